Background: an optimization exercise with open tools, aiming at small area and few clock cycles per item. Do not read the settings as production practice.
The RTL was checked by simulation tests, not by an equivalence proof against the original design.
Order is by start time. A run may have started before the one above it ended, and the first run may already hold edits.
Not every run is shown, and edits may drop behaviour that the tests do not exercise.
No activity file was given, so power comes from the tool's default toggle rates.

File: design.v
`default_nettype none
package tlbpt_pkg;
   localparam int ADDR_BITS     = 16;
   localparam int OFFSET_BITS   = 8;
   localparam int TLB_ENTRIES   = 16;
   localparam int PAGE_COUNT    = 256;
   localparam int FRAME_BITS    = 8;
   localparam int FRAME_CTR_BITS = 9;
   localparam int COUNT_BITS    = 16;
   localparam int PAGE_IDX_BITS = $clog2(PAGE_COUNT);
   localparam int TLB_IDX_BITS  = $clog2(TLB_ENTRIES);
   typedef logic [PAGE_IDX_BITS-1:0] page_idx_type;
   typedef logic [FRAME_BITS-1:0]    frame_type;
   typedef struct packed {
      logic [ADDR_BITS-1:0] logical_address;
   } req_type;
   typedef struct packed {
      logic [ADDR_BITS-1:0]  physical_address;
      logic                  tlb_hit;
      logic                  page_fault;
      logic [COUNT_BITS-1:0] hit_count;
      logic [COUNT_BITS-1:0] fault_count;
   } rsp_type;
endpackage
`default_nettype wire
`default_nettype none
module tlb_page_table_translator (
   input  wire logic                            clock,
   input  wire logic                            reset,
   input  wire logic                            req_valid,
   output wire logic                            req_ready,
   input  wire logic [tlbpt_pkg::ADDR_BITS-1:0]  req_logical_address,
   output wire logic                            rsp_valid,
   input  wire logic                            rsp_ready,
   output wire logic [tlbpt_pkg::ADDR_BITS-1:0]  rsp_physical_address,
   output wire logic                            rsp_tlb_hit,
   output wire logic                            rsp_page_fault,
   output wire logic [tlbpt_pkg::COUNT_BITS-1:0] rsp_hit_count,
   output wire logic [tlbpt_pkg::COUNT_BITS-1:0] rsp_fault_count
);
   logic s1_valid_ff;
   logic rsp_valid_ff;
   logic advance;         
   logic accept;          
   assign advance = s1_valid_ff && (!rsp_valid_ff || rsp_ready);
   assign req_ready = !s1_valid_ff || advance;
   assign accept = req_valid && req_ready;
   logic [tlbpt_pkg::ADDR_BITS-1:0] s1_addr_ff;
   tlbpt_pkg::page_idx_type         in_page;
   tlbpt_pkg::page_idx_type         s1_page;
   logic [tlbpt_pkg::OFFSET_BITS-1:0] s1_offset;
   assign in_page   = req_logical_address[tlbpt_pkg::OFFSET_BITS +:
                                                      tlbpt_pkg::PAGE_IDX_BITS];
   assign s1_page   = s1_addr_ff[tlbpt_pkg::OFFSET_BITS +: tlbpt_pkg::PAGE_IDX_BITS];
   assign s1_offset = s1_addr_ff[tlbpt_pkg::OFFSET_BITS-1:0];
   always_ff @(posedge clock) begin
      if (reset) begin
         s1_valid_ff <= 1'b0;
      end else if (accept) begin
         s1_valid_ff <= 1'b1;
      end else if (advance) begin
         s1_valid_ff <= 1'b0;
      end
   end
   always_ff @(posedge clock) begin
      if (accept) begin
         s1_addr_ff <= req_logical_address;
      end
   end
   logic [tlbpt_pkg::FRAME_CTR_BITS-1:0] next_frame_ff;
   logic [tlbpt_pkg::COUNT_BITS-1:0]     hits_ff;
   logic [tlbpt_pkg::COUNT_BITS-1:0]     faults_ff;
   logic [tlbpt_pkg::COUNT_BITS-1:0]     hits_in;
   logic [tlbpt_pkg::COUNT_BITS-1:0]     faults_in;
   tlbpt_pkg::frame_type            page_table [tlbpt_pkg::PAGE_COUNT];
   logic [tlbpt_pkg::PAGE_COUNT-1:0] page_valid_ff;
   tlbpt_pkg::frame_type            pt_rd_ff;
   logic                            fwd_hit_ff;
   tlbpt_pkg::frame_type            fwd_frame_ff;
   logic                 pt_wr_en;
   tlbpt_pkg::frame_type new_frame;
   tlbpt_pkg::frame_type frame;
   assign new_frame = next_frame_ff[tlbpt_pkg::FRAME_BITS-1:0];
   always_ff @(posedge clock) begin
      if (pt_wr_en) begin
         page_table[s1_page] <= new_frame;
      end
      if (accept) begin
         pt_rd_ff <= page_table[in_page];
      end
   end
   always_ff @(posedge clock) begin
      if (accept) begin
         fwd_hit_ff   <= pt_wr_en && (s1_page == in_page);
         fwd_frame_ff <= new_frame;
      end
   end
   always_ff @(posedge clock) begin
      if (reset) begin
         page_valid_ff <= '0;
      end else if (pt_wr_en) begin
         page_valid_ff[s1_page] <= 1'b1;
      end
   end
   tlbpt_pkg::page_idx_type           tlb_page_ff  [tlbpt_pkg::TLB_ENTRIES];
   tlbpt_pkg::frame_type              tlb_frame_ff [tlbpt_pkg::TLB_ENTRIES];
   logic [tlbpt_pkg::TLB_ENTRIES-1:0] tlb_valid_ff;
   logic                 tlb_hit;
   tlbpt_pkg::frame_type tlb_frame;
   always_comb begin
      tlb_hit   = 1'b0;
      tlb_frame = '0;
      for (int k = tlbpt_pkg::TLB_ENTRIES - 1; k >= 0; k--) begin
         if (tlb_valid_ff[k] && (tlb_page_ff[k] == s1_page)) begin
            tlb_hit   = 1'b1;
            tlb_frame = tlb_frame_ff[k];
         end
      end
   end
   logic page_present;
   logic fault;
   assign page_present = page_valid_ff[s1_page];
   assign fault        = !tlb_hit && !page_present;
   assign pt_wr_en     = advance && fault;
   always_comb begin
      if (tlb_hit) begin
         frame = tlb_frame;
      end else if (page_present) begin
         frame = fwd_hit_ff ? fwd_frame_ff : pt_rd_ff;
      end else begin
         frame = new_frame;
      end
   end
   always_ff @(posedge clock) begin
      if (advance && !tlb_hit) begin
         for (int k = tlbpt_pkg::TLB_ENTRIES - 1; k > 0; k--) begin
            tlb_page_ff[k]  <= tlb_page_ff[k-1];
            tlb_frame_ff[k] <= tlb_frame_ff[k-1];
         end
         tlb_page_ff[0]  <= s1_page;
         tlb_frame_ff[0] <= frame;
      end
   end
   always_ff @(posedge clock) begin
      if (reset) begin
         tlb_valid_ff <= '0;
      end else if (advance && !tlb_hit) begin
         tlb_valid_ff <= {tlb_valid_ff[tlbpt_pkg::TLB_ENTRIES-2:0], 1'b1};
      end
   end
   always_comb begin
      hits_in   = hits_ff;
      faults_in = faults_ff;
      if (tlb_hit && (hits_ff != '1)) begin
         hits_in = hits_ff + 1'b1;
      end
      if (fault && (faults_ff != '1)) begin
         faults_in = faults_ff + 1'b1;
      end
   end
   always_ff @(posedge clock) begin
      if (reset) begin
         next_frame_ff <= '0;
         hits_ff       <= '0;
         faults_ff     <= '0;
      end else if (advance) begin
         if (fault) begin
            next_frame_ff <= next_frame_ff + 1'b1;    
         end
         hits_ff   <= hits_in;
         faults_ff <= faults_in;
      end
   end
   tlbpt_pkg::rsp_type rsp_data_ff;
   always_ff @(posedge clock) begin
      if (reset) begin
         rsp_valid_ff <= 1'b0;
      end else if (advance) begin
         rsp_valid_ff <= 1'b1;
      end else if (rsp_ready) begin
         rsp_valid_ff <= 1'b0;
      end
   end
   always_ff @(posedge clock) begin
      if (advance) begin
         rsp_data_ff.physical_address <= tlbpt_pkg::ADDR_BITS'({frame, s1_offset});
         rsp_data_ff.tlb_hit          <= tlb_hit;
         rsp_data_ff.page_fault       <= fault;
         rsp_data_ff.hit_count        <= hits_in;
         rsp_data_ff.fault_count      <= faults_in;
      end
   end
   assign rsp_valid            = rsp_valid_ff;
   assign rsp_physical_address = rsp_data_ff.physical_address;
   assign rsp_tlb_hit          = rsp_data_ff.tlb_hit;
   assign rsp_page_fault       = rsp_data_ff.page_fault;
   assign rsp_hit_count        = rsp_data_ff.hit_count;
   assign rsp_fault_count      = rsp_data_ff.fault_count;
endmodule
`default_nettype wire
File: run.sh
#!/bin/bash
# synth_recipe.tcl (not shown) runs the flow's synth.tcl, then flattens the netlist and writes it again
# the make line also repeats each setting of config.mk as NAME=value (left out here)
make -C /OpenROAD-flow-scripts/flow DESIGN_CONFIG=/design/flow/config.mk WORK_HOME=/design/flow/orfs CLKGATE_MAP_FILE= SYNTH_SCRIPT=/design/flow/synth_recipe.tcl finish
File: config.mk
export PLATFORM = sky130hd
export DESIGN_NAME = tlb_page_table_translator
export DESIGN_NICKNAME = tlb_page_table_translator
export VERILOG_FILES = /design/flow/design.v
export SDC_FILE = /design/flow/constraint.sdc
export NUM_CORES = 4
export LEC_CHECK = 0
export CAP_MARGIN = 20
export CORE_MARGIN = 2
export CORE_UTILIZATION = 40
export SLEW_MARGIN = 20
File: constraint.sdc
create_clock -name core_clock -period 6.0 [get_ports {clock}]
set_input_delay 1.2000 -clock core_clock [delete_from_list [all_inputs] [get_ports {clock}]]
set_output_delay 1.2000 -clock core_clock [all_outputs]
set_load 0.01 [all_outputs]
==> impl_metrics.py, run 1 <==
metrics = {
    "place": {
        "place.port_buffers": 71,
        "dpl.hpwl_mm": 151,
        "placedCellCount": 8946,
        "place_congestion": 0.812,
    },
    "drt": {
        "dr.pass1.iters": 6,
        "route.detailed.drc": 0,
        "wire_per_inst_um": 27.0,
        "ant_nets": 0,
        "dr_total_vias": 53568,
        "viasPerCell": 5.67,
        "routed_wirelength_mm": 255,
        "drtIter0Drc": 5858,
    },
    "finish": {
        "drive_above_1_share": 0.238,
        "regArea_um2": 78000,
        "nNetsFinal": 5726,
        "fin_cells": 9447,
        "syn_to_final_growth_pct": 14.0,
        "layout_commonest_cell": "edfxtp_1",
        "multi_input_area_um2": 26500,
        "final_cell_mix": "edfxtp_1 (2387), mux4_2 (739), nor2_1 (459)",
        "fill_cells": 22242,
    },
    "logic_synthesis": {
        "synth_top_area_frac": 0.676,
        "yosysWarnings": 3,
        "ys_async_sr_fraction": 0,
        "syn_inst": 5477,
        "synth-edff-count": 2387,
        "synth.area.top_cells": "edfxtp_1 (68%), mux4_2 (16%), dfxtp_1 (5.9%), nor2_1 (1.6%), xnor2_1 (1.1%)",
        "synth_top_area_cell": "edfxtp_1",
        "synth.avg_cell_area_um2": 19.4,
        "ys.flop_type": "edfxtp_1",
        "synth.distinct_cells": 78,
        "synth_area_um2": 106000,
        "yosysSeqAreaShare": 0.735,
        "synth-seq-cells": 2701,
    },
    "grt": {
        "grt_max_degree": 196,
        "grt_use_total": 0.186,
        "grt_pass1_wl_mm": 376,
        "grt_pass1_vias": 54084,
        "grt-ovfl-total": 0,
        "antenna_found_initial": 7,
    },
    "power": {
        "p_leak_nw": 39.5,
        "switchingPower_mw": 8.09,
        "clkPwrFrac": 0.446,
        "internal-power_mw": 31.1,
        "sw_frac_of_total": 0.206,
        "comb_power_share": 0.033,
        "vdd_drop_max_uv": 235,
        "powerDensity_nw_per_um2": 324,
        "power_frac_seq": 0.522,
    },
    "clock_network": {
        "cts_tree": "built",
        "ctsHoldBuffers": 0,
        "postCtsSetupBuffers": 0,
        "numClockSinks": 2701,
        "clock_latency_ps": 860,
        "cts_made_buffers": 283,
        "cts.root.buffer_cell": "clkbuf_16",
        "path_clk_slew_ps": 60,
        "cts_resized": 0,
        "htreeDepth": 5,
        "clk_path_buf_depth": 4,
    },
    "floorplanning": {
        "die_h_um": 519,
        "die_area_um2": 269000,
        "core_region_area_um2": 264000,
        "rows": 189,
        "die_w_um": 519,
        "start_util": 0.401,
        "ios": 72,
    },
    "timing": {
        "fin_crit_sh": 0.844,
        "worst_slew_pin_slew_ps": 1180,
        "slew_violations": 0,
        "relSlewSlack": 0.216,
        "rsz0062_at_grt": "false",
        "tns_ps": 0,
        "max_freq_mhz": 197,
        "hold_viol_final": 0,
        "skew_ps": 67.8,
        "period_minus_slack_ps": 5060,
        "setup_viol": 0,
    },
    "critical_path": {
        "crit_type": "flop to flop",
        "cp.arrival_ps": 5530,
        "cp_common_cell": "buf_4",
        "slowest_delay_ps": 1020,
        "start_kind": "flop",
        "crit_fanout": 48,
        "cpMaxStageDelayCell": "edfxtp_1",
        "worst_ep_required_time_ps": 6470,
        "cp_cell_sequence": "xnor2_1 > nand3_1 > nor3_1 > buf_4 > or4_1 > nor3_2 > o2111a_1 > buf_4 > nand2_4 > buf_12 > nor2_1",
        "cp-end-kind": "flop",
    },
    "worst_hold_path": {
        "hp-class": "flop to flop",
    },
    "run": {
        "maxCapViolCount": 0,
    },
    "status": {
        "status": "timing/DRC/antenna clean",
    },
}
-- registers in the layout (all words and copies together) (netlist names), 50 cells and up --
name / flops
tlb_frame_ff: 128
tlb_page_ff: 128
page_valid_ff: 256
rsp_data_ff: 50
page_table: 2048
-- power groups by stage --
stage	Sequential (mW)	Combinational, mW	Clock (mW)
detailed placement	20.9	1.29	0
global placement	20.9	1.29	0
floorplan	20.9	0.803	0
CTS	20.5	1.30	17.8
global route	20.5	1.35	18.5
finish	20.5	1.28	17.5
-- stage by stage --
step | setup WS [ps] | hold slack, ps | total power [mW] | util | instance area (µm²)
after floorplan | 25.4 | 400 | 21.7 | - | 106000
after global placement | 1080 | 401 | 22.2 | 0.423 | 112000
after detailed placement | 966 | 405 | 22.2 | 0.423 | 112000
after CTS | 935 | 404 | 39.6 | 0.457 | 121000
after global routing | 657 | 414 | 40.3 | 0.457 | 121000
final | 936 | 397 | 39.2 | 0.457 | 121000
-- final cells by class --
class	instances	area share
clock buffer	349	0.0624
tap	3533	0.0366
antenna	3	0.0000621
sequential	2701	0.645
inverter	17	0.000548
clock inverter	149	0.0132
multi-input combinational	2413	0.219
timing repair buffer	282	0.0232
-- worst paths after layout --
check / cells past startpoint / slack (ps) / from / to
worst max-delay path: 11 / 940 / s1_addr_ff[12] / page_table[100][7]
worst min-delay path: 0 / 400 / s1_addr_ff[5] / rsp_data_ff[39]
worst max register to register: 11 / 940 / s1_addr_ff[12] / page_table[100][7]
worst min register to register: 0 / 400 / s1_addr_ff[5] / rsp_data_ff[39]
-- cell families (layout without fill, tap and decap cells) --
kind of cell | after synthesis | after routing | synth area share
DFF | 2701 | 2701 | 0.735
and+or+nand+nor | 965 | 965 | 0.0406
muxes | 783 | 783 | 0.161
AOI/OAI and AO/OA | 474 | 474 | 0.0312
buffers and inverters | 363 | 797 | 0.0155
xor gates and xnor gates | 183 | 183 | 0.0151
adders and majority gates | 8 | 8 | 0.000944
other | 0 | 3 | 0
-- critical path, delay by kind of cell, from the launching register on --
| kind | cells | cell delay [ps] |
|---|---|---|
| xor+xnor | 1 | 170 |
| flops | 1 | 1020 |
| compound gates | 1 | 710 |
| simple gates | 6 | 1950 |
| buf+inv | 3 | 740 |
-- synthesized netlist by cell type, types with 41 or more instances --
cell	count
a21oi_1	107
a31oi_1	69
buf_1	69
buf_2	46
clkbuf_1	192
dfxtp_1	314
edfxtp_1	2387
mux4_2	739
nand2_1	231
nand3_1	57
nand4_1	44
nor2_1	460
nor3_1	41
o21ai_0	54
o2bb2ai_1	131
xnor2_1	139
xor2_1	44
-- per-layer routing --
layer | vias to the layer above | track usage | share of wire
met5 | - | 0 | 0
met2 | 2023 | 0.300 | 0.48
met4 | 0 | 0.0477 | 0.024
met3 | 353 | 0.0286 | 0.068
li1 | 22730 | - | -
met1 | 28462 | 0.266 | 0.43
Testbench counts, summed over its fixed seeds: cycles 32,016, items 32,000.
==> run 2: changes to the inputs <==
==> design.v (replaced) <==
`default_nettype none
package tlbpt_pkg;
   localparam int ADDR_BITS     = 16;
   localparam int OFFSET_BITS   = 8;
   localparam int TLB_ENTRIES   = 16;
   localparam int PAGE_COUNT    = 256;
   localparam int FRAME_BITS    = 8;
   localparam int FRAME_CTR_BITS = 9;
   localparam int COUNT_BITS    = 16;
   localparam int PAGE_IDX_BITS = $clog2(PAGE_COUNT);
   localparam int TLB_IDX_BITS  = $clog2(TLB_ENTRIES);
   typedef logic [PAGE_IDX_BITS-1:0] page_idx_type;
   typedef logic [FRAME_BITS-1:0]    frame_type;
   typedef struct packed {
      logic [ADDR_BITS-1:0] logical_address;
   } req_type;
   typedef struct packed {
      logic [ADDR_BITS-1:0]  physical_address;
      logic                  tlb_hit;
      logic                  page_fault;
      logic [COUNT_BITS-1:0] hit_count;
      logic [COUNT_BITS-1:0] fault_count;
   } rsp_type;
endpackage
`default_nettype wire
`default_nettype none
module tlb_page_table_translator (
   input  wire logic                            clock,
   input  wire logic                            reset,
   input  wire logic                            req_valid,
   output wire logic                            req_ready,
   input  wire logic [tlbpt_pkg::ADDR_BITS-1:0]  req_logical_address,
   output wire logic                            rsp_valid,
   input  wire logic                            rsp_ready,
   output wire logic [tlbpt_pkg::ADDR_BITS-1:0]  rsp_physical_address,
   output wire logic                            rsp_tlb_hit,
   output wire logic                            rsp_page_fault,
   output wire logic [tlbpt_pkg::COUNT_BITS-1:0] rsp_hit_count,
   output wire logic [tlbpt_pkg::COUNT_BITS-1:0] rsp_fault_count
);
   localparam int NP = tlbpt_pkg::PAGE_COUNT;
   localparam int NT = tlbpt_pkg::TLB_ENTRIES;
   localparam int FB = tlbpt_pkg::FRAME_BITS;
   localparam int OB = tlbpt_pkg::OFFSET_BITS;
   localparam int PB = tlbpt_pkg::PAGE_IDX_BITS;
   localparam int CB = tlbpt_pkg::COUNT_BITS;
   localparam int RB = FB + 1;    
   logic rsp_valid_ff;
   logic accept;
   assign req_ready = !rsp_valid_ff || rsp_ready;
   assign accept    = req_valid && req_ready;
   tlbpt_pkg::page_idx_type page;
   assign page = req_logical_address[OB +: PB];
   logic [NP-1:0][FB-1:0] pt_frame_ff;
   logic [NP-1:0]         pt_valid_ff;
   logic [15:0] sel_lo;       
   logic [15:0] sel_lo_n;
   logic [15:0] sel_hi;       
   logic [15:0] wsel_hi_n;    
   logic        wr_en;
   always_comb begin
      for (int i = 0; i < 16; i++) begin
         sel_lo[i] = (page[3:0] == 4'(i));
         sel_hi[i] = (page[7:4] == 4'(i));
      end
   end
   assign sel_lo_n = ~sel_lo;
   logic [15:0][RB-1:0] grp_n;     
   logic [RB-1:0]       rd;        
   for (genvar g = 0; g < 16; g++) begin : g_grp
      for (genvar b = 0; b < RB; b++) begin : g_bit
         logic [15:0] d;
         for (genvar l = 0; l < 16; l++) begin : g_row
            if (b == FB) begin : g_v
               assign d[l] = pt_valid_ff[g*16+l];
            end else begin : g_f
               assign d[l] = pt_frame_ff[g*16+l][b];
            end
         end
         logic [5:0] t_n;
         logic [1:0] h;
         tlbpt_aoi222 u_t0 (.a1(d[0]),  .a2(sel_lo[0]),  .b1(d[1]),  .b2(sel_lo[1]),
                            .c1(d[2]),  .c2(sel_lo[2]),  .y(t_n[0]));
         tlbpt_aoi222 u_t1 (.a1(d[3]),  .a2(sel_lo[3]),  .b1(d[4]),  .b2(sel_lo[4]),
                            .c1(d[5]),  .c2(sel_lo[5]),  .y(t_n[1]));
         tlbpt_aoi222 u_t2 (.a1(d[6]),  .a2(sel_lo[6]),  .b1(d[7]),  .b2(sel_lo[7]),
                            .c1(d[8]),  .c2(sel_lo[8]),  .y(t_n[2]));
         tlbpt_aoi222 u_t3 (.a1(d[9]),  .a2(sel_lo[9]),  .b1(d[10]), .b2(sel_lo[10]),
                            .c1(d[11]), .c2(sel_lo[11]), .y(t_n[3]));
         tlbpt_aoi222 u_t4 (.a1(d[12]), .a2(sel_lo[12]), .b1(d[13]), .b2(sel_lo[13]),
                            .c1(d[14]), .c2(sel_lo[14]), .y(t_n[4]));
         tlbpt_nand2  u_t5 (.a(d[15]), .b(sel_lo[15]), .y(t_n[5]));
         tlbpt_nand3  u_h0 (.a(t_n[0]), .b(t_n[1]), .c(t_n[2]), .y(h[0]));
         tlbpt_nand3  u_h1 (.a(t_n[3]), .b(t_n[4]), .c(t_n[5]), .y(h[1]));
         tlbpt_o21ai  u_g  (.a1(h[0]), .a2(h[1]), .b1(sel_hi[g]), .y(grp_n[g][b]));
      end
   end
   for (genvar b = 0; b < RB; b++) begin : g_rd
      logic [3:0] q;
      for (genvar k = 0; k < 4; k++) begin : g_q
         tlbpt_nand4 u_q (.a(grp_n[4*k][b]), .b(grp_n[4*k+1][b]), .c(grp_n[4*k+2][b]),
                          .d(grp_n[4*k+3][b]), .y(q[k]));
      end
      assign rd[b] = |q;
   end
   tlbpt_pkg::frame_type pt_frame;
   logic                 pt_valid;
   assign {pt_valid, pt_frame} = rd;
   tlbpt_pkg::page_idx_type tlb_page_ff [NT];
   logic [NT-1:0]           tlb_eq;
   logic                    tlb_match;
   for (genvar k = 0; k < NT; k++) begin : g_tlb
      tlbpt_eq8 u_eq (.a(tlb_page_ff[k]), .b(page), .y(tlb_eq[k]));
   end
   assign tlb_match = |tlb_eq;
   logic [FB:0]          next_frame_ff;    
   logic [CB-1:0]        hits_ff;
   logic                 hit;
   logic                 fault;
   tlbpt_pkg::frame_type frame;
   assign hit   = pt_valid && tlb_match;
   assign fault = !pt_valid;
   assign frame = pt_valid ? pt_frame : next_frame_ff[FB-1:0];
   assign wr_en = accept && fault;
   logic [NP-1:0] row_we;
   for (genvar g = 0; g < 16; g++) begin : g_wg
      tlbpt_nand2 u_w (.a(sel_hi[g]), .b(wr_en), .y(wsel_hi_n[g]));
      for (genvar l = 0; l < 16; l++) begin : g_wr
         tlbpt_nor2 u_we (.a(wsel_hi_n[g]), .b(sel_lo_n[l]), .y(row_we[g*16+l]));
      end
   end
   always_ff @(posedge clock) begin
      for (int i = 0; i < NP; i++) begin
         if (row_we[i]) pt_frame_ff[i] <= next_frame_ff[FB-1:0];
      end
   end
   always_ff @(posedge clock) begin
      if (reset) begin
         pt_valid_ff <= '0;
      end else begin
         pt_valid_ff <= pt_valid_ff | row_we;
      end
   end
   always_ff @(posedge clock) begin
      if (accept && !hit) begin
         for (int k = NT - 1; k > 0; k--) tlb_page_ff[k] <= tlb_page_ff[k-1];
         tlb_page_ff[0] <= page;
      end
   end
   always_ff @(posedge clock) begin
      if (reset) begin
         next_frame_ff <= '0;
         hits_ff       <= '0;
      end else if (accept) begin
         if (fault) next_frame_ff <= next_frame_ff + 1'b1;
         if (hit && (hits_ff != '1)) hits_ff <= hits_ff + 1'b1;
      end
   end
   tlbpt_pkg::frame_type rsp_frame_ff;
   logic [OB-1:0]        rsp_offset_ff;
   logic                 rsp_hit_ff;
   logic                 rsp_fault_ff;
   always_ff @(posedge clock) begin
      if (reset) begin
         rsp_valid_ff <= 1'b0;
      end else if (accept) begin
         rsp_valid_ff <= 1'b1;
      end else if (rsp_ready) begin
         rsp_valid_ff <= 1'b0;
      end
   end
   always_ff @(posedge clock) begin
      if (accept) begin
         rsp_frame_ff  <= frame;
         rsp_offset_ff <= req_logical_address[OB-1:0];
         rsp_hit_ff    <= hit;
         rsp_fault_ff  <= fault;
      end
   end
   assign rsp_valid            = rsp_valid_ff;
   assign rsp_physical_address = {rsp_frame_ff, rsp_offset_ff};
   assign rsp_tlb_hit          = rsp_hit_ff;
   assign rsp_page_fault       = rsp_fault_ff;
   assign rsp_hit_count        = hits_ff;
   assign rsp_fault_count      = CB'(next_frame_ff);
endmodule
module tlbpt_aoi222 (
   input  wire logic a1, a2, b1, b2, c1, c2,
   output wire logic y
);
   assign y = !((a1 && a2) || (b1 && b2) || (c1 && c2));
endmodule
module tlbpt_nand2 (
   input  wire logic a, b,
   output wire logic y
);
   assign y = !(a && b);
endmodule
module tlbpt_nand3 (
   input  wire logic a, b, c,
   output wire logic y
);
   assign y = !(a && b && c);
endmodule
module tlbpt_nand4 (
   input  wire logic a, b, c, d,
   output wire logic y
);
   assign y = !(a && b && c && d);
endmodule
module tlbpt_nor2 (
   input  wire logic a, b,
   output wire logic y
);
   assign y = !(a || b);
endmodule
module tlbpt_o21ai (
   input  wire logic a1, a2, b1,
   output wire logic y
);
   assign y = !((a1 || a2) && b1);
endmodule
module tlbpt_eq8 (
   input  wire logic [7:0] a,
   input  wire logic [7:0] b,
   output wire logic       y
);
   assign y = (a == b);
endmodule
`default_nettype wire
--- a/config.mk
+++ b/config.mk
@@ -8,4 +8,8 @@
 export CAP_MARGIN = 20
 export CORE_MARGIN = 2
 export CORE_UTILIZATION = 40
+export CTS_CLUSTER_DIAMETER = 50
+export CTS_CLUSTER_SIZE = 25
 export SLEW_MARGIN = 20
+export SYNTH_HIERARCHICAL = 1
+export SYNTH_MINIMUM_KEEP_SIZE = 0
==> run 2 against run 1 <==
Net effect:
- still clean
- fmax down 5.8%
- area after synthesis down 18%
- utilization up 2.3 points
- count of clock-buffer cells in the layout down 118
- register-to-register slack better by 1200 ps
- synthesized cell count down 8.3%
- cell count down 5.7%
- clock power down 19%
- sequential cell count down 225
- combinational power down 19%
- clock skew down 9.1 ps
- critical endpoint is now pt_frame_ff[1112]
==> impl_metrics.py, run 2 <==
metrics = {
    "status": {
        "status": "timing/DRC/antenna clean",
    },
    "logic_synthesis": {
        "ys.flop_type": "edfxtp_1",
        "ys_async_sr_fraction": 0,
        "synth_top_area_frac": 0.754,
        "synth.distinct_cells": 40,
        "synthTopCellsByCount": "edfxtp_1 (2194), nor2_1 (815), a222oi_1 (720)",
        "yosysWarnings": 9,
        "yosysSeqAreaShare": 0.818,
        "synth-seq-cells": 2476,
        "synth-edff-count": 2194,
        "synth.area.top_cells": "edfxtp_1 (75%), a222oi_1 (8.2%), dfxtp_1 (6.5%), nor2_1 (3.5%), nand3_1 (1.8%)",
        "syn_inst": 5024,
        "yosysMostFrequentCell": "edfxtp_1",
        "synth_top_area_cell": "edfxtp_1",
        "synth_area_um2": 87400,
        "synth.avg_cell_area_um2": 17.4,
    },
    "place": {
        "pre_cts_ws_ps": -151,
        "placed_area_um2": 96900,
        "placedCellCount": 8514,
        "place.port_buffers": 64,
        "place_congestion": 0.838,
        "dpl.hpwl_mm": 151,
    },
    "critical_path": {
        "crit_type": "primary input to flop",
        "worst_ep_required_time_ps": 6560,
        "cp-end-kind": "flop",
        "cp.arrival_ps": 5940,
        "start_kind": "primary input",
        "crit_fanout": 45,
    },
    "finish": {
        "fin_cells": 8912,
        "regArea_um2": 71600,
        "top_register": "pt_frame_ff",
        "layout_commonest_cell": "edfxtp_1",
        "drive_above_1_share": 0.171,
        "nNetsFinal": 5890,
        "syn_to_final_growth_pct": 19.3,
        "fin_util": 0.480,
        "fill_cells": 18111,
        "final_cell_mix": "edfxtp_1 (2194), nor2_1 (812), a222oi_1 (720)",
        "multi_input_area_um2": 15800,
        "largestRegisters": "pt_frame_ff x2048, pt_valid_ff x256, tlb_page_ff x128",
        "finalInstanceArea_um2": 104000,
        "largest_reg_flops": 2048,
    },
    "grt": {
        "grt_max_degree": 184,
        "grt_use_total": 0.218,
        "grt_pass1_vias": 51238,
        "grt_pass1_wl_mm": 357,
        "antenna_found_initial": 9,
        "grt-ovfl-total": 0,
    },
    "clock_network": {
        "postCtsSetupBuffers": 0,
        "cts_resized": 0,
        "cts.root.buffer_cell": "clkbuf_16",
        "ctsHoldBuffers": 0,
        "numClockSinks": 2476,
        "clock_latency_ps": 900,
        "htreeDepth": 4,
        "clk_path_buf_depth": 3,
        "cts_tree": "built",
        "path_clk_slew_ps": 60,
        "cts_made_buffers": 206,
    },
    "floorplanning": {
        "die_h_um": 471,
        "ios": 72,
        "start_util": 0.402,
        "core_region_area_um2": 217000,
        "die_w_um": 471,
        "die_area_um2": 222000,
        "rows": 171,
    },
    "timing": {
        "tns_ps": 0,
        "period_minus_slack_ps": 5380,
        "worst_hold_slack_ps": 468,
        "fin_crit_sh": 0.896,
        "hold_viol_final": 0,
        "setup_viol": 0,
        "slew_violations": 0,
        "skew_ps": 58.6,
        "fin_ws_ps": 623,
        "max_freq_mhz": 186,
        "relSlewSlack": 0.154,
        "rsz0062_at_grt": "false",
        "worst_slew_pin_slew_ps": 1270,
    },
    "power": {
        "powerDensity_nw_per_um2": 326,
        "vdd_drop_max_uv": 289,
        "power_mw": 34.0,
        "p_leak_nw": 35.4,
    },
    "drt": {
        "ant_nets": 0,
        "routed_wirelength_mm": 249,
        "drtIter0Drc": 9481,
        "dr.pass1.iters": 14,
        "dr_total_vias": 53017,
        "route.detailed.drc": 0,
        "viasPerCell": 5.95,
        "wire_per_inst_um": 27.9,
    },
    "run": {
        "maxCapViolCount": 0,
    },
    "worst_hold_path": {
        "hp-class": "flop to flop",
    },
}
[run 2: path summary, 6_finish.rpt]
check                         start                end  slack, ps  cells after the start
max          req_logical_address[9]  pt_frame_ff[1112]        620                     16
min                 pt_valid_ff[73]    pt_valid_ff[73]        470                      2
max reg2reg        pt_valid_ff[140]  pt_frame_ff[1112]       2180                     11
min reg2reg         pt_valid_ff[73]    pt_valid_ff[73]        470                      2
[run 2: area by class of cell]
class / instances / area share
inverters: 19 / 0.00127
flip-flops and latches: 2476 / 0.686
clock inverters: 163 / 0.0195
well taps: 2854 / 0.0342
diodes: 4 / 0.0000960
repair buffers: 676 / 0.0564
multi-input cells: 2489 / 0.151
clock buffers: 231 / 0.0508
[run 2: metal layers]
| metal | vias up | share of wire | track usage |
|---|---|---|---|
| met5 | - | 0.000052 | 0 |
| met1 | 26963 | 0.40 | 0.301 |
| met2 | 2800 | 0.47 | 0.345 |
| met3 | 387 | 0.099 | 0.0416 |
| li1 | 22865 | - | - |
| met4 | 2 | 0.036 | 0.0813 |
[run 2: Yosys stat by module (local to each module, per instance)]
module	cell area [µm²]	flops+latches	copies in the design	cells
tlb_page_table_translator	74900	2476	1	3244
tlbpt_aoi222	10.0	0	720	1
tlbpt_eq8	86.3	0	16	11
tlbpt_nand2	3.75	0	160	1
tlbpt_nand3	5.00	0	288	1
tlbpt_nand4	6.26	0	36	1
tlbpt_nor2	3.75	0	256	1
tlbpt_o21ai	5.00	0	144	1
[run 2: where the power goes]
part | switching (mW) | leakage (nW) | internal, mW | total [mW]
sequential | 0.0685 | 23.7 | 18.7 | 18.8
combinational | 0.730 | 8.19 | 0.308 | 1.04
clock | 6.86 | 3.50 | 7.35 | 14.2
total | 7.66 | 35.4 | 26.3 | 34.0
[run 2: logic make-up after synthesis]
logic type | share of synthesized area
multiplexers | 0.000601
other | 0.0000429
XOR/XNOR | 0.0140
adder cells (fa/ha/maj) | 0.000286
flip-flops | 0.818
AND/OR/NAND/NOR | 0.0706
AO/OA/AOI/OAI | 0.0924
buffers and inverters | 0.00355
[run 2: critical path, cell delays in order]
cell	delay, ps
clkdlybuf4s50_1	760
nor2_2	200
nand2_4	130
clkinvlp_4	380
buf_12	330
a222oi_1	620
nand3_1	160
o21ai_1	260
nand4_1	330
nor4_4	280
and3_2	300
buf_4	210
nand2_1	130
buf_4	190
nor2_1	130
buf_4	200
Testbench counts for the RTL of run 2, summed over its fixed seeds: cycles 32,008, items 32,000.
==> run 3: changes to the inputs <==
--- a/design.v
+++ b/design.v
@@ -45,26 +45,45 @@
    localparam int PB = tlbpt_pkg::PAGE_IDX_BITS;
    localparam int CB = tlbpt_pkg::COUNT_BITS;
    localparam int RB = FB + 1;    
-   logic rsp_valid_ff;
-   logic accept;
-   assign req_ready = !rsp_valid_ff || rsp_ready;
+   logic                    s1_valid_ff;
+   tlbpt_pkg::page_idx_type s1_page_ff;
+   logic [OB-1:0]           s1_offset_ff;
+   logic                    accept;
+   logic                    take;
+   assign take      = s1_valid_ff && rsp_ready;
+   assign req_ready = !s1_valid_ff || rsp_ready;
    assign accept    = req_valid && req_ready;
-   tlbpt_pkg::page_idx_type page;
-   assign page = req_logical_address[OB +: PB];
+   always_ff @(posedge clock) begin
+      if (reset) begin
+         s1_valid_ff <= 1'b0;
+      end else if (accept) begin
+         s1_valid_ff <= 1'b1;
+      end else if (take) begin
+         s1_valid_ff <= 1'b0;
+      end
+   end
+   always_ff @(posedge clock) begin
+      if (accept) begin
+         s1_page_ff   <= req_logical_address[OB +: PB];
+         s1_offset_ff <= req_logical_address[OB-1:0];
+      end
+   end
    logic [NP-1:0][FB-1:0] pt_frame_ff;
    logic [NP-1:0]         pt_valid_ff;
+   tlbpt_pkg::page_idx_type in_page;
    logic [15:0] sel_lo;       
-   logic [15:0] sel_lo_n;
    logic [15:0] sel_hi;       
+   logic [15:0] wsel_lo_n;    
    logic [15:0] wsel_hi_n;    
-   logic        wr_en;
+   assign in_page = req_logical_address[OB +: PB];
    always_comb begin
       for (int i = 0; i < 16; i++) begin
-         sel_lo[i] = (page[3:0] == 4'(i));
-         sel_hi[i] = (page[7:4] == 4'(i));
-      end
-   end
-   assign sel_lo_n = ~sel_lo;
+         sel_lo[i]    = (in_page[3:0] == 4'(i));
+         sel_hi[i]    = (in_page[7:4] == 4'(i));
+         wsel_lo_n[i] = !(s1_page_ff[3:0] == 4'(i));
+         wsel_hi_n[i] = !(take && (s1_page_ff[7:4] == 4'(i)));
+      end
+   end
    logic [15:0][RB-1:0] grp_n;     
    logic [RB-1:0]       rd;        
    for (genvar g = 0; g < 16; g++) begin : g_grp
@@ -103,36 +122,50 @@
       end
       assign rd[b] = |q;
    end
+   logic [FB:0]          next_frame_ff;    
+   logic [RB-1:0]        rd_ff;
+   logic                 fwd;
+   logic                 fault;
+   assign fwd = take && fault && (in_page == s1_page_ff);
+   always_ff @(posedge clock) begin
+      if (accept) begin
+         rd_ff <= fwd ? {1'b1, next_frame_ff[FB-1:0]} : rd;
+      end
+   end
    tlbpt_pkg::frame_type pt_frame;
    logic                 pt_valid;
-   assign {pt_valid, pt_frame} = rd;
+   assign {pt_valid, pt_frame} = rd_ff;
    tlbpt_pkg::page_idx_type tlb_page_ff [NT];
    logic [NT-1:0]           tlb_eq;
    logic                    tlb_match;
    for (genvar k = 0; k < NT; k++) begin : g_tlb
-      tlbpt_eq8 u_eq (.a(tlb_page_ff[k]), .b(page), .y(tlb_eq[k]));
+      tlbpt_eq8 u_eq (.a(tlb_page_ff[k]), .b(s1_page_ff), .y(tlb_eq[k]));
    end
    assign tlb_match = |tlb_eq;
-   logic [FB:0]          next_frame_ff;    
    logic [CB-1:0]        hits_ff;
+   logic [FB:0]          faults_next;
+   logic [CB-1:0]        hits_next;
    logic                 hit;
-   logic                 fault;
    tlbpt_pkg::frame_type frame;
    assign hit   = pt_valid && tlb_match;
    assign fault = !pt_valid;
    assign frame = pt_valid ? pt_frame : next_frame_ff[FB-1:0];
-   assign wr_en = accept && fault;
+   assign faults_next = fault ? next_frame_ff + 1'b1 : next_frame_ff;
+   assign hits_next   = (hit && (hits_ff != '1)) ? hits_ff + 1'b1 : hits_ff;
    logic [NP-1:0] row_we;
    for (genvar g = 0; g < 16; g++) begin : g_wg
-      tlbpt_nand2 u_w (.a(sel_hi[g]), .b(wr_en), .y(wsel_hi_n[g]));
       for (genvar l = 0; l < 16; l++) begin : g_wr
-         tlbpt_nor2 u_we (.a(wsel_hi_n[g]), .b(sel_lo_n[l]), .y(row_we[g*16+l]));
-      end
-   end
-   always_ff @(posedge clock) begin
-      for (int i = 0; i < NP; i++) begin
-         if (row_we[i]) pt_frame_ff[i] <= next_frame_ff[FB-1:0];
-      end
+         tlbpt_nor3 u_we (.a(wsel_hi_n[g]), .b(wsel_lo_n[l]), .c(pt_valid_ff[g*16+l]),
+                          .y(row_we[g*16+l]));
+      end
+   end
+   logic [NP-1:0][FB-1:0] pt_frame_d;
+   for (genvar i = 0; i < NP; i++) begin : g_fd
+      tlbpt_row_next u_d (.q(pt_frame_ff[i]), .keep({FB{pt_valid_ff[i]}}), .we({FB{row_we[i]}}),
+                          .wd(next_frame_ff[FB-1:0]), .d(pt_frame_d[i]));
+   end
+   always_ff @(posedge clock) begin
+      pt_frame_ff <= pt_frame_d;
    end
    always_ff @(posedge clock) begin
       if (reset) begin
@@ -142,47 +175,26 @@
       end
    end
    always_ff @(posedge clock) begin
-      if (accept && !hit) begin
+      if (take && !hit) begin
          for (int k = NT - 1; k > 0; k--) tlb_page_ff[k] <= tlb_page_ff[k-1];
-         tlb_page_ff[0] <= page;
+         tlb_page_ff[0] <= s1_page_ff;
       end
    end
    always_ff @(posedge clock) begin
       if (reset) begin
          next_frame_ff <= '0;
          hits_ff       <= '0;
-      end else if (accept) begin
-         if (fault) next_frame_ff <= next_frame_ff + 1'b1;
-         if (hit && (hits_ff != '1)) hits_ff <= hits_ff + 1'b1;
-      end
-   end
-   tlbpt_pkg::frame_type rsp_frame_ff;
-   logic [OB-1:0]        rsp_offset_ff;
-   logic                 rsp_hit_ff;
-   logic                 rsp_fault_ff;
-   always_ff @(posedge clock) begin
-      if (reset) begin
-         rsp_valid_ff <= 1'b0;
-      end else if (accept) begin
-         rsp_valid_ff <= 1'b1;
-      end else if (rsp_ready) begin
-         rsp_valid_ff <= 1'b0;
-      end
-   end
-   always_ff @(posedge clock) begin
-      if (accept) begin
-         rsp_frame_ff  <= frame;
-         rsp_offset_ff <= req_logical_address[OB-1:0];
-         rsp_hit_ff    <= hit;
-         rsp_fault_ff  <= fault;
-      end
-   end
-   assign rsp_valid            = rsp_valid_ff;
-   assign rsp_physical_address = {rsp_frame_ff, rsp_offset_ff};
-   assign rsp_tlb_hit          = rsp_hit_ff;
-   assign rsp_page_fault       = rsp_fault_ff;
-   assign rsp_hit_count        = hits_ff;
-   assign rsp_fault_count      = CB'(next_frame_ff);
+      end else if (take) begin
+         next_frame_ff <= faults_next;
+         hits_ff       <= hits_next;
+      end
+   end
+   assign rsp_valid            = s1_valid_ff;
+   assign rsp_physical_address = {frame, s1_offset_ff};
+   assign rsp_tlb_hit          = hit;
+   assign rsp_page_fault       = fault;
+   assign rsp_hit_count        = hits_next;
+   assign rsp_fault_count      = CB'(faults_next);
 endmodule
 module tlbpt_aoi222 (
    input  wire logic a1, a2, b1, b2, c1, c2,
@@ -190,6 +202,15 @@
 );
    assign y = !((a1 && a2) || (b1 && b2) || (c1 && c2));
 endmodule
+module tlbpt_row_next (
+   input  wire logic [7:0] q,
+   input  wire logic [7:0] keep,    
+   input  wire logic [7:0] we,      
+   input  wire logic [7:0] wd,
+   output wire logic [7:0] d
+);
+   assign d = (q & keep) | (wd & we);
+endmodule
 module tlbpt_nand2 (
    input  wire logic a, b,
    output wire logic y
@@ -213,6 +234,12 @@
    output wire logic y
 );
    assign y = !(a || b);
+endmodule
+module tlbpt_nor3 (
+   input  wire logic a, b, c,
+   output wire logic y
+);
+   assign y = !(a || b || c);
 endmodule
 module tlbpt_o21ai (
    input  wire logic a1, a2, b1,
--- a/config.mk
+++ b/config.mk
@@ -10,6 +10,7 @@
 export CORE_UTILIZATION = 40
 export CTS_CLUSTER_DIAMETER = 50
 export CTS_CLUSTER_SIZE = 25
+export GPL_TIMING_DRIVEN = 0
 export SLEW_MARGIN = 20
 export SYNTH_HIERARCHICAL = 1
 export SYNTH_MINIMUM_KEEP_SIZE = 0
==> run 3 against run 2 <==
Net effect:
- still clean on timing, DRC and antenna
- count of clock-buffer cells in the layout is 12 lower
- fmax decreased by 8.2%
- via count grew 34%
- non-clock buffer count fell by 317
- power shrank 6.4%
- setup slack worse by 480 ps
- routed wire length up 22%
- global-route usage grew 4.2 points
- utilization decreased by 0.35 points
- largest cell class unchanged
==> impl_metrics.py, run 3 <==
metrics = {
    "status": {
        "status": "timing/DRC/antenna clean",
    },
    "floorplanning": {
        "start_util": 0.403,
        "die_area_um2": 222000,
        "core_region_area_um2": 217000,
        "ios": 72,
        "die_w_um": 472,
        "die_h_um": 472,
        "rows": 171,
    },
    "grt": {
        "grt-ovfl-total": 0,
        "grt_pass1_vias": 67483,
        "grt_pass1_wl_mm": 448,
        "antenna_found_initial": 9,
        "grt_max_degree": 61,
        "grt_use_total": 0.261,
    },
    "finish": {
        "top_register": "pt_frame_ff",
        "finalInstanceArea_um2": 104000,
        "syn_to_final_growth_pct": 18.4,
        "multi_input_area_um2": 36300,
        "regArea_um2": 51300,
        "drive_above_1_share": 0.122,
        "largest_reg_flops": 2048,
        "layout_commonest_cell": "dfxtp_1",
        "final_cell_mix": "dfxtp_1 (2322), a22o_1 (2048), a222oi_1 (720)",
        "nNetsFinal": 7703,
        "largestRegisters": "pt_frame_ff x2048, pt_valid_ff x256, tlb_page_ff x128",
        "fill_cells": 19183,
    },
    "place": {
        "place.port_buffers": 64,
        "dpl.hpwl_mm": 196,
        "placed_area_um2": 96000,
        "place_congestion": 0.874,
    },
    "drt": {
        "dr_total_vias": 70855,
        "drtIter0Drc": 11203,
        "routed_wirelength_mm": 304,
        "dr.pass1.iters": 15,
        "ant_nets": 0,
        "viasPerCell": 6.61,
        "route.detailed.drc": 0,
        "wire_per_inst_um": 28.3,
    },
    "critical_path": {
        "cp-end-kind": "flop",
        "crit_end": "rd_ff[4]",
        "timing.rr.start": "s1_valid_ff",
        "reg2regPathDepth": 7,
        "start_kind": "primary input",
        "cp.arrival_ps": 6480,
        "startpoint": "req_logical_address[10]",
        "r2r-end": "pt_frame_ff[1136]",
        "worst_ep_required_time_ps": 6630,
        "crit_type": "primary input to flop",
        "regToRegSetupSlack_ps": 1680,
        "crit_fanout": 28,
    },
    "run": {
        "maxCapViolCount": 0,
    },
    "power": {
        "p_leak_nw": 36.6,
        "vdd_drop_max_uv": 267,
        "power_mw": 31.8,
        "powerDensity_nw_per_um2": 307,
    },
    "logic_synthesis": {
        "synth.area.top_cells": "dfxtp_1 (53%), a22o_1 (21%), a222oi_1 (8.2%), edfxtp_1 (5.3%), nor3_2 (2.9%)",
        "yosysSeqAreaShare": 0.586,
        "synth.avg_cell_area_um2": 12.2,
        "syn_inst": 7183,
        "synth.distinct_cells": 45,
        "ys_async_sr_fraction": 0,
        "synth_top_area_frac": 0.533,
        "synth_area_um2": 87400,
        "synth_top_area_cell": "dfxtp_1",
        "yosysMostFrequentCell": "dfxtp_1",
        "ys.flop_type": "dfxtp_1",
        "synth-seq-cells": 2483,
        "yosysWarnings": 9,
        "synthTopCellsByCount": "dfxtp_1 (2330), a22o_1 (2048), a222oi_1 (720)",
        "synth-edff-count": 153,
    },
    "timing": {
        "worst_slew_pin_slew_ps": 1270,
        "rsz0062_at_grt": "false",
        "fin_crit_sh": 0.976,
        "worst_hold_slack_ps": 470,
        "slew_violations": 0,
        "max_freq_mhz": 171,
        "relSlewSlack": 0.146,
        "period_minus_slack_ps": 5860,
        "skew_ps": 64.2,
        "hold_viol_final": 0,
        "setup_viol": 0,
    },
    "clock_network": {
        "ctsHoldBuffers": 0,
        "cts_resized": 0,
        "cts_made_buffers": 199,
        "numClockSinks": 2483,
        "clk_path_buf_depth": 3,
        "path_clk_slew_ps": 90,
        "clock_latency_ps": 870,
        "htreeDepth": 4,
        "cts.root.buffer_cell": "clkbuf_16",
        "cts_tree": "built",
    },
    "worst_hold_path": {
        "hp-class": "flop to flop",
    },
}
## run 3: changes by cell type after synthesis, sizes merged, moves of 9 or more
cell    change
nor3      +274
mux2       +26
nor2b       +9
xor2       +16
edfxtp   -2041
or4        +12
dfxtp    +2048
a22o     +2048
clkbuf     +30
nor2      -244
inv        -14
## run 3: per-stage QoR
stage | setup slack, ps | std cells | setup TNS [ps] | util
final | 143 | 10715 | 0 | 0.477
after global routing | 108 | 10713 | 0 | 0.477
after CTS | 40.7 | 10702 | 0 | 0.476
after detailed placement | -572 | 10309 | -3330 | 0.442
after global placement | -6320 | 10107 | -167610 | 0.423
after floorplan | 144 | 7189 | 0 | -
## run 3: layout make-up
class	count	area share
multi-input cells	4633	0.350
inverters	5	0.000181
clock inverters	158	0.0194
clock buffers	219	0.0505
plain buffers	68	0.00291
flip-flops and latches	2483	0.495
diodes	4	0.0000967
well taps	2854	0.0345
repair buffers	291	0.0467
## run 3: worst min-delay path by stage
| stage | from | to | slack, ps | cells after the start |
|---|---|---|---|---|
| 2_1_floorplan | tlb_page_ff[9][0] | tlb_page_ff[10][0] | 450 | 0 |
| 3_3_place_gp | tlb_page_ff[12][2] | tlb_page_ff[13][2] | 450 | 0 |
| 3_5_place_dp | tlb_page_ff[5][0] | tlb_page_ff[6][0] | 460 | 0 |
| 4_1_cts | tlb_page_ff[6][6] | tlb_page_ff[7][6] | 470 | 0 |
| 5_1_grt | tlb_page_ff[14][3] | tlb_page_ff[15][3] | 480 | 0 |
| 6_report | tlb_page_ff[6][3] | tlb_page_ff[7][3] | 470 | 0 |
## run 3: worst max-delay path: stages
cell and delay, ps:
clkdlybuf4s50_1 560, clkbuf_1 590, nand2b_1 460, nor2_4 220
buf_16 220, buf_16 170, buf_12 190, buf_12 180
a222oi_1 550, nand3_1 170, o21ai_1 540, nand4_1 470
or4_1 610, mux2_2 270
## run 3: per-module statistics from Yosys (local to each module, per instance)
module | copies in the design | flops+latches | cell area [µm²] | cells inside
tlb_page_table_translator | 1 | 2483 | 55400 | 3371
tlbpt_aoi222 | 720 | 0 | 10.0 | 1
tlbpt_eq8 | 16 | 0 | 86.3 | 11
tlbpt_nand2 | 144 | 0 | 3.75 | 1
tlbpt_nand3 | 288 | 0 | 5.00 | 1
tlbpt_nand4 | 36 | 0 | 6.26 | 1
tlbpt_nor3 | 256 | 0 | 10.0 | 1
tlbpt_o21ai | 144 | 0 | 5.00 | 1
tlbpt_row_next | 256 | 0 | 70.1 | 8
## run 3: timing repair
| item | 4_1_cts | 5_1_grt |
|---|---|---|
| setup buffers | 16 | 7 |
| pin swaps | 0 | 1 |
| endpoints found under the hold margin | 0 | 0 |
| endpoints found under the setup margin | 15 | 14 |
## run 3: per-layer routing
| layer | GRT usage | share of wire |
|---|---|---|
| met4 | 0.110 | 0.045 |
| met1 | 0.361 | 0.42 |
| met3 | 0.0552 | 0.094 |
| met2 | 0.391 | 0.44 |
| met5 | 0 | 0.00015 |
## run 3: logic make-up after synthesis
family,count (synthesis),synth area share
AO/OA/AOI/OAI,2936,0.298
XOR/XNOR,163,0.0163
adder cells (fa/ha/maj),2,0.000286
buffers and inverters,73,0.00363
flip-flops,2483,0.586
multiplexers,29,0.00372
other,1,0.0000429
AND/OR/NAND/NOR,1496,0.0923
## run 3: power breakdown
part	switching, mW	internal [mW]	total [mW]
clock network	7.04	7.29	14.3
logic	0.558	0.241	0.800
registers	0.0356	16.7	16.7
Testbench counts for the RTL of run 3, summed over its fixed seeds: cycles 32,008, items 32,000.
==> run 4: changes to the inputs <==
==> flow/run.sh (new file) <==
#!/bin/bash
set -euo pipefail
export CTS_ARGS="-sink_clustering_enable -repair_clock_nets -dont_use_dummy_load -sink_clustering_size 14 -sink_clustering_max_diameter 50 -buf_list sky130_fd_sc_hd__clkbuf_8"
bash standard.sh finish > flow_make.log 2>&1
==> standard.sh (new file) <==
#!/bin/bash
# synth_recipe.tcl (not shown) runs the flow's synth.tcl, then flattens the netlist and writes it again
# the make line also repeats each setting of config.mk as NAME=value (left out here)
make -C /OpenROAD-flow-scripts/flow DESIGN_CONFIG=/design/flow/config.mk WORK_HOME=/design/flow/orfs CLKGATE_MAP_FILE= SYNTH_SCRIPT=/design/flow/synth_recipe.tcl "${@:-finish}"
removed: run.sh
==> run 4 against run 3 <==
Net effect:
- still clean on timing, DRC and antenna
- power down 18%
- sequential share of layout area up 2.1 points
- first-iteration DRC count down 2.9%
- critical path depth down 1
- non-clock buffer count unchanged
- clock power down about 40%
- utilization down 2.0 points
- cell count down 1.4%
- global-route usage about the same
- design area down 4.1%
- sequential power about the same
- largest cell class unchanged
- largest power group unchanged
==> impl_metrics.py, run 4 <==
metrics = {
    "critical_path": {
        "cp-end-kind": "primary output",
        "cp.arrival_ps": 4620,
        "crit_cells": 13,
        "cp_cell_sequence": "buf_8 > buf_8 > xnor2_1 > nand4_1 > nor2_1 > or4_1 > o41ai_4 > buf_4 > buf_6 > buf_4 > nor3_1 > xor2_1 > clkdlybuf4s50_1",
        "cp_num_buf_inv": 6,
        "cpMaxStageDelayCell": "or4_1",
        "reg2regPathDepth": 7,
        "timing.rr.start": "s1_valid_ff",
        "cp_top_family": "buffers and inverters",
        "worst_ep_required_time_ps": 4800,
        "regToRegSetupSlack_ps": 1640,
        "startpoint": "s1_page_ff[5]",
        "crit_type": "flop to primary output",
        "crit_fanout": 10,
        "start_kind": "flop",
        "crit_end": "rsp_hit_count[10]",
        "slowest_delay_ps": 600,
        "r2r-end": "pt_frame_ff[1109]",
    },
    "clock_network": {
        "cts.root.buffer_cell": "clkbuf_8",
        "clk_path_buf_depth": 3,
        "numClockSinks": 2483,
        "cts_tree": "built",
        "htreeDepth": 4,
        "clock_latency_ps": 1010,
        "path_clk_slew_ps": 90,
        "cts_made_buffers": 217,
    },
    "drt": {
        "dr.pass1.iters": 14,
        "met1_length_mm": 129,
        "viasPerCell": 6.69,
        "route.detailed.drc": 0,
        "wire_per_inst_um": 28.7,
        "wl_met3_mm": 28.5,
        "routed_wirelength_mm": 303,
        "drtIter0Drc": 10883,
        "dr_total_vias": 70602,
        "dr.max_layer_used": "met5",
        "ant_nets": 0,
        "met2_length_mm": 132,
    },
    "finish": {
        "syn_to_final_growth_pct": 13.5,
        "top_register": "pt_frame_ff",
        "multi_input_area_um2": 36300,
        "fin_util": 0.457,
        "largest_reg_flops": 2048,
        "largestRegisters": "pt_frame_ff x2048, pt_valid_ff x256, tlb_page_ff x128",
        "finalInstanceArea_um2": 99300,
        "drive_above_1_share": 0.104,
        "final_cell_mix": "dfxtp_1 (2322), a22o_1 (2048), a222oi_1 (720)",
        "regArea_um2": 51300,
        "nNetsFinal": 7721,
        "layout_commonest_cell": "dfxtp_1",
        "fill_cells": 19581,
    },
    "timing": {
        "fin_crit_sh": 0.970,
        "period_minus_slack_ps": 5820,
        "setup_viol": 0,
        "slew_violations": 0,
        "max_freq_mhz": 172,
        "tns_ps": 0,
        "relSlewSlack": 0.171,
        "rsz0062_at_grt": "false",
        "fin_ws_ps": 180,
        "skew_ps": 139,
        "worst_hold_slack_ps": 359,
        "worst_slew_pin_slew_ps": 1230,
        "hold_viol_final": 0,
    },
    "logic_synthesis": {
        "synthTopCellsByCount": "dfxtp_1 (2330), a22o_1 (2048), a222oi_1 (720)",
        "synth-seq-cells": 2483,
        "yosysSeqAreaShare": 0.586,
        "synth_area_um2": 87400,
        "ys.flop_type": "dfxtp_1",
        "yosysMostFrequentCell": "dfxtp_1",
        "syn_inst": 7183,
        "yosysWarnings": 9,
        "synth.distinct_cells": 45,
        "synth.avg_cell_area_um2": 12.2,
        "ys_async_sr_fraction": 0,
        "synth_top_area_cell": "dfxtp_1",
        "synth.area.top_cells": "dfxtp_1 (53%), a22o_1 (21%), a222oi_1 (8.2%), edfxtp_1 (5.3%), nor3_2 (2.9%)",
        "synth-edff-count": 153,
        "synth_top_area_frac": 0.533,
    },
    "grt": {
        "grt_use_total": 0.260,
        "grt_pass1_wl_mm": 447,
        "grt_max_degree": 61,
        "antenna_found_initial": 8,
        "grt-ovfl-total": 0,
        "grt_pass1_vias": 67330,
    },
    "power": {
        "vdd_drop_max_uv": 249,
        "power_frac_seq": 0.642,
        "switchingPower_mw": 5.92,
        "sw_frac_of_total": 0.228,
        "clkPwrFrac": 0.328,
        "internal-power_mw": 20.1,
        "comb_power_share": 0.031,
        "p_leak_nw": 34.7,
        "powerDensity_nw_per_um2": 262,
    },
    "place": {
        "placed_area_um2": 96000,
        "pre_cts_ws_ps": -572,
        "place_congestion": 0.874,
        "dpl.hpwl_mm": 196,
        "place.port_buffers": 64,
    },
    "floorplanning": {
        "start_util": 0.403,
        "die_area_um2": 222000,
        "rows": 171,
        "ios": 72,
        "die_h_um": 472,
        "die_w_um": 472,
        "core_region_area_um2": 217000,
    },
    "worst_hold_path": {
        "hp-class": "flop to flop",
    },
    "status": {
        "status": "timing/DRC/antenna clean",
    },
    "run": {
        "maxCapViolCount": 0,
    },
}
[run 4: cell count changes in the layout (fill, tap and decap cells not counted), sizes merged]
cell | before | now
clkbuf | 274 | 272
clkinvlp | 18 | 0
bufinv | 14 | 0
inv | 69 | 5
clkinv | 62 | 0
diode | 4 | 9
[run 4: power by group through the flow]
stage	combinational, mW	sequential (mW)	clock, mW
finish	0.799	16.7	8.53
floorplan	0.276	17.1	0
global placement	0.548	17.2	0
CTS	0.781	16.7	8.72
global route	0.819	16.7	9.32
detailed placement	0.742	17.1	0
[run 4: final cells by class]
cell class / instances / area share
antenna: 9 / 0.000227
buffer: 68 / 0.00304
clock buffer: 217 / 0.0301
inverter: 5 / 0.000189
multi-input combinational: 4633 / 0.365
sequential: 2483 / 0.516
tap: 2854 / 0.0360
timing repair buffer: 291 / 0.0487
[run 4: repair_timing]
action                                  in CTS  in global routing
setup buffers                               23                  0
hold buffers                                 0                  0
endpoints found under the setup margin      17                  0
endpoints found under the hold margin        0                  0
gates resized for setup                      0                  0
[run 4: modules after synthesis, one instance, submodules excluded]
module	cell area [µm²]	times used	flip-flops and latches
tlbpt_nand2	3.75	144	0
tlbpt_nor3	10.0	256	0
tlbpt_nand3	5.00	288	0
tlb_page_table_translator	55400	1	2483
tlbpt_nand4	6.26	36	0
tlbpt_o21ai	5.00	144	0
tlbpt_eq8	86.3	16	0
tlbpt_aoi222	10.0	720	0
tlbpt_row_next	70.1	256	0
[run 4: kinds of logic after synthesis]
logic type / count (synthesis) / share of synthesized area
flops: 2483 / 0.586
mux: 29 / 0.00372
buf+inv: 73 / 0.00363
xor+xnor: 163 / 0.0163
other cells: 1 / 0.0000429
fa+ha+maj: 2 / 0.000286
simple gates: 1496 / 0.0923
compound gates: 2936 / 0.298
[run 4: worst min path at each step]
stage	from	end	slack [ps]	cells past startpoint
6_report	tlb_page_ff[6][6]	tlb_page_ff[7][6]	360	0
3_3_place_gp	tlb_page_ff[12][2]	tlb_page_ff[13][2]	450	0
2_1_floorplan	tlb_page_ff[9][0]	tlb_page_ff[10][0]	450	0
4_1_cts	tlb_page_ff[6][6]	tlb_page_ff[7][6]	340	0
5_1_grt	tlb_page_ff[6][6]	tlb_page_ff[7][6]	360	0
3_5_place_dp	tlb_page_ff[5][0]	tlb_page_ff[6][0]	460	0
[run 4: metal layers]
layer | vias to the layer above | track usage
met4 | 4 | 0.118
met2 | 3631 | 0.386
met1 | 35432 | 0.363
met5 | - | 0
li1 | 30952 | -
met3 | 583 | 0.0543
[run 4: stage by stage]
stage               cells  total power, mW
floorplan            7189             17.4
global placement    10107             17.7
detailed placement  10309             17.8
CTS                 10549             26.2
global route        10557             26.8
finish              10560             26.0
==> run 5: changes to the inputs <==
--- a/design.v
+++ b/design.v
@@ -73,15 +73,15 @@
    tlbpt_pkg::page_idx_type in_page;
    logic [15:0] sel_lo;       
    logic [15:0] sel_hi;       
-   logic [15:0] wsel_lo_n;    
-   logic [15:0] wsel_hi_n;    
+   logic [15:0] wsel_lo;      
+   logic [15:0] wsel_hi;      
    assign in_page = req_logical_address[OB +: PB];
    always_comb begin
       for (int i = 0; i < 16; i++) begin
          sel_lo[i]    = (in_page[3:0] == 4'(i));
          sel_hi[i]    = (in_page[7:4] == 4'(i));
-         wsel_lo_n[i] = !(s1_page_ff[3:0] == 4'(i));
-         wsel_hi_n[i] = !(take && (s1_page_ff[7:4] == 4'(i)));
+         wsel_lo[i]   = (s1_page_ff[3:0] == 4'(i));
+         wsel_hi[i]   = take && (s1_page_ff[7:4] == 4'(i));
       end
    end
    logic [15:0][RB-1:0] grp_n;     
@@ -155,8 +155,9 @@
    logic [NP-1:0] row_we;
    for (genvar g = 0; g < 16; g++) begin : g_wg
       for (genvar l = 0; l < 16; l++) begin : g_wr
-         tlbpt_nor3 u_we (.a(wsel_hi_n[g]), .b(wsel_lo_n[l]), .c(pt_valid_ff[g*16+l]),
-                          .y(row_we[g*16+l]));
+         logic row_sel_n;
+         tlbpt_nand2 u_sel (.a(wsel_hi[g]), .b(wsel_lo[l]), .y(row_sel_n));
+         tlbpt_nor2  u_we  (.a(row_sel_n), .b(pt_valid_ff[g*16+l]), .y(row_we[g*16+l]));
       end
    end
    logic [NP-1:0][FB-1:0] pt_frame_d;
@@ -235,12 +236,6 @@
 );
    assign y = !(a || b);
 endmodule
-module tlbpt_nor3 (
-   input  wire logic a, b, c,
-   output wire logic y
-);
-   assign y = !(a || b || c);
-endmodule
 module tlbpt_o21ai (
    input  wire logic a1, a2, b1,
    output wire logic y
--- a/config.mk
+++ b/config.mk
@@ -7,7 +7,7 @@
 export LEC_CHECK = 0
 export CAP_MARGIN = 20
 export CORE_MARGIN = 2
-export CORE_UTILIZATION = 40
+export CORE_UTILIZATION = 60
 export CTS_CLUSTER_DIAMETER = 50
 export CTS_CLUSTER_SIZE = 25
 export GPL_TIMING_DRIVEN = 0
==> run 5 against run 4 <==
Net effect:
- sequential cell count stayed put
- global-route usage is 11 points higher
- non-clock buffer count grew 16
- via count is 1.6% higher
- critical path type is now primary input to flop
- largest cell class unchanged
==> impl_metrics.py, run 5 <==
metrics = {
    "critical_path": {
        "reg2regPathDepth": 12,
        "cp-end-kind": "flop",
        "cpMaxStageDelayCell": "or4_1",
        "slowest_delay_ps": 800,
        "crit_type": "primary input to flop",
        "cp_common_cell": "buf_12",
        "start_kind": "primary input",
        "worst_ep_required_time_ps": 6660,
        "cp_cell_sequence": "clkdlybuf4s50_1 > clkbuf_1 > nand2b_1 > nor2_4 > buf_12 > buf_16 > buf_12 > a222oi_1 > nand3_1 > o21ai_1 > nand4_1 > or4_1 > mux2_2",
        "regToRegSetupSlack_ps": 1730,
        "crit_fanout": 27,
        "cp.arrival_ps": 6480,
    },
    "place": {
        "place.port_buffers": 64,
        "dpl.hpwl_mm": 188,
        "pre_cts_ws_ps": -516,
        "place_congestion": 0.870,
        "placed_area_um2": 94200,
        "placedCellCount": 9636,
    },
    "power": {
        "power_mw": 25.7,
        "p_leak_nw": 35.6,
        "powerDensity_nw_per_um2": 264,
        "vdd_drop_max_uv": 255,
    },
    "grt": {
        "antenna_found_initial": 7,
        "grt_pass1_vias": 67079,
        "grt_max_degree": 59,
        "grt_use_total": 0.371,
        "grt_pass1_wl_mm": 425,
        "grt-ovfl-total": 0,
    },
    "timing": {
        "skew_ps": 66.8,
        "relSlewSlack": 0.218,
        "fin_ws_ps": 182,
        "worst_slew_pin_slew_ps": 1160,
        "fin_crit_sh": 0.970,
        "setup_viol": 0,
        "max_freq_mhz": 172,
        "period_minus_slack_ps": 5820,
        "slew_violations": 0,
        "hold_viol_final": 0,
        "tns_ps": 0,
        "rsz0062_at_grt": "false",
    },
    "logic_synthesis": {
        "synth_top_area_frac": 0.537,
        "ys.flop_type": "dfxtp_1",
        "yosysSeqAreaShare": 0.590,
        "ys_async_sr_fraction": 0,
        "synth-edff-count": 153,
        "synthTopCellsByCount": "dfxtp_1 (2330), a22o_1 (2048), nor2_1 (847)",
        "synth.area.top_cells": "dfxtp_1 (54%), a22o_1 (21%), a222oi_1 (8.3%), edfxtp_1 (5.3%), nor2_1 (3.7%)",
        "synth.avg_cell_area_um2": 11.7,
        "yosysWarnings": 9,
        "synth_top_area_cell": "dfxtp_1",
        "syn_inst": 7439,
        "yosysMostFrequentCell": "dfxtp_1",
        "synth-seq-cells": 2483,
        "synth.distinct_cells": 44,
        "synth_area_um2": 86800,
    },
    "clock_network": {
        "cts_resized": 0,
        "cts_made_buffers": 205,
        "clk_path_buf_depth": 3,
        "cts.root.buffer_cell": "clkbuf_8",
        "ctsHoldBuffers": 0,
        "htreeDepth": 4,
        "clock_latency_ps": 960,
        "cts_tree": "built",
        "numClockSinks": 2483,
        "path_clk_slew_ps": 90,
    },
    "drt": {
        "dr.pass1.iters": 33,
        "wire_per_inst_um": 29.0,
        "routed_wirelength_mm": 286,
        "ant_nets": 0,
        "route.detailed.drc": 0,
        "drtIter0Drc": 11782,
        "viasPerCell": 7.27,
        "dr_total_vias": 71766,
    },
    "finish": {
        "final_cell_mix": "dfxtp_1 (2322), a22o_1 (2048), nor2_1 (816)",
        "fill_cells": 11129,
        "largest_reg_flops": 2048,
        "fin_cells": 9866,
        "largestRegisters": "pt_frame_ff x2048, pt_valid_ff x256, tlb_page_ff x128",
        "top_register": "pt_frame_ff",
        "nNetsFinal": 7982,
        "syn_to_final_growth_pct": 12.0,
        "layout_commonest_cell": "dfxtp_1",
        "drive_above_1_share": 0.0695,
        "finalInstanceArea_um2": 97300,
    },
    "floorplanning": {
        "die_h_um": 384,
        "ios": 72,
        "rows": 139,
        "start_util": 0.604,
        "die_area_um2": 148000,
        "die_w_um": 384,
        "core_region_area_um2": 144000,
    },
    "status": {
        "status": "timing/DRC/antenna clean",
    },
    "worst_hold_path": {
        "hp-class": "flop to flop",
        "worstHoldPathCells": 0,
    },
    "run": {
        "maxCapViolCount": 0,
    },
}
-- run 5: changes by cell type in the layout (fill, tap and decap cells not counted), moves of 12 or more --
cell      previous run  this run
nor3_2             260        14
buf_4               33        54
nand2_1            166       419
nor2_2               0        12
buf_8               66        54
clkbuf_8           217       205
nor2_1             561       816
-- run 5: kinds of logic after synthesis --
group           after synthesis  synth area share
fa+ha+maj                     2          0.000288
other cells                   1         0.0000432
compound gates             2936             0.300
simple gates               1753            0.0858
buf+inv                      72           0.00360
xor+xnor                    163            0.0164
mux                          29           0.00375
flops                      2483             0.590
-- run 5: power breakdown --
part / total (mW) / switching [mW] / internal, mW
Clock: 8.24 / 5.21 / 3.03
Combinational: 0.759 / 0.523 / 0.236
Sequential: 16.7 / 0.0369 / 16.7
-- run 5: routing by layer --
| metal | up-vias | GRT usage | share of wire |
|---|---|---|---|
| li1 | 31449 | - | - |
| met3 | 574 | 0.0783 | 0.11 |
| met2 | 4107 | 0.551 | 0.43 |
| met5 | - | 0 | 0.00014 |
| met1 | 35630 | 0.534 | 0.42 |
| met4 | 6 | 0.134 | 0.039 |
-- run 5: layout make-up --
cell class | count | area [µm²] | share of cell area
clock buffer | 205 | 2820 | 0.0290
buffer | 67 | 295 | 0.00304
sequential | 2483 | 51300 | 0.527
antenna | 5 | 12.5 | 0.000129
tap | 1903 | 2380 | 0.0245
timing repair buffer | 308 | 4830 | 0.0497
inverter | 5 | 18.8 | 0.000193
multi-input combinational | 4890 | 35600 | 0.366
-- run 5: worst paths after layout --
kind / startpoint / to
max: req_logical_address[8] / rd_ff[3]
min: tlb_page_ff[12][4] / tlb_page_ff[13][4]
max reg2reg: s1_page_ff[4] / tlb_page_ff[5][5]
min reg2reg: tlb_page_ff[12][4] / tlb_page_ff[13][4]
-- run 5: stage by stage --
stage           util  hold WS, ps
3_5_place_dp   0.656          457
3_3_place_gp   0.626          451
5_1_grt        0.677          454
2_1_floorplan      -          449
6_report       0.677          451
4_1_cts        0.677          416
-- run 5: worst max-delay path, delay by kind of cell --
family / cells / cell delay, ps
AOI/OAI and AO/OA: 2 / 1090
buffers and inverters: 5 / 1620
muxes: 1 / 340
and+or+nand+nor: 5 / 2130
-- run 5: what timing repair did --
action,4_1_cts,5_1_grt
endpoints found under the hold margin,0,0
setup endpoints to repair,17,0
setup buffers,20,0
-- run 5: per-module statistics from Yosys, one instance, submodules excluded --
module | times used | area [µm²]
tlbpt_row_next | 256 | 70.1
tlbpt_nand3 | 288 | 5.00
tlbpt_nand2 | 400 | 3.75
tlbpt_aoi222 | 720 | 10.0
tlbpt_nand4 | 36 | 6.26
tlbpt_nor2 | 256 | 3.75
tlb_page_table_translator | 1 | 55400
tlbpt_eq8 | 16 | 86.3
tlbpt_o21ai | 144 | 5.00
Testbench counts for the RTL of run 5, summed over its fixed seeds: cycles 32,008, items 32,000.
==> run 6: changes to the inputs <==
--- a/config.mk
+++ b/config.mk
@@ -7,7 +7,7 @@
 export LEC_CHECK = 0
 export CAP_MARGIN = 20
 export CORE_MARGIN = 2
-export CORE_UTILIZATION = 60
+export CORE_UTILIZATION = 70
 export CTS_CLUSTER_DIAMETER = 50
 export CTS_CLUSTER_SIZE = 25
 export GPL_TIMING_DRIVEN = 0
==> run 6 against run 5 <==
Net effect:
- register-to-register slack got worse by 220 ps
- synthesized cell count did not move
- first-iteration DRC count rose by 24%
- highest routed layer unchanged
- clock power barely moved
- sequential cell count did not move
- routed wire length rose by 0.26%
==> impl_metrics.py, run 6 <==
metrics = {
    "timing": {
        "worst_slew_pin_slew_ps": 1110,
        "rsz0062_at_grt": "false",
        "fin_crit_sh": 0.976,
        "relSlewSlack": 0.262,
        "max_freq_mhz": 171,
        "hold_viol_final": 0,
        "slew_violations": 0,
        "period_minus_slack_ps": 5850,
        "skew_ps": 74.0,
        "worst_hold_slack_ps": 468,
        "setup_viol": 0,
    },
    "drt": {
        "route.detailed.drc": 0,
        "dr_total_vias": 74093,
        "ant_nets": 0,
        "drtIter0Drc": 14663,
        "dr.pass1.iters": 14,
        "wire_per_inst_um": 29.8,
        "routed_wirelength_mm": 287,
        "viasPerCell": 7.71,
    },
    "logic_synthesis": {
        "synth.area.top_cells": "dfxtp_1 (54%), a22o_1 (21%), a222oi_1 (8.3%), edfxtp_1 (5.3%), nor2_1 (3.7%)",
        "ys_async_sr_fraction": 0,
        "yosysSeqAreaShare": 0.590,
        "synth.avg_cell_area_um2": 11.7,
        "synth_area_um2": 86800,
        "yosysMostFrequentCell": "dfxtp_1",
        "synth-edff-count": 153,
        "synth-seq-cells": 2483,
        "synth_top_area_frac": 0.537,
        "synth_top_area_cell": "dfxtp_1",
        "syn_inst": 7439,
        "ys.flop_type": "dfxtp_1",
        "synthTopCellsByCount": "dfxtp_1 (2330), a22o_1 (2048), nor2_1 (847)",
        "yosysWarnings": 9,
        "synth.distinct_cells": 44,
    },
    "clock_network": {
        "cts_made_buffers": 204,
        "clock_latency_ps": 990,
        "cts.root.buffer_cell": "clkbuf_8",
        "path_clk_slew_ps": 100,
        "htreeDepth": 4,
        "cts_resized": 0,
        "ctsHoldBuffers": 0,
        "cts_tree": "built",
        "numClockSinks": 2483,
        "clk_path_buf_depth": 3,
        "postCtsSetupBuffers": 30,
    },
    "grt": {
        "antenna_found_initial": 15,
        "grt-ovfl-total": 0,
        "use_met2": 0.635,
        "grt_use_total": 0.434,
        "grt.busiest_layer": "met2",
        "use_met3": 0.112,
        "grt_pass1_wl_mm": 428,
        "grt_pass1_vias": 69305,
        "grt_max_degree": 62,
        "use_met1": 0.592,
    },
    "finish": {
        "layout_commonest_cell": "dfxtp_1",
        "nNetsFinal": 7986,
        "top_register": "pt_frame_ff",
        "finalInstanceArea_um2": 96900,
        "regArea_um2": 51300,
        "largestRegisters": "pt_frame_ff x2048, pt_valid_ff x256, tlb_page_ff x128",
        "syn_to_final_growth_pct": 11.6,
        "largest_reg_flops": 2048,
        "drive_above_1_share": 0.0702,
        "fill_cells": 7940,
        "multi_input_area_um2": 35600,
        "final_cell_mix": "dfxtp_1 (2322), a22o_1 (2048), nor2_1 (816)",
    },
    "place": {
        "place.port_buffers": 64,
        "placed_area_um2": 93700,
        "dpl.hpwl_mm": 184,
        "place_congestion": 0.930,
    },
    "power": {
        "vdd_drop_max_uv": 274,
        "switchingPower_mw": 5.80,
        "comb_power_share": 0.030,
        "sw_frac_of_total": 0.225,
        "internal-power_mw": 19.9,
        "power_frac_seq": 0.649,
        "clkPwrFrac": 0.320,
        "powerDensity_nw_per_um2": 265,
        "p_leak_nw": 35.6,
    },
    "critical_path": {
        "cp-end-kind": "primary output",
        "crit_type": "flop to primary output",
        "crit_fanout": 13,
        "cp.arrival_ps": 4650,
        "start_kind": "flop",
        "regToRegSetupSlack_ps": 1510,
        "worst_ep_required_time_ps": 4800,
    },
    "floorplanning": {
        "ios": 72,
        "start_util": 0.704,
        "rows": 129,
        "core_region_area_um2": 123000,
        "die_h_um": 356,
        "die_w_um": 356,
        "die_area_um2": 127000,
    },
    "run": {
        "maxCapViolCount": 0,
    },
    "status": {
        "status": "timing/DRC/antenna clean",
    },
    "worst_hold_path": {
        "hp-class": "flop to flop",
    },
}
run 6: area by class of cell:
class,instances,share of cell area
Sequential cell,2483,0.529
Multi-Input combinational cell,4890,0.368
Timing Repair Buffer,313,0.0495
Clock buffer,204,0.0290
Tap cell,1637,0.0211
Buffer,67,0.00306
Inverter,5,0.000194
Antenna cell,7,0.000181
run 6: metrics by stage:
step	util	instances	setup slack [ps]	total power, mW	TNS, ps
CTS	0.785	9599	268	25.6	0
floorplan	-	7445	144	17.4	0
detailed placement	0.760	9365	-438	17.8	-2950
finish	0.786	9606	147	25.7	0
global placement	0.727	9146	-5340	17.6	-1462410
global route	0.786	9601	145	26.3	0
run 6: power by group through the flow:
stage | sequential [mW] | clock [mW] | combinational [mW]
after floorplan | 17.1 | 0 | 0.266
after global placement | 17.1 | 0 | 0.496
after detailed placement | 17.1 | 0 | 0.680
after CTS | 16.7 | 8.19 | 0.735
after global routing | 16.7 | 8.84 | 0.784
final | 16.7 | 8.23 | 0.782
run 6: final timing paths:
check | startpoint | to | depth (start not counted)
setup reg to reg | s1_page_ff[5] | tlb_page_ff[2][4] | 14
hold reg to reg | tlb_page_ff[3][7] | tlb_page_ff[4][7] | 0
hold / removal | tlb_page_ff[3][7] | tlb_page_ff[4][7] | 0
setup / recovery | s1_page_ff[5] | rsp_hit_count[15] | 11
run 6: worst max-delay path, cell delays in order (launching register included):
cell and delay (ps):
edfxtp_1 720, buf_8 260, xnor2_1 130, nand4_1 120, nor2_1 70, or4_1 570
o41ai_4 340, buf_4 220, buf_2 250, nor4_1 110, xnor2_1 290, clkdlybuf4s50_1 600
run 6: per-module statistics from Yosys (local to each module, per instance):
module,flops+latches,cell area [µm²],copies in the design,cells inside
tlbpt_eq8,0,86.3,16,11
tlbpt_o21ai,0,5.00,144,1
tlbpt_nor2,0,3.75,256,1
tlbpt_nand2,0,3.75,400,1
tlbpt_aoi222,0,10.0,720,1
tlbpt_nand4,0,6.26,36,1
tlb_page_table_translator,2483,55400,1,3371
tlbpt_row_next,0,70.1,256,8
tlbpt_nand3,0,5.00,288,1
run 6: routing by layer:
metal | part of all wire | wire (µm)
met1 | 0.38 | 108000
met2 | 0.43 | 123000
met3 | 0.13 | 38500
met4 | 0.060 | 17300
met5 | 0.00040 | 115
run 6: cell families (layout without fill, tap and decap cells):
family	after synthesis	after routing	share of synthesized area
compound gates	2936	2936	0.300
flops	2483	2483	0.590
simple gates	1753	1753	0.0858
xor+xnor	163	163	0.0164
buf+inv	72	589	0.00360
mux	29	29	0.00375
fa+ha+maj	2	2	0.000288
other cells	1	14	0.0000432
==> run 7: changes to the inputs <==
==> flow/run.sh (replaced) <==
#!/bin/bash
set -euo pipefail
export CTS_ARGS="-sink_clustering_enable -repair_clock_nets -dont_use_dummy_load -sink_clustering_size 16 -sink_clustering_max_diameter 60 -buf_list sky130_fd_sc_hd__clkbuf_8"
bash standard.sh finish > flow_make.log 2>&1
--- a/config.mk
+++ b/config.mk
@@ -5,12 +5,12 @@
 export SDC_FILE = /design/flow/constraint.sdc
 export NUM_CORES = 4
 export LEC_CHECK = 0
-export CAP_MARGIN = 20
+export CAP_MARGIN = 10
 export CORE_MARGIN = 2
-export CORE_UTILIZATION = 70
+export CORE_UTILIZATION = 60
 export CTS_CLUSTER_DIAMETER = 50
 export CTS_CLUSTER_SIZE = 25
 export GPL_TIMING_DRIVEN = 0
-export SLEW_MARGIN = 20
+export SLEW_MARGIN = 10
 export SYNTH_HIERARCHICAL = 1
 export SYNTH_MINIMUM_KEEP_SIZE = 0
==> run 7 against run 6 <==
Net effect:
- sequential share of layout area is 0.15 points higher
- fmax rose by 1.1%
- clock skew fell by 16 ps
- global-route usage down 6.3 points
- largest cell class unchanged
- routed wire length is 0.52% lower
- via count fell by 3.7%
- first-iteration DRC count is 20% lower
- combinational power is 4.0% lower
- synthesized cell count stayed put
- critical path type is now primary input to flop
- hold slack improved by 7.3 ps
- power fell by 2.0%
- clock power down 5.8%
==> impl_metrics.py, run 7 <==
metrics = {
    "grt": {
        "grt-ovfl-total": 0,
        "grt_pass1_vias": 66553,
        "grt_max_degree": 67,
        "antenna_found_initial": 7,
        "grt_pass1_wl_mm": 424,
        "grt_use_total": 0.371,
    },
    "critical_path": {
        "crit_type": "primary input to flop",
        "cp.arrival_ps": 6440,
        "worst_ep_required_time_ps": 6660,
        "cp-end-kind": "flop",
        "crit_fanout": 19,
        "start_kind": "primary input",
    },
    "drt": {
        "drtIter0Drc": 11771,
        "dr_total_vias": 71322,
        "wire_per_inst_um": 29.1,
        "dr.pass1.iters": 30,
        "route.detailed.drc": 0,
        "ant_nets": 0,
        "routed_wirelength_mm": 285,
        "viasPerCell": 7.27,
    },
    "logic_synthesis": {
        "ys_async_sr_fraction": 0,
        "yosysSeqAreaShare": 0.590,
        "synth.avg_cell_area_um2": 11.7,
        "synth_top_area_cell": "dfxtp_1",
        "syn_inst": 7439,
        "synth-seq-cells": 2483,
        "synth.area.top_cells": "dfxtp_1 (54%), a22o_1 (21%), a222oi_1 (8.3%), edfxtp_1 (5.3%), nor2_1 (3.7%)",
        "synth_top_area_frac": 0.537,
        "ys.flop_type": "dfxtp_1",
        "synth.distinct_cells": 44,
        "yosysWarnings": 9,
        "synth-edff-count": 153,
        "synthTopCellsByCount": "dfxtp_1 (2330), a22o_1 (2048), nor2_1 (847)",
        "yosysMostFrequentCell": "dfxtp_1",
        "synth_area_um2": 86800,
    },
    "floorplanning": {
        "rows": 139,
        "die_w_um": 384,
        "core_region_area_um2": 144000,
        "die_area_um2": 148000,
        "ios": 72,
        "die_h_um": 384,
        "start_util": 0.604,
    },
    "finish": {
        "final_cell_mix": "dfxtp_1 (2322), a22o_1 (2048), nor2_1 (820)",
        "layout_commonest_cell": "dfxtp_1",
        "syn_to_final_growth_pct": 11.3,
        "largest_reg_flops": 2048,
        "drive_above_1_share": 0.0628,
        "largestRegisters": "pt_frame_ff x2048, pt_valid_ff x256, tlb_page_ff x128",
        "top_register": "pt_frame_ff",
        "nNetsFinal": 7933,
    },
    "timing": {
        "setup_viol": 0,
        "slew_violations": 0,
        "period_minus_slack_ps": 5790,
        "hold_viol_final": 0,
        "fin_crit_sh": 0.964,
        "worst_slew_pin_slew_ps": 1340,
        "relSlewSlack": 0.107,
        "rsz0062_at_grt": "false",
        "fin_ws_ps": 213,
        "worst_hold_slack_ps": 475,
        "tns_ps": 0,
        "max_freq_mhz": 173,
        "skew_ps": 58.0,
    },
    "power": {
        "comb_power_share": 0.030,
        "powerDensity_nw_per_um2": 261,
        "power_mw": 25.2,
        "clkPwrFrac": 0.307,
        "switchingPower_mw": 5.65,
        "sw_frac_of_total": 0.224,
        "p_leak_nw": 35.2,
        "power_frac_seq": 0.663,
        "vdd_drop_max_uv": 223,
        "internal-power_mw": 19.6,
    },
    "place": {
        "place_congestion": 0.870,
        "pre_cts_ws_ps": -471,
        "place.port_buffers": 64,
        "dpl.hpwl_mm": 186,
    },
    "clock_network": {
        "cts_tree": "built",
        "numClockSinks": 2483,
        "htreeDepth": 4,
        "clock_latency_ps": 920,
        "cts_made_buffers": 178,
        "path_clk_slew_ps": 100,
        "ctsHoldBuffers": 0,
        "cts.root.buffer_cell": "clkbuf_8",
        "postCtsSetupBuffers": 22,
        "clk_path_buf_depth": 3,
        "cts_resized": 0,
    },
    "run": {
        "maxCapViolCount": 0,
    },
    "worst_hold_path": {
        "hp-class": "flop to flop",
    },
    "status": {
        "status": "timing/DRC/antenna clean",
    },
}
-- run 7: cell counts after synthesis --
No cell type changed its count.
-- run 7: cell families (layout without fill, tap and decap cells) --
family          count (synthesis)  count (layout)  synth area share
compound gates               2936            2936             0.300
xor+xnor                      163             163            0.0164
fa+ha+maj                       2               2          0.000288
buf+inv                        72             536           0.00360
flops                        2483            2483             0.590
mux                            29              29           0.00375
other cells                     1               9         0.0000432
simple gates                 1753            1753            0.0858
-- run 7: metrics by stage --
| step | util | std cells | cell area [µm²] |
|---|---|---|---|
| after global placement | 0.626 | 9412 | 90000 |
| after global routing | 0.673 | 9813 | 96600 |
| after floorplan | - | 7445 | 87000 |
| final | 0.673 | 9814 | 96600 |
| after detailed placement | 0.653 | 9611 | 93900 |
| after CTS | 0.672 | 9811 | 96600 |
-- run 7: critical path: stages --
cell             delay, ps
clkdlybuf4s50_1        510
clkbuf_1               590
nand2b_1               460
nor3_4                 200
buf_8                  250
buf_16                 170
buf_8                  170
buf_8                  170
a222oi_1               400
nand3_1                220
o21ai_1                520
nand4_1                370
or4_1                  810
mux2_2                 340
-- run 7: path summary, 6_finish.rpt --
| path | start | endpoint | slack [ps] | cells past startpoint |
|---|---|---|---|---|
| setup / recovery | req_logical_address[11] | rd_ff[3] | 210 | 14 |
| hold / removal | tlb_page_ff[0][7] | tlb_page_ff[1][7] | 480 | 0 |
| setup reg to reg | s1_page_ff[4] | tlb_page_ff[1][1] | 1670 | 12 |
| hold reg to reg | tlb_page_ff[0][7] | tlb_page_ff[1][7] | 480 | 0 |
-- run 7: power groups by stage --
stage               Sequential, mW  Clock, mW  Combinational [mW]
finish                        16.7       7.75               0.751
global route                  16.7       8.39               0.766
CTS                           16.7       7.84               0.727
detailed placement            17.1          0               0.673
global placement              17.2          0               0.512
floorplan                     17.1          0               0.266
-- run 7: Yosys stat by module, one instance, submodules excluded --
module,area [µm²],flops+latches
tlbpt_row_next,70.1,0
tlbpt_nand3,5.00,0
tlb_page_table_translator,55400,2483
tlbpt_aoi222,10.0,0
tlbpt_nand2,3.75,0
tlbpt_o21ai,5.00,0
tlbpt_nand4,6.26,0
tlbpt_eq8,86.3,0
tlbpt_nor2,3.75,0
-- run 7: layer usage --
layer / vias to the layer above / wire length, µm / global-route usage / part of all wire
met5: - / 26 / 0 / 0.000091
met4: 4 / 10800 / 0.135 / 0.038
met3: 546 / 31900 / 0.0780 / 0.11
met2: 4066 / 124000 / 0.547 / 0.44
met1: 35370 / 118000 / 0.536 / 0.41
li1: 31336 / - / - / -
-- run 7: final cells by class --
type	count	area, µm²
timing repair buffer	286	4590
tap	1903	2380
fill	11177	47000
multi-input combinational	4890	35600
sequential	2483	51300
antenna	2	5.00
buffer	67	295
clock buffer	178	2450
inverter	5	18.8
==> run 8: changes to the inputs <==
--- a/config.mk
+++ b/config.mk
@@ -7,7 +7,7 @@
 export LEC_CHECK = 0
 export CAP_MARGIN = 10
 export CORE_MARGIN = 2
-export CORE_UTILIZATION = 60
+export CORE_UTILIZATION = 70
 export CTS_CLUSTER_DIAMETER = 50
 export CTS_CLUSTER_SIZE = 25
 export GPL_TIMING_DRIVEN = 0
==> run 8 against run 7 <==
Net effect:
- register-to-register slack got worse by 60 ps
- sequential share of layout area is 0.24 points higher
- fmax decreased by 1.1%
- sequential cell count unchanged
- critical endpoint is now rsp_hit_count[8]
==> impl_metrics.py, run 8 <==
metrics = {
    "power": {
        "vdd_drop_max_uv": 267,
        "clkPwrFrac": 0.304,
        "power_frac_seq": 0.666,
        "sw_frac_of_total": 0.222,
        "switchingPower_mw": 5.58,
        "power_mw": 25.1,
        "p_leak_nw": 35.2,
        "comb_power_share": 0.030,
        "internal-power_mw": 19.5,
        "powerDensity_nw_per_um2": 261,
    },
    "drt": {
        "route.detailed.drc": 0,
        "routed_wirelength_mm": 282,
        "ant_nets": 0,
        "dr_total_vias": 73278,
        "drtIter0Drc": 14227,
        "dr.pass1.iters": 14,
        "wire_per_inst_um": 29.6,
        "viasPerCell": 7.68,
    },
    "logic_synthesis": {
        "ys_async_sr_fraction": 0,
        "muxShareOfSynthArea": 0.00375,
        "synth.avg_cell_area_um2": 11.7,
        "synth.area.top_cells": "dfxtp_1 (54%), a22o_1 (21%), a222oi_1 (8.3%), edfxtp_1 (5.3%), nor2_1 (3.7%)",
        "yosysWarnings": 9,
        "synth_comb_area_leader": "compound AO/OA/AOI/OAI gates",
        "synth_area_um2": 86800,
        "syn_inst": 7439,
        "ys.flop_type": "dfxtp_1",
        "synthAdderAreaFrac": 0.000288,
        "synth_compound_area_frac": 0.300,
        "synth.distinct_cells": 44,
        "synth-edff-count": 153,
        "synth_top_area_frac": 0.537,
        "synth-seq-cells": 2483,
        "yosysSeqAreaShare": 0.590,
        "synthTopCellsByCount": "dfxtp_1 (2330), a22o_1 (2048), nor2_1 (847)",
        "synth_top_area_cell": "dfxtp_1",
        "synthSimpleGateAreaFrac": 0.0858,
        "synthXorXnorAreaFrac": 0.0164,
        "yosysMostFrequentCell": "dfxtp_1",
    },
    "finish": {
        "final_cell_mix": "dfxtp_1 (2322), a22o_1 (2048), nor2_1 (816)",
        "largest_reg_flops": 2048,
        "top_register": "pt_frame_ff",
        "drive_above_1_share": 0.0619,
        "fill_cells": 8048,
        "syn_to_final_growth_pct": 10.8,
        "layout_commonest_cell": "dfxtp_1",
        "nNetsFinal": 7920,
        "largestRegisters": "pt_frame_ff x2048, pt_valid_ff x256, tlb_page_ff x128",
    },
    "floorplanning": {
        "rows": 129,
        "die_w_um": 356,
        "start_util": 0.704,
        "ios": 72,
        "core_region_area_um2": 123000,
        "die_h_um": 356,
        "die_area_um2": 127000,
    },
    "critical_path": {
        "cp_cell_sequence": "buf_4 > buf_8 > xnor2_1 > nand4_1 > nor2_1 > or4_1 > o41ai_4 > buf_6 > buf_4 > nor2_1 > xor2_1 > clkdlybuf4s50_1",
        "r2r-end": "tlb_page_ff[0][6]",
        "crit_type": "flop to primary output",
        "crit_fanout": 11,
        "regToRegSetupSlack_ps": 1610,
        "timing.rr.start": "s1_page_ff[4]",
        "slowest_delay_ps": 720,
        "reg2regPathDepth": 13,
        "worst_ep_required_time_ps": 4800,
        "cp-end-kind": "primary output",
        "cpMaxStageDelayCell": "o41ai_4",
        "startpoint": "s1_page_ff[4]",
        "start_kind": "flop",
        "crit_end": "rsp_hit_count[8]",
        "cp.arrival_ps": 4650,
    },
    "clock_network": {
        "clock_latency_ps": 960,
        "ctsHoldBuffers": 0,
        "path_clk_slew_ps": 110,
        "clk_path_buf_depth": 3,
        "cts_resized": 0,
        "cts_tree": "built",
        "cts.root.buffer_cell": "clkbuf_8",
        "numClockSinks": 2483,
        "htreeDepth": 4,
        "cts_made_buffers": 175,
    },
    "timing": {
        "worst_slew_pin_slew_ps": 1300,
        "slew_violations": 0,
        "period_minus_slack_ps": 5850,
        "skew_ps": 57.1,
        "fin_ws_ps": 148,
        "rsz0062_at_grt": "false",
        "tns_ps": 0,
        "fin_crit_sh": 0.975,
        "relSlewSlack": 0.127,
        "setup_viol": 0,
        "hold_viol_final": 0,
        "max_freq_mhz": 171,
    },
    "grt": {
        "grt_use_total": 0.426,
        "antenna_found_initial": 12,
        "grt-ovfl-total": 0,
        "grt_pass1_wl_mm": 422,
        "grt_max_degree": 69,
        "grt_pass1_vias": 68280,
    },
    "run": {
        "maxCapViolCount": 0,
    },
    "place": {
        "place_congestion": 0.930,
        "place.port_buffers": 64,
        "pre_cts_ws_ps": -294,
        "dpl.hpwl_mm": 182,
    },
    "worst_hold_path": {
        "worstHoldPathCells": 0,
        "hp-class": "flop to flop",
    },
    "status": {
        "status": "timing/DRC/antenna clean",
    },
}
run 8: cell counts after synthesis:
Identical to the previous run, type by type.
run 8: final cells by class:
type                            instances  area (µm²)  area share
Inverter                                5        18.8    0.000195
Timing Repair Buffer                  276        4500      0.0468
Sequential cell                      2483       51300       0.533
Clock buffer                          175        2410      0.0250
Buffer                                 67         295     0.00307
Tap cell                             1637        2050      0.0213
Multi-Input combinational cell       4890       35600       0.370
Antenna cell                            4        10.0    0.000104
run 8: worst min path at each step:
stage,startpoint,end,slack (ps)
final,tlb_page_ff[0][6],tlb_page_ff[1][6],460
after global routing,tlb_page_ff[0][6],tlb_page_ff[1][6],470
after CTS,tlb_page_ff[0][6],tlb_page_ff[1][6],460
after detailed placement,tlb_page_ff[0][4],tlb_page_ff[1][4],460
after global placement,tlb_page_ff[1][3],tlb_page_ff[2][3],450
after floorplan,tlb_page_ff[9][0],tlb_page_ff[10][0],450
run 8: modules after synthesis (local to each module, per instance), excerpt:
| module | times used | cell area [µm²] | cells inside |
|---|---|---|---|
| tlbpt_row_next | 256 | 70.1 | 8 |
| tlbpt_aoi222 | 720 | 10.0 | 1 |
| tlbpt_nand2 | 400 | 3.75 | 1 |
| tlbpt_o21ai | 144 | 5.00 | 1 |
| tlbpt_nand3 | 288 | 5.00 | 1 |
| tlbpt_nor2 | 256 | 3.75 | 1 |
| tlbpt_nand4 | 36 | 6.26 | 1 |
run 8: cell families after synthesis:
family                   after synthesis
AO/OA/AOI/OAI                       2936
flip-flops                          2483
AND/OR/NAND/NOR                     1753
XOR/XNOR                             163
buffers and inverters                 72
multiplexers                          29
adder cells (fa/ha/maj)                2
other                                  1
run 8: through the flow:
stage | utilization | instance area, µm² | hold WS (ps) | instances
6_report | 0.780 | 96200 | 460 | 9537
2_1_floorplan | - | 87000 | 449 | 7445
4_1_cts | 0.780 | 96100 | 457 | 9533
3_3_place_gp | 0.727 | 89600 | 450 | 9146
3_5_place_dp | 0.758 | 93500 | 457 | 9336
5_1_grt | 0.780 | 96200 | 469 | 9535
run 8: worst max-delay path: cells and delay by family (launching register included):
family                 cells  cell delay, ps
XOR/XNOR                   2             360
flip-flops                 1             480
AO/OA/AOI/OAI              1             720
AND/OR/NAND/NOR            4             790
buffers and inverters      5            1370
run 8: power groups by stage:
stage / Sequential, mW / Combinational [mW] / Clock [mW]
5_1_grt: 16.7 / 0.764 / 8.25
3_3_place_gp: 17.1 / 0.496 / 0
6_report: 16.7 / 0.759 / 7.63
2_1_floorplan: 17.1 / 0.266 / 0
3_5_place_dp: 17.1 / 0.666 / 0
4_1_cts: 16.7 / 0.720 / 7.65
run 8: repair_timing:
action,CTS,global route
endpoints found under the setup margin,17,0
hold endpoints to repair,0,0
setup buffers,22,0
run 8: metal layers:
layer  share of wire  GRT usage
met5         0.00057          0
met4           0.057      0.217
met3            0.13      0.107
met1            0.38      0.585
met2            0.43      0.628
==> run 9: changes to the inputs <==
--- a/config.mk
+++ b/config.mk
@@ -5,12 +5,12 @@
 export SDC_FILE = /design/flow/constraint.sdc
 export NUM_CORES = 4
 export LEC_CHECK = 0
-export CAP_MARGIN = 10
+export CAP_MARGIN = 5
 export CORE_MARGIN = 2
 export CORE_UTILIZATION = 70
 export CTS_CLUSTER_DIAMETER = 50
 export CTS_CLUSTER_SIZE = 25
 export GPL_TIMING_DRIVEN = 0
-export SLEW_MARGIN = 10
+export SLEW_MARGIN = 5
 export SYNTH_HIERARCHICAL = 1
 export SYNTH_MINIMUM_KEEP_SIZE = 0
==> run 9 against run 8 <==
Net effect:
- the layout now fails its checks (max-capacitance violations, max-slew violations)
- via count shrank 0.21%
- routed wire length about the same
- utilization fell by 0.087 points
- global-route usage up 0.20 points
- sequential share of layout area increased by 0.060 points
- cell count hardly changed
- critical path type unchanged
==> impl_metrics.py, run 9 <==
metrics = {
    "status": {
        "status": "failed layout checks",
        "check.faults": "max-capacitance violations, max-slew violations",
    },
    "place": {
        "dpl.hpwl_mm": 182,
        "placed_area_um2": 93400,
        "pre_cts_ws_ps": -388,
        "place.port_buffers": 64,
        "placedCellCount": 9328,
        "place_congestion": 0.930,
    },
    "clock_network": {
        "cts_made_buffers": 175,
        "clk_path_buf_depth": 3,
        "cts.root.buffer_cell": "clkbuf_8",
        "path_clk_slew_ps": 100,
        "numClockSinks": 2483,
        "htreeDepth": 4,
        "cts_tree": "built",
        "clock_latency_ps": 960,
    },
    "floorplanning": {
        "start_util": 0.704,
        "ios": 72,
        "core_region_area_um2": 123000,
        "die_area_um2": 127000,
        "rows": 129,
        "die_w_um": 356,
        "die_h_um": 356,
    },
    "logic_synthesis": {
        "synth.area.top_cells": "dfxtp_1 (54%), a22o_1 (21%), a222oi_1 (8.3%), edfxtp_1 (5.3%), nor2_1 (3.7%)",
        "ys.flop_type": "dfxtp_1",
        "synth-seq-cells": 2483,
        "synth.distinct_cells": 44,
        "synth_top_area_cell": "dfxtp_1",
        "synth-edff-count": 153,
        "synth_top_area_frac": 0.537,
        "yosysMostFrequentCell": "dfxtp_1",
        "synth_area_um2": 86800,
        "ys_async_sr_fraction": 0,
        "synthTopCellsByCount": "dfxtp_1 (2330), a22o_1 (2048), nor2_1 (847)",
        "yosysSeqAreaShare": 0.590,
        "syn_inst": 7439,
        "yosysWarnings": 9,
        "synth.avg_cell_area_um2": 11.7,
    },
    "worst_hold_path": {
        "hp-class": "flop to flop",
    },
    "critical_path": {
        "start_kind": "flop",
        "crit_type": "flop to primary output",
        "cp-end-kind": "primary output",
        "worst_ep_required_time_ps": 4800,
        "cp.arrival_ps": 4570,
        "crit_fanout": 17,
    },
    "drt": {
        "routed_wirelength_mm": 282,
        "dr.max_layer_used": "met5",
        "met2_length_mm": 122,
        "wire_per_inst_um": 29.6,
        "drtIter0Drc": 13886,
        "met1_length_mm": 106,
        "dr.pass1.iters": 15,
        "viasPerCell": 7.67,
        "dr_total_vias": 73123,
        "wl_met3_mm": 38.4,
        "ant_nets": 0,
        "route.detailed.drc": 0,
    },
    "finish": {
        "fin_cells": 9528,
        "finalInstanceArea_um2": 96100,
        "largest_reg_flops": 2048,
        "top_register": "pt_frame_ff",
        "layout_commonest_cell": "dfxtp_1",
        "largestRegisters": "pt_frame_ff x2048, pt_valid_ff x256, tlb_page_ff x128",
        "nNetsFinal": 7909,
        "syn_to_final_growth_pct": 10.7,
        "drive_above_1_share": 0.0599,
        "final_cell_mix": "dfxtp_1 (2322), a22o_1 (2048), nor2_1 (820)",
        "fin_util": 0.779,
    },
    "power": {
        "power_mw": 25.1,
        "sw_frac_of_total": 0.223,
        "power_frac_seq": 0.665,
        "p_leak_nw": 35.1,
        "switchingPower_mw": 5.60,
        "vdd_drop_max_uv": 262,
        "internal-power_mw": 19.5,
        "powerDensity_nw_per_um2": 261,
        "comb_power_share": 0.030,
        "clkPwrFrac": 0.305,
    },
    "timing": {
        "period_minus_slack_ps": 5770,
        "slew_violations": 11,
        "fin_crit_sh": 0.962,
        "skew_ps": 53.9,
        "tns_ps": 0,
        "max_freq_mhz": 173,
        "worst_slew_pin_slew_ps": 1520,
        "rsz0062_at_grt": "false",
        "fin_ws_ps": 230,
        "relSlewSlack": -0.0146,
        "hold_viol_final": 0,
        "setup_viol": 0,
        "worst_hold_slack_ps": 476,
    },
    "grt": {
        "antenna_found_initial": 8,
        "grt_pass1_vias": 68846,
        "grt_pass1_wl_mm": 423,
        "grt-ovfl-total": 0,
        "grt_use_total": 0.428,
        "grt_max_degree": 70,
    },
    "run": {
        "maxCapViolCount": 1,
    },
}
-- run 9: cell counts after synthesis --
Identical to the previous run, type by type.
-- run 9: worst paths after layout --
path | from | endpoint | slack, ps | cells past startpoint
max | s1_page_ff[2] | rsp_hit_count[15] | 230 | 11
min | tlb_page_ff[8][0] | tlb_page_ff[9][0] | 480 | 0
max reg2reg | s1_valid_ff | pt_frame_ff[1835] | 1480 | 9
min reg2reg | tlb_page_ff[8][0] | tlb_page_ff[9][0] | 480 | 0
-- run 9: modules after synthesis (local to each module, per instance) --
module                     area (µm²)  flops+latches  times used  cells inside
tlbpt_aoi222                     10.0              0         720             1
tlbpt_o21ai                      5.00              0         144             1
tlbpt_eq8                        86.3              0          16            11
tlbpt_nand3                      5.00              0         288             1
tlbpt_nand4                      6.26              0          36             1
tlb_page_table_translator       55400           2483           1          3371
tlbpt_nor2                       3.75              0         256             1
tlbpt_row_next                   70.1              0         256             8
tlbpt_nand2                      3.75              0         400             1
-- run 9: timing repair --
item,4_1_cts,5_1_grt
gates resized for setup,0,0
setup buffers,18,0
setup endpoints to repair,17,0
hold buffers,0,0
-- run 9: routing by layer --
metal | track usage | vias to the layer above
li1 | - | 31309
met1 | 0.584 | 35566
met2 | 0.634 | 5330
met3 | 0.113 | 906
met4 | 0.212 | 12
met5 | 0.00444 | -
-- run 9: cell families (layout without fill, tap and decap cells) --
| logic type | Yosys count | in the layout | share of synthesized area |
|---|---|---|---|
| muxes | 29 | 29 | 0.00375 |
| xor gates and xnor gates | 163 | 163 | 0.0164 |
| DFF | 2483 | 2483 | 0.590 |
| buffers and inverters | 72 | 512 | 0.00360 |
| and+or+nand+nor | 1753 | 1753 | 0.0858 |
| AOI/OAI and AO/OA | 2936 | 2936 | 0.300 |
| other | 1 | 13 | 0.0000432 |
| adders and majority gates | 2 | 2 | 0.000288 |
-- run 9: critical path: stages, from the launching register on --
cell and delay [ps]:
edfxtp_1 450, buf_12 200, buf_4 160, xnor2_1 120, nand4_1 110, nor2_1 70
or4_1 470, o41ai_4 760, buf_2 380, nor4_1 100, xnor2_1 240, clkdlybuf4s50_1 590
-- run 9: power groups by stage --
stage	registers [mW]	logic (mW)	clock network, mW
6_report	16.7	0.755	7.65
5_1_grt	16.7	0.761	8.25
4_1_cts	16.7	0.717	7.67
3_5_place_dp	17.1	0.666	0
3_3_place_gp	17.1	0.496	0
2_1_floorplan	17.1	0.266	0
-- run 9: cell type report --
cell class	count	area, µm²
antenna	6	15.0
buffer	67	294
clock buffer	175	2410
fill	8025	27200
inverter	5	18.8
multi-input combinational	4890	35600
sequential	2483	51300
tap	1637	2050
timing repair buffer	265	4410
==> run 10: changes to the inputs <==
==> flow/run.sh (replaced) <==
#!/bin/bash
set -euo pipefail
export CTS_ARGS="-sink_clustering_enable -repair_clock_nets -dont_use_dummy_load -sink_clustering_size 16 -sink_clustering_max_diameter 60 -buf_list sky130_fd_sc_hd__clkbuf_8"
export BUFFER_PORTS_ARGS="-buffer_cell sky130_fd_sc_hd__buf_1"
bash standard.sh finish > flow_make.log 2>&1
--- a/config.mk
+++ b/config.mk
@@ -5,12 +5,12 @@
 export SDC_FILE = /design/flow/constraint.sdc
 export NUM_CORES = 4
 export LEC_CHECK = 0
-export CAP_MARGIN = 5
+export CAP_MARGIN = 10
 export CORE_MARGIN = 2
 export CORE_UTILIZATION = 70
 export CTS_CLUSTER_DIAMETER = 50
 export CTS_CLUSTER_SIZE = 25
 export GPL_TIMING_DRIVEN = 0
-export SLEW_MARGIN = 5
+export SLEW_MARGIN = 10
 export SYNTH_HIERARCHICAL = 1
 export SYNTH_MINIMUM_KEEP_SIZE = 0
==> run 10 against run 9 <==
Net effect:
- the run now finishes clean
- critical endpoint is now rsp_hit_count[12]
- via count down 0.54%
- clock skew up 9.7 ps
- area after synthesis unchanged
- routed wire length down 1.0%
- highest routed layer unchanged
==> impl_metrics.py, run 10 <==
metrics = {
    "finish": {
        "multi_input_area_um2": 35600,
        "drive_above_1_share": 0.0612,
        "nNetsFinal": 7916,
        "largest_reg_flops": 2048,
        "top_register": "pt_frame_ff",
        "largestRegisters": "pt_frame_ff x2048, pt_valid_ff x256, tlb_page_ff x128",
        "syn_to_final_growth_pct": 10.1,
        "fill_cells": 8160,
        "fin_util": 0.775,
        "layout_commonest_cell": "dfxtp_1",
        "final_cell_mix": "dfxtp_1 (2322), a22o_1 (2048), nor2_1 (818)",
        "regArea_um2": 51300,
    },
    "critical_path": {
        "r2r-end": "tlb_page_ff[1][3]",
        "reg2regPathDepth": 11,
        "cp.arrival_ps": 4750,
        "start_kind": "flop",
        "regToRegSetupSlack_ps": 1180,
        "timing.rr.start": "s1_page_ff[6]",
        "worst_ep_required_time_ps": 4800,
        "crit_type": "flop to primary output",
        "crit_fanout": 18,
        "cp-end-kind": "primary output",
    },
    "drt": {
        "route.detailed.drc": 0,
        "wire_per_inst_um": 29.3,
        "dr.pass1.iters": 14,
        "drtIter0Drc": 14240,
        "dr_total_vias": 72727,
        "ant_nets": 0,
        "routed_wirelength_mm": 279,
        "viasPerCell": 7.62,
    },
    "worst_hold_path": {
        "worstHoldPathCells": 1,
        "min_to": "s1_offset_ff[4]",
        "hp-class": "primary input to flop",
        "worstHoldStart": "req_logical_address[4]",
    },
    "timing": {
        "hold_viol_final": 0,
        "max_freq_mhz": 168,
        "fin_crit_sh": 0.992,
        "setup_viol": 0,
        "slew_violations": 0,
        "worst_slew_pin_slew_ps": 1360,
        "skew_ps": 63.6,
        "fin_ws_ps": 49.5,
        "relSlewSlack": 0.0860,
        "period_minus_slack_ps": 5950,
    },
    "floorplanning": {
        "start_util": 0.704,
        "core_region_area_um2": 123000,
        "die_w_um": 356,
        "die_area_um2": 127000,
        "ios": 72,
        "die_h_um": 356,
        "rows": 129,
    },
    "logic_synthesis": {
        "ys.flop_type": "dfxtp_1",
        "synthTopCellsByCount": "dfxtp_1 (2330), a22o_1 (2048), nor2_1 (847)",
        "synth_top_area_frac": 0.537,
        "synth_area_um2": 86800,
        "ys_async_sr_fraction": 0,
        "synth_top_area_cell": "dfxtp_1",
        "yosysSeqAreaShare": 0.590,
        "synth-edff-count": 153,
        "yosysWarnings": 9,
        "synth-seq-cells": 2483,
        "syn_inst": 7439,
        "synth.avg_cell_area_um2": 11.7,
        "yosysMostFrequentCell": "dfxtp_1",
        "synth.area.top_cells": "dfxtp_1 (54%), a22o_1 (21%), a222oi_1 (8.3%), edfxtp_1 (5.3%), nor2_1 (3.7%)",
        "synth.distinct_cells": 44,
    },
    "power": {
        "clkPwrFrac": 0.305,
        "p_leak_nw": 34.9,
        "powerDensity_nw_per_um2": 262,
        "internal-power_mw": 19.5,
        "switchingPower_mw": 5.59,
        "sw_frac_of_total": 0.223,
        "power_frac_seq": 0.667,
        "comb_power_share": 0.028,
        "vdd_drop_max_uv": 277,
    },
    "grt": {
        "grt.busiest_layer": "met2",
        "grt_pass1_vias": 67873,
        "antenna_found_initial": 8,
        "use_met3": 0.107,
        "use_met2": 0.613,
        "grt_use_total": 0.423,
        "use_met1": 0.592,
        "grt_max_degree": 65,
        "grt-ovfl-total": 0,
        "grt_pass1_wl_mm": 419,
    },
    "place": {
        "place_congestion": 0.912,
        "place.port_buffers": 64,
        "dpl.hpwl_mm": 180,
        "pre_cts_ws_ps": 63.7,
    },
    "clock_network": {
        "htreeDepth": 4,
        "numClockSinks": 2483,
        "cts.root.buffer_cell": "clkbuf_8",
        "clock_latency_ps": 970,
        "clk_path_buf_depth": 3,
        "cts_resized": 0,
        "path_clk_slew_ps": 100,
        "cts_made_buffers": 175,
        "cts_tree": "built",
    },
    "run": {
        "maxCapViolCount": 0,
    },
    "status": {
        "status": "timing/DRC/antenna clean",
    },
}
[run 10: how the worst max path moves through the flow]
stage,startpoint,to,slack [ps],cells after the start
after CTS,s1_page_ff[2],rsp_hit_count[12],10,10
after global placement,req_logical_address[9],rd_ff[6],-4930,9
after global routing,s1_page_ff[6],rsp_hit_count[14],-50,9
after detailed placement,req_logical_address[8],rd_ff[5],60,13
after floorplan,req_logical_address[8],rd_ff[0],140,8
final,s1_page_ff[6],rsp_hit_count[12],50,10
[run 10: layer usage]
layer / routed length [µm] / vias up
li1: - / 31356
met1: 108000 / 35427
met2: 119000 / 5133
met3: 37300 / 805
met4: 14900 / 6
met5: 40 / -
[run 10: critical path, cell delays in order, from the launching register on]
cell and delay [ps]:
edfxtp_1 1100, xnor2_1 220, nand4_1 160, nor2_1 50
or4_1 580, o41ai_4 780, buf_6 240, buf_4 200
nor2_1 70, xor2_1 200, buf_1 180
[run 10: cell type report]
cell class | instances | share of cell area
multi-input combinational | 4890 | 0.373
timing repair buffer | 272 | 0.0405
clock buffer | 175 | 0.0252
tap | 1637 | 0.0214
sequential | 2483 | 0.536
inverter | 5 | 0.000196
antenna | 15 | 0.000393
buffer | 67 | 0.00309
[run 10: Yosys stat by module, one instance, submodules excluded]
module / cells inside / copies in the design
tlb_page_table_translator: 3371 / 1
tlbpt_nand4: 1 / 36
tlbpt_eq8: 11 / 16
tlbpt_nand2: 1 / 400
tlbpt_aoi222: 1 / 720
tlbpt_row_next: 8 / 256
tlbpt_nand3: 1 / 288
tlbpt_o21ai: 1 / 144
tlbpt_nor2: 1 / 256
[run 10: cell families after synthesis]
kind of cell | share of synthesized area
compound gates | 0.300
mux | 0.00375
xor+xnor | 0.0164
flops | 0.590
fa+ha+maj | 0.000288
buf+inv | 0.00360
other cells | 0.0000432
simple gates | 0.0858
[run 10: stage by stage]
stage          std cells  instance area [µm²]  power (mW)  setup TNS (ps)  hold WS (ps)
3_5_place_dp        9334                92900        17.7               0           456
6_report            9544                95600        25.1               0           443
3_3_place_gp        9146                89200        17.6        -1343130           450
5_1_grt             9534                95500        25.7            -132           433
4_1_cts             9511                95300        25.0               0           397
2_1_floorplan       7445                87000        17.4               0           449
[run 10: power groups by stage]
stage	combinational (mW)	sequential (mW)	clock, mW
3_5_place_dp	0.636	17.1	0
6_report	0.706	16.7	7.65
4_1_cts	0.644	16.7	7.66
3_3_place_gp	0.475	17.1	0
2_1_floorplan	0.266	17.1	0
5_1_grt	0.712	16.7	8.29
[run 10: timing repair]
action / in CTS / in global routing
setup endpoints to repair: 7 / 10
hold buffers: 0 / 0
pin swaps: 0 / 0
setup buffers: 2 / 16

## re-timing with driven ports
No port has a modelled driver above. Below, the same layouts with a new extraction and two added sets of constraints. Step 1 assumes that a clkbuf_16 drives the clock port and a buf_2 every other input. Step 2 also shifts input and output timing later by t, the mid clock arrival at the registers, as if the neighbouring blocks saw the same clock. Slacks: no drivers / after step 1 / after step 2; pairs: no drivers / after step 1.
run | t, ns | setup WS [ns] | worst setup path at the end | worst data-port slew with drivers (ns)
run 1 | 0.914 | 0.936 / 0.936 / 0.936 | register to register | 0.19
run 2 | 0.970 | 0.623 / 0.688 / -0.282 | input to register | 0.11
run 3 | 0.934 | 0.143 / 0.183 / -0.728 | input to register | 0.05
run 4 | 1.040 | 0.180 / 0.086 / -0.741 | input to register | 0.05
run 5 | 0.991 | 0.182 / 0.188 / -0.793 | input to register | 0.06
run 6 | 1.031 | 0.147 / 0.071 / -0.858 | input to register | 0.07
run 7 | 0.975 | 0.213 / 0.187 / -0.729 | input to register | 0.06
run 8 | 1.009 | 0.148 / 0.072 / -0.717 | input to register | 0.07
run 9 | 1.008 | 0.230 / 0.153 / -0.673 | input to register | 0.07
run 10 | 1.014 | 0.050 / -0.025 / -0.403 | input to register | 0.06
The setup slack of run 6, which loses most, moves by -0.076 ns with the drivers and by -1.005 ns with both steps.
